Context: an optimization exercise on an open-source flow, tuned for small area, a short achievable clock period and few clock cycles per item. The choices shown serve that exercise and are no tape-out recipe. The RTL was checked by simulation tests, not by an equivalence proof against the original design. The runs stand in the order in which they began. Some may have run side by side, so a run need not build on the results above it, and the first need not be the original design. The series may have gaps, and a smaller design here may also do less where the tests do not look. No activity file was given, so power comes from the tool's default toggle rates.

### design/flow/run.sh
#!/bin/bash
# synth_recipe.tcl (not shown) runs the flow's synth.tcl, then flattens the netlist and writes it again
# the make line also repeats each setting of config.mk as NAME=value (left out here)
make -C /OpenROAD-flow-scripts/flow DESIGN_CONFIG=/design/flow/config.mk WORK_HOME=/design/flow/orfs CLKGATE_MAP_FILE= SYNTH_SCRIPT=/design/flow/synth_recipe.tcl finish
### design/flow/config.mk
export PLATFORM = sky130hd
export DESIGN_NAME = mlp_backprop_train_step
export DESIGN_NICKNAME = mlp_backprop_train_step
export VERILOG_FILES = /design/flow/design.v
export SDC_FILE = /design/flow/constraint.sdc
export NUM_CORES = 4
export LEC_CHECK = 0
export CAP_MARGIN = 20
export CORE_MARGIN = 2
export CORE_UTILIZATION = 30
export PLACE_DENSITY = 0.4
export SLEW_MARGIN = 20
### design/flow/constraint.sdc
create_clock -name core_clock -period 14.0 [get_ports {aclk}]
set_input_delay 2.8000 -clock core_clock [delete_from_list [all_inputs] [get_ports {aclk}]]
set_output_delay 2.8000 -clock core_clock [all_outputs]
set_load 0.01 [all_outputs]
### design/flow/design.v
`default_nettype none
package mlpbp_pkg;
    localparam int DEF_INPUT_BITS   = 32;
    localparam int DEF_HIDDEN_UNITS = 4;
    localparam int DEF_WEIGHT_BITS  = 24;
    localparam int S_TDATA_W = 72;
    localparam int S_TUSER_W = 2;
    localparam int M_TDATA_W = 64;
    localparam logic [31:0] EXP_STEP = 32'd4034748382;
    typedef enum logic [1:0] {
        KIND_LOAD  = 2'd0,
        KIND_READ  = 2'd1,
        KIND_TRAIN = 2'd2,
        KIND_INFER = 2'd3
    } kind_t;
endpackage
`default_nettype wire
`default_nettype none
module mlpbp_ram #(
    parameter int WIDTH = 24,
    parameter int DEPTH = 148
) (
    input  wire logic                     aclk,
    input  wire logic                     we,
    input  wire logic [$clog2(DEPTH)-1:0] waddr,
    input  wire logic [WIDTH-1:0]         wdata,
    input  wire logic [$clog2(DEPTH)-1:0] raddr,
    output logic      [WIDTH-1:0]         rdata_reg
);
    logic [WIDTH-1:0] mem [DEPTH];
    always_ff @(posedge aclk) begin
        if (we) begin
            mem[waddr] <= wdata;
        end
        rdata_reg <= mem[raddr];
    end
endmodule
`default_nettype wire
`default_nettype none
module mlpbp_mul #(
    parameter int A_W = 36,
    parameter int B_W = 26
) (
    input  wire logic                        aclk,
    input  wire logic signed [A_W-1:0]       a,
    input  wire logic signed [B_W-1:0]       b,
    output logic      signed [A_W+B_W-1:0]   prod_reg
);
    always_ff @(posedge aclk) begin
        prod_reg <= (A_W + B_W)'(a) * (A_W + B_W)'(b);
    end
endmodule
`default_nettype wire
`default_nettype none
module mlp_backprop_train_step #(
    parameter int INPUT_BITS   = mlpbp_pkg::DEF_INPUT_BITS,
    parameter int HIDDEN_UNITS = mlpbp_pkg::DEF_HIDDEN_UNITS,
    parameter int WEIGHT_BITS  = mlpbp_pkg::DEF_WEIGHT_BITS
) (
    input  wire logic                             aclk,
    input  wire logic                             aresetn,
    input  wire logic                             s_tvalid,
    output logic                                  s_tready,
    input  wire logic [mlpbp_pkg::S_TDATA_W-1:0]  s_tdata,
    input  wire logic [mlpbp_pkg::S_TUSER_W-1:0]  s_tuser,
    output logic                                  m_tvalid,
    input  wire logic                             m_tready,
    output logic [mlpbp_pkg::M_TDATA_W-1:0]       m_tdata
);
    localparam int H    = HIDDEN_UNITS;
    localparam int WB   = WEIGHT_BITS;
    localparam int NI   = (INPUT_BITS < 32) ? INPUT_BITS : 32;
    localparam int N0   = INPUT_BITS * H;
    localparam int N1   = H * H;
    localparam int NW   = N0 + N1 + H;
    localparam int AW   = $clog2(NW);
    localparam int CMAX = (NI > H) ? NI : H;
    localparam int CW   = (CMAX > 1) ? $clog2(CMAX) : 1;
    localparam int HW   = (H > 1) ? $clog2(H) : 1;
    localparam int MA   = 2 * WB - 12;
    localparam int MB   = WB + 2;
    localparam int PW   = MA + MB;
    localparam int AC   = PW + 4;
    localparam logic signed [PW-1:0] W_MAX = {{(PW-WB+1){1'b0}}, {(WB-1){1'b1}}};
    localparam logic signed [PW-1:0] W_MIN = ~W_MAX;
    localparam logic signed [PW-1:0] O_MAX = {{(PW-23){1'b0}}, {23{1'b1}}};
    localparam logic signed [PW-1:0] O_MIN = ~O_MAX;
    typedef enum logic [3:0] {
        ST_IDLE, ST_RD_WAIT, ST_F1, ST_F2, ST_F3, ST_ERR,
        ST_D2, ST_D1, ST_U2, ST_U1, ST_U0, ST_FIN
    } state_t;
    state_t                 state_reg;
    logic [2:0]             st_reg;
    logic [CW-1:0]          i_reg;
    logic [CW-1:0]          j_reg;
    mlpbp_pkg::kind_t       kind_reg;
    logic [31:0]            samp_reg;
    logic                   tgt_reg;
    logic                   idx_ok_reg;
    logic signed [AC-1:0]   acc_reg;
    logic [15:0]            l1_reg [H];
    logic [15:0]            l2_reg [H];
    logic signed [WB-1:0]   d2_reg [H];
    logic signed [MA-1:0]   d1_reg [H];
    logic signed [15:0]     d3_reg;
    logic [14:0]            dtmp_reg;
    logic [15:0]            pred_reg;
    logic signed [17:0]     err_reg;
    logic signed [23:0]     wout_reg;
    logic [NW-1:0]          vld_reg;
    logic                   rvld_reg;
    logic                   m_tvalid_reg;
    logic [15:0]            m_pred_reg;
    logic signed [17:0]     m_err_reg;
    logic signed [23:0]     m_wout_reg;
    logic                   ram_we;
    logic [AW-1:0]          ram_waddr;
    logic [WB-1:0]          ram_wdata;
    logic [AW-1:0]          ram_raddr;
    logic [WB-1:0]          ram_rdata;
    logic signed [MA-1:0]   mul_a;
    logic signed [MB-1:0]   mul_b;
    logic signed [PW-1:0]   prod;
    logic                   s_acc;
    mlpbp_pkg::kind_t       s_kind;
    logic [7:0]             s_idx;
    logic signed [23:0]     s_wv;
    logic                   s_idx_ok;
    logic [HW-1:0]          i_h;
    logic [HW-1:0]          j_h;
    logic [AW-1:0]          addr0;
    logic [AW-1:0]          addr1;
    logic [AW-1:0]          addr2;
    logic                   bit_set;
    logic signed [WB-1:0]   w_ext;
    logic signed [PW-1:0]   prod_sh;
    logic [14:0]            dnow;
    logic signed [AC-1:0]   sum_w;
    logic signed [AC-1:0]   sum_p;
    logic                   i_last_in;
    logic                   i_last_h;
    logic                   j_last;
    logic [15:0]            l3_new;
    function automatic logic [15:0] sig_table(input logic [7:0] idx);
        case (idx)
            8'd0: sig_table = 16'h0016;
            8'd1: sig_table = 16'h0017;
            8'd2: sig_table = 16'h0019;
            8'd3: sig_table = 16'h001b;
            8'd4: sig_table = 16'h001c;
            8'd5: sig_table = 16'h001e;
            8'd6: sig_table = 16'h0020;
            8'd7: sig_table = 16'h0022;
            8'd8: sig_table = 16'h0024;
            8'd9: sig_table = 16'h0027;
            8'd10: sig_table = 16'h0029;
            8'd11: sig_table = 16'h002c;
            8'd12: sig_table = 16'h002f;
            8'd13: sig_table = 16'h0032;
            8'd14: sig_table = 16'h0035;
            8'd15: sig_table = 16'h0038;
            8'd16: sig_table = 16'h003c;
            8'd17: sig_table = 16'h0040;
            8'd18: sig_table = 16'h0044;
            8'd19: sig_table = 16'h0048;
            8'd20: sig_table = 16'h004d;
            8'd21: sig_table = 16'h0052;
            8'd22: sig_table = 16'h0057;
            8'd23: sig_table = 16'h005c;
            8'd24: sig_table = 16'h0062;
            8'd25: sig_table = 16'h0069;
            8'd26: sig_table = 16'h006f;
            8'd27: sig_table = 16'h0077;
            8'd28: sig_table = 16'h007e;
            8'd29: sig_table = 16'h0086;
            8'd30: sig_table = 16'h008f;
            8'd31: sig_table = 16'h0098;
            8'd32: sig_table = 16'h00a2;
            8'd33: sig_table = 16'h00ac;
            8'd34: sig_table = 16'h00b8;
            8'd35: sig_table = 16'h00c3;
            8'd36: sig_table = 16'h00d0;
            8'd37: sig_table = 16'h00dd;
            8'd38: sig_table = 16'h00ec;
            8'd39: sig_table = 16'h00fb;
            8'd40: sig_table = 16'h010b;
            8'd41: sig_table = 16'h011c;
            8'd42: sig_table = 16'h012e;
            8'd43: sig_table = 16'h0141;
            8'd44: sig_table = 16'h0156;
            8'd45: sig_table = 16'h016c;
            8'd46: sig_table = 16'h0183;
            8'd47: sig_table = 16'h019c;
            8'd48: sig_table = 16'h01b7;
            8'd49: sig_table = 16'h01d3;
            8'd50: sig_table = 16'h01f1;
            8'd51: sig_table = 16'h0210;
            8'd52: sig_table = 16'h0232;
            8'd53: sig_table = 16'h0256;
            8'd54: sig_table = 16'h027c;
            8'd55: sig_table = 16'h02a5;
            8'd56: sig_table = 16'h02d0;
            8'd57: sig_table = 16'h02fe;
            8'd58: sig_table = 16'h032f;
            8'd59: sig_table = 16'h0363;
            8'd60: sig_table = 16'h039a;
            8'd61: sig_table = 16'h03d4;
            8'd62: sig_table = 16'h0412;
            8'd63: sig_table = 16'h0455;
            8'd64: sig_table = 16'h049b;
            8'd65: sig_table = 16'h04e5;
            8'd66: sig_table = 16'h0535;
            8'd67: sig_table = 16'h0589;
            8'd68: sig_table = 16'h05e2;
            8'd69: sig_table = 16'h0641;
            8'd70: sig_table = 16'h06a5;
            8'd71: sig_table = 16'h0710;
            8'd72: sig_table = 16'h0781;
            8'd73: sig_table = 16'h07f9;
            8'd74: sig_table = 16'h0878;
            8'd75: sig_table = 16'h08ff;
            8'd76: sig_table = 16'h098e;
            8'd77: sig_table = 16'h0a26;
            8'd78: sig_table = 16'h0ac6;
            8'd79: sig_table = 16'h0b70;
            8'd80: sig_table = 16'h0c24;
            8'd81: sig_table = 16'h0ce2;
            8'd82: sig_table = 16'h0dac;
            8'd83: sig_table = 16'h0e81;
            8'd84: sig_table = 16'h0f62;
            8'd85: sig_table = 16'h1050;
            8'd86: sig_table = 16'h114b;
            8'd87: sig_table = 16'h1254;
            8'd88: sig_table = 16'h136b;
            8'd89: sig_table = 16'h1492;
            8'd90: sig_table = 16'h15c9;
            8'd91: sig_table = 16'h1710;
            8'd92: sig_table = 16'h1869;
            8'd93: sig_table = 16'h19d3;
            8'd94: sig_table = 16'h1b50;
            8'd95: sig_table = 16'h1ce0;
            8'd96: sig_table = 16'h1e84;
            8'd97: sig_table = 16'h203c;
            8'd98: sig_table = 16'h220a;
            8'd99: sig_table = 16'h23ed;
            8'd100: sig_table = 16'h25e6;
            8'd101: sig_table = 16'h27f6;
            8'd102: sig_table = 16'h2a1e;
            8'd103: sig_table = 16'h2c5d;
            8'd104: sig_table = 16'h2eb3;
            8'd105: sig_table = 16'h3123;
            8'd106: sig_table = 16'h33aa;
            8'd107: sig_table = 16'h364a;
            8'd108: sig_table = 16'h3903;
            8'd109: sig_table = 16'h3bd4;
            8'd110: sig_table = 16'h3ebe;
            8'd111: sig_table = 16'h41c0;
            8'd112: sig_table = 16'h44d9;
            8'd113: sig_table = 16'h480a;
            8'd114: sig_table = 16'h4b52;
            8'd115: sig_table = 16'h4eaf;
            8'd116: sig_table = 16'h5221;
            8'd117: sig_table = 16'h55a8;
            8'd118: sig_table = 16'h5941;
            8'd119: sig_table = 16'h5cec;
            8'd120: sig_table = 16'h60a7;
            8'd121: sig_table = 16'h6470;
            8'd122: sig_table = 16'h6847;
            8'd123: sig_table = 16'h6c29;
            8'd124: sig_table = 16'h7015;
            8'd125: sig_table = 16'h7409;
            8'd126: sig_table = 16'h7803;
            8'd127: sig_table = 16'h7c00;
            8'd128: sig_table = 16'h8000;
            8'd129: sig_table = 16'h8400;
            8'd130: sig_table = 16'h87fd;
            8'd131: sig_table = 16'h8bf7;
            8'd132: sig_table = 16'h8feb;
            8'd133: sig_table = 16'h93d7;
            8'd134: sig_table = 16'h97b9;
            8'd135: sig_table = 16'h9b90;
            8'd136: sig_table = 16'h9f59;
            8'd137: sig_table = 16'ha314;
            8'd138: sig_table = 16'ha6bf;
            8'd139: sig_table = 16'haa58;
            8'd140: sig_table = 16'haddf;
            8'd141: sig_table = 16'hb151;
            8'd142: sig_table = 16'hb4ae;
            8'd143: sig_table = 16'hb7f6;
            8'd144: sig_table = 16'hbb27;
            8'd145: sig_table = 16'hbe40;
            8'd146: sig_table = 16'hc142;
            8'd147: sig_table = 16'hc42c;
            8'd148: sig_table = 16'hc6fd;
            8'd149: sig_table = 16'hc9b6;
            8'd150: sig_table = 16'hcc56;
            8'd151: sig_table = 16'hcedd;
            8'd152: sig_table = 16'hd14d;
            8'd153: sig_table = 16'hd3a3;
            8'd154: sig_table = 16'hd5e2;
            8'd155: sig_table = 16'hd80a;
            8'd156: sig_table = 16'hda1a;
            8'd157: sig_table = 16'hdc13;
            8'd158: sig_table = 16'hddf6;
            8'd159: sig_table = 16'hdfc4;
            8'd160: sig_table = 16'he17c;
            8'd161: sig_table = 16'he320;
            8'd162: sig_table = 16'he4b0;
            8'd163: sig_table = 16'he62d;
            8'd164: sig_table = 16'he797;
            8'd165: sig_table = 16'he8f0;
            8'd166: sig_table = 16'hea37;
            8'd167: sig_table = 16'heb6e;
            8'd168: sig_table = 16'hec95;
            8'd169: sig_table = 16'hedac;
            8'd170: sig_table = 16'heeb5;
            8'd171: sig_table = 16'hefb0;
            8'd172: sig_table = 16'hf09e;
            8'd173: sig_table = 16'hf17f;
            8'd174: sig_table = 16'hf254;
            8'd175: sig_table = 16'hf31e;
            8'd176: sig_table = 16'hf3dc;
            8'd177: sig_table = 16'hf490;
            8'd178: sig_table = 16'hf53a;
            8'd179: sig_table = 16'hf5da;
            8'd180: sig_table = 16'hf672;
            8'd181: sig_table = 16'hf701;
            8'd182: sig_table = 16'hf788;
            8'd183: sig_table = 16'hf807;
            8'd184: sig_table = 16'hf87f;
            8'd185: sig_table = 16'hf8f0;
            8'd186: sig_table = 16'hf95b;
            8'd187: sig_table = 16'hf9bf;
            8'd188: sig_table = 16'hfa1e;
            8'd189: sig_table = 16'hfa77;
            8'd190: sig_table = 16'hfacb;
            8'd191: sig_table = 16'hfb1b;
            8'd192: sig_table = 16'hfb65;
            8'd193: sig_table = 16'hfbab;
            8'd194: sig_table = 16'hfbee;
            8'd195: sig_table = 16'hfc2c;
            8'd196: sig_table = 16'hfc66;
            8'd197: sig_table = 16'hfc9d;
            8'd198: sig_table = 16'hfcd1;
            8'd199: sig_table = 16'hfd02;
            8'd200: sig_table = 16'hfd30;
            8'd201: sig_table = 16'hfd5b;
            8'd202: sig_table = 16'hfd84;
            8'd203: sig_table = 16'hfdaa;
            8'd204: sig_table = 16'hfdce;
            8'd205: sig_table = 16'hfdf0;
            8'd206: sig_table = 16'hfe0f;
            8'd207: sig_table = 16'hfe2d;
            8'd208: sig_table = 16'hfe49;
            8'd209: sig_table = 16'hfe64;
            8'd210: sig_table = 16'hfe7d;
            8'd211: sig_table = 16'hfe94;
            8'd212: sig_table = 16'hfeaa;
            8'd213: sig_table = 16'hfebf;
            8'd214: sig_table = 16'hfed2;
            8'd215: sig_table = 16'hfee4;
            8'd216: sig_table = 16'hfef5;
            8'd217: sig_table = 16'hff05;
            8'd218: sig_table = 16'hff14;
            8'd219: sig_table = 16'hff23;
            8'd220: sig_table = 16'hff30;
            8'd221: sig_table = 16'hff3d;
            8'd222: sig_table = 16'hff48;
            8'd223: sig_table = 16'hff54;
            8'd224: sig_table = 16'hff5e;
            8'd225: sig_table = 16'hff68;
            8'd226: sig_table = 16'hff71;
            8'd227: sig_table = 16'hff7a;
            8'd228: sig_table = 16'hff82;
            8'd229: sig_table = 16'hff89;
            8'd230: sig_table = 16'hff91;
            8'd231: sig_table = 16'hff97;
            8'd232: sig_table = 16'hff9e;
            8'd233: sig_table = 16'hffa4;
            8'd234: sig_table = 16'hffa9;
            8'd235: sig_table = 16'hffae;
            8'd236: sig_table = 16'hffb3;
            8'd237: sig_table = 16'hffb8;
            8'd238: sig_table = 16'hffbc;
            8'd239: sig_table = 16'hffc0;
            8'd240: sig_table = 16'hffc4;
            8'd241: sig_table = 16'hffc8;
            8'd242: sig_table = 16'hffcb;
            8'd243: sig_table = 16'hffce;
            8'd244: sig_table = 16'hffd1;
            8'd245: sig_table = 16'hffd4;
            8'd246: sig_table = 16'hffd7;
            8'd247: sig_table = 16'hffd9;
            8'd248: sig_table = 16'hffdc;
            8'd249: sig_table = 16'hffde;
            8'd250: sig_table = 16'hffe0;
            8'd251: sig_table = 16'hffe2;
            8'd252: sig_table = 16'hffe4;
            8'd253: sig_table = 16'hffe5;
            8'd254: sig_table = 16'hffe7;
            8'd255: sig_table = 16'hffe9;
            default: sig_table = 16'h0000;
        endcase
    endfunction
    function automatic logic [15:0] sig_of(input logic signed [AC-1:0] q);
        logic signed [AC-1:0] k;
        logic [7:0]           idx;
        k = q >>> 12;
        if (k < -128) begin
            idx = 8'd0;
        end else if (k > 127) begin
            idx = 8'd255;
        end else begin
            idx = 8'(k + 128);
        end
        sig_of = sig_table(idx);
    endfunction
    function automatic logic signed [MB-1:0] compl(input logic [15:0] a);
        compl = MB'(17'h10000 - {1'b0, a});
    endfunction
    function automatic logic signed [WB-1:0] sat_w(input logic signed [PW-1:0] v);
        if (v > W_MAX) begin
            sat_w = WB'(W_MAX);
        end else if (v < W_MIN) begin
            sat_w = WB'(W_MIN);
        end else begin
            sat_w = WB'(v);
        end
    endfunction
    function automatic logic signed [23:0] sat_o(input logic signed [PW-1:0] v);
        if (v > O_MAX) begin
            sat_o = 24'(O_MAX);
        end else if (v < O_MIN) begin
            sat_o = 24'(O_MIN);
        end else begin
            sat_o = 24'(v);
        end
    endfunction
    mlpbp_ram #(
        .WIDTH (WB),
        .DEPTH (NW)
    ) u_wram (
        .aclk      (aclk),
        .we        (ram_we),
        .waddr     (ram_waddr),
        .wdata     (ram_wdata),
        .raddr     (ram_raddr),
        .rdata_reg (ram_rdata)
    );
    mlpbp_mul #(
        .A_W (MA),
        .B_W (MB)
    ) u_mul (
        .aclk     (aclk),
        .a        (mul_a),
        .b        (mul_b),
        .prod_reg (prod)
    );
    assign s_tready = (state_reg == ST_IDLE);
    assign s_acc    = s_tvalid && s_tready;
    assign s_kind   = mlpbp_pkg::kind_t'(s_tuser[1:0]);
    assign s_idx    = s_tdata[40:33];
    assign s_wv     = s_tdata[64:41];
    assign s_idx_ok = int'(s_idx) < NW;
    assign i_h       = i_reg[HW-1:0];
    assign j_h       = j_reg[HW-1:0];
    assign addr0     = AW'(int'(i_reg) * H + int'(j_reg));
    assign addr1     = AW'(N0 + int'(i_reg) * H + int'(j_reg));
    assign addr2     = AW'(N0 + N1 + int'(j_reg));
    assign bit_set   = samp_reg[5'(i_reg)];
    assign w_ext     = rvld_reg ? $signed(ram_rdata) : '0;
    assign prod_sh   = prod >>> 16;
    assign dnow      = 15'(prod_sh);
    assign sum_w     = acc_reg + AC'(w_ext);
    assign sum_p     = acc_reg + AC'(prod);
    assign i_last_in = (i_reg == CW'(NI - 1));
    assign i_last_h  = (i_reg == CW'(H - 1));
    assign j_last    = (j_reg == CW'(H - 1));
    assign l3_new    = sig_of(sum_p >>> 16);
    assign m_tvalid = m_tvalid_reg;
    assign m_tdata  = {6'b0, m_wout_reg, m_err_reg, m_pred_reg};
    always_comb begin
        ram_we    = 1'b0;
        ram_waddr = addr0;
        ram_wdata = '0;
        ram_raddr = addr0;
        mul_a     = '0;
        mul_b     = '0;
        unique case (state_reg)
            ST_IDLE: begin
                ram_raddr = AW'(s_idx);
                ram_waddr = AW'(s_idx);
                ram_wdata = sat_w(PW'(s_wv));
                ram_we    = s_acc && (s_kind == mlpbp_pkg::KIND_LOAD) && s_idx_ok;
            end
            ST_F1: begin
                ram_raddr = addr0;
            end
            ST_F2: begin
                ram_raddr = addr1;
                mul_a     = MA'(w_ext);
                mul_b     = MB'(l1_reg[i_h]);
            end
            ST_F3: begin
                ram_raddr = addr2;
                mul_a     = MA'(w_ext);
                mul_b     = MB'(l2_reg[j_h]);
            end
            ST_ERR: begin
                if (st_reg == 3'd0) begin
                    mul_a = MA'(pred_reg);
                    mul_b = compl(pred_reg);
                end else begin
                    mul_a = MA'(err_reg);
                    mul_b = MB'(dnow);
                end
            end
            ST_D2: begin
                ram_raddr = addr2;
                if (st_reg == 3'd0) begin
                    mul_a = MA'(l2_reg[j_h]);
                    mul_b = compl(l2_reg[j_h]);
                end else if (st_reg == 3'd1) begin
                    mul_a = MA'(w_ext);
                    mul_b = MB'(d3_reg);
                end else begin
                    mul_a = MA'(prod_sh);
                    mul_b = MB'(dtmp_reg);
                end
            end
            ST_D1: begin
                ram_raddr = addr1;
                if (st_reg == 3'd3) begin
                    mul_a = MA'(l1_reg[i_h]);
                    mul_b = compl(l1_reg[i_h]);
                end else if (st_reg == 3'd4) begin
                    mul_a = MA'(acc_reg >>> 16);
                    mul_b = MB'(dnow);
                end else begin
                    mul_a = MA'(w_ext);
                    mul_b = MB'(d2_reg[j_h]);
                end
            end
            ST_U2: begin
                ram_raddr = addr2;
                ram_waddr = addr2;
                mul_a     = MA'(d3_reg);
                mul_b     = MB'(l2_reg[j_h]);
                ram_wdata = sat_w(PW'(w_ext) + prod_sh);
                ram_we    = (st_reg == 3'd1);
            end
            ST_U1: begin
                ram_raddr = addr1;
                ram_waddr = addr1;
                mul_a     = MA'(d2_reg[j_h]);
                mul_b     = MB'(l1_reg[i_h]);
                ram_wdata = sat_w(PW'(w_ext) + prod_sh);
                ram_we    = (st_reg == 3'd1);
            end
            ST_U0: begin
                ram_raddr = addr0;
                ram_waddr = addr0;
                ram_wdata = sat_w(PW'(w_ext) + PW'(d1_reg[j_h]));
                ram_we    = (st_reg == 3'd1);
            end
            default: begin
            end
        endcase
    end
    always_ff @(posedge aclk) begin
        if (!aresetn) begin
            state_reg    <= ST_IDLE;
            st_reg       <= '0;
            i_reg        <= '0;
            j_reg        <= '0;
            vld_reg      <= '0;
            m_tvalid_reg <= 1'b0;
        end else begin
            rvld_reg <= vld_reg[ram_raddr];
            if (ram_we) begin
                vld_reg[ram_waddr] <= 1'b1;
            end
            if (m_tvalid_reg && m_tready && (state_reg != ST_FIN)) begin
                m_tvalid_reg <= 1'b0;
            end
            unique case (state_reg)
                ST_IDLE: begin
                    if (s_acc) begin
                        kind_reg   <= s_kind;
                        samp_reg   <= s_tdata[31:0];
                        tgt_reg    <= s_tdata[32];
                        idx_ok_reg <= s_idx_ok;
                        pred_reg   <= '0;
                        err_reg    <= '0;
                        wout_reg   <= '0;
                        acc_reg    <= '0;
                        i_reg      <= '0;
                        j_reg      <= '0;
                        st_reg     <= '0;
                        unique case (s_kind)
                            mlpbp_pkg::KIND_LOAD:  state_reg <= ST_FIN;
                            mlpbp_pkg::KIND_READ:  state_reg <= ST_RD_WAIT;
                            mlpbp_pkg::KIND_TRAIN,
                            mlpbp_pkg::KIND_INFER: state_reg <= ST_F1;
                            default:               state_reg <= ST_FIN;
                        endcase
                    end
                end
                ST_RD_WAIT: begin
                    wout_reg  <= idx_ok_reg ? sat_o(PW'(w_ext)) : '0;
                    state_reg <= ST_FIN;
                end
                ST_F1: begin
                    if (st_reg == 3'd0 && bit_set) begin
                        st_reg <= 3'd1;
                    end else begin
                        st_reg <= 3'd0;
                        if (i_last_in) begin
                            l1_reg[j_h] <= sig_of((st_reg == 3'd1) ? sum_w : acc_reg);
                            acc_reg     <= '0;
                            i_reg       <= '0;
                            if (j_last) begin
                                j_reg     <= '0;
                                state_reg <= ST_F2;
                            end else begin
                                j_reg <= j_reg + 1'b1;
                            end
                        end else begin
                            acc_reg <= (st_reg == 3'd1) ? sum_w : acc_reg;
                            i_reg   <= i_reg + 1'b1;
                        end
                    end
                end
                ST_F2: begin
                    if (st_reg != 3'd2) begin
                        st_reg <= st_reg + 3'd1;
                    end else begin
                        st_reg <= 3'd0;
                        if (i_last_h) begin
                            l2_reg[j_h] <= sig_of(sum_p >>> 16);
                            acc_reg     <= '0;
                            i_reg       <= '0;
                            if (j_last) begin
                                j_reg     <= '0;
                                state_reg <= ST_F3;
                            end else begin
                                j_reg <= j_reg + 1'b1;
                            end
                        end else begin
                            acc_reg <= sum_p;
                            i_reg   <= i_reg + 1'b1;
                        end
                    end
                end
                ST_F3: begin
                    if (st_reg != 3'd2) begin
                        st_reg <= st_reg + 3'd1;
                    end else begin
                        st_reg <= 3'd0;
                        if (j_last) begin
                            acc_reg  <= '0;
                            j_reg    <= '0;
                            pred_reg <= l3_new;
                            if (kind_reg == mlpbp_pkg::KIND_TRAIN) begin
                                err_reg   <= (tgt_reg ? 18'sh10000 : 18'sh0)
                                             - $signed({2'b0, l3_new});
                                state_reg <= ST_ERR;
                            end else begin
                                state_reg <= ST_FIN;
                            end
                        end else begin
                            acc_reg <= sum_p;
                            j_reg   <= j_reg + 1'b1;
                        end
                    end
                end
                ST_ERR: begin
                    if (st_reg != 3'd2) begin
                        st_reg <= st_reg + 3'd1;
                    end else begin
                        d3_reg    <= 16'(prod_sh);
                        st_reg    <= 3'd0;
                        state_reg <= ST_D2;
                    end
                end
                ST_D2: begin
                    if (st_reg == 3'd1) begin
                        dtmp_reg <= dnow;
                    end
                    if (st_reg != 3'd3) begin
                        st_reg <= st_reg + 3'd1;
                    end else begin
                        d2_reg[j_h] <= WB'(prod_sh);
                        st_reg      <= 3'd0;
                        if (j_last) begin
                            j_reg     <= '0;
                            i_reg     <= '0;
                            state_reg <= ST_D1;
                        end else begin
                            j_reg <= j_reg + 1'b1;
                        end
                    end
                end
                ST_D1: begin
                    unique case (st_reg)
                        3'd0, 3'd1, 3'd3, 3'd4: st_reg <= st_reg + 3'd1;
                        3'd2: begin
                            acc_reg <= sum_p;
                            if (j_last) begin
                                j_reg  <= '0;
                                st_reg <= 3'd3;
                            end else begin
                                j_reg  <= j_reg + 1'b1;
                                st_reg <= 3'd0;
                            end
                        end
                        default: begin
                            d1_reg[i_h] <= MA'(prod_sh);
                            acc_reg     <= '0;
                            st_reg      <= 3'd0;
                            if (i_last_h) begin
                                i_reg     <= '0;
                                state_reg <= ST_U2;
                            end else begin
                                i_reg <= i_reg + 1'b1;
                            end
                        end
                    endcase
                end
                ST_U2: begin
                    if (st_reg == 3'd0) begin
                        st_reg <= 3'd1;
                    end else begin
                        st_reg <= 3'd0;
                        if (j_last) begin
                            j_reg     <= '0;
                            i_reg     <= '0;
                            state_reg <= ST_U1;
                        end else begin
                            j_reg <= j_reg + 1'b1;
                        end
                    end
                end
                ST_U1: begin
                    if (st_reg == 3'd0) begin
                        st_reg <= 3'd1;
                    end else begin
                        st_reg <= 3'd0;
                        if (j_last) begin
                            j_reg <= '0;
                            if (i_last_h) begin
                                i_reg     <= '0;
                                state_reg <= ST_U0;
                            end else begin
                                i_reg <= i_reg + 1'b1;
                            end
                        end else begin
                            j_reg <= j_reg + 1'b1;
                        end
                    end
                end
                ST_U0: begin
                    if (st_reg == 3'd0 && bit_set) begin
                        st_reg <= 3'd1;
                    end else begin
                        st_reg <= 3'd0;
                        if (st_reg == 3'd1 && !j_last) begin
                            j_reg <= j_reg + 1'b1;
                        end else begin
                            j_reg <= '0;
                            if (i_last_in) begin
                                i_reg     <= '0;
                                state_reg <= ST_FIN;
                            end else begin
                                i_reg <= i_reg + 1'b1;
                            end
                        end
                    end
                end
                ST_FIN: begin
                    if (!m_tvalid_reg || m_tready) begin
                        m_tvalid_reg <= 1'b1;
                        m_pred_reg   <= pred_reg;
                        m_err_reg    <= err_reg;
                        m_wout_reg   <= wout_reg;
                        state_reg    <= ST_IDLE;
                    end
                end
                default: state_reg <= ST_IDLE;
            endcase
        end
    end
endmodule
`default_nettype wire
==> results.cfg, run 1 <==
[floorplanning]
start_util = 0.301
ios = 144
die_area_um2 = 787000
die_w_um = 887
core_area_um2 = 778000
die_y_um = 887
rows = 324

[critical_path]
worstPathMaxFanout = 25
worstSetupEndpointType = flip-flop
critical_path_class = reg -> reg
start_kind = flip-flop
worstPathArrival_ns = 14.36
slowest_stage = mux4_2
worstPathRequired_ns = 14.95
cpPeakStageDelay_ns = 0.69
cpMostUsedCell = fa_1

[status]
outcome = no timing/DRC/antenna violations

[clock_tree]
ctsHoldBuffers = 0
clk_pin_slew_ns = 0.06
cts_root_buf = clkbuf_16
cts_buffers = 536
clkLatencyLatePin_ns = 1.10
cts_buffer_depth = 4
htree_levels = 6
clock_sinks = 4426
cts_tree = done

[synth]
synth_edf_count = 4170
ys.flop_type = edfxtp_1
synth_cells = 21200
synth-seq-cells = 4426
netlist_top_cells_count = nand2_1, edfxtp_1, inv_1
synth.area.top_cells = edfxtp_1, fa_1, nand2_1
ys_types = 120
seq_area_frac_synth = 0.557
syn-mean-instance-area_um2 = 11.0
async_flop_share = 0
synth_largest_type_area_fraction = 0.535
yosysMostFrequentCell = nand2_1
ys_warn_count = 3
synth_area_um2 = 234000
yosysTopAreaCell = edfxtp_1

[grt]
antenna_found_initial = 52
grt_pass1_vias = 167000
grtUsageTotal = 0.231
grt_overflow = 0
grt_first_pass_wirelength_mm = 1320
grt_max_degree = 149

[pwr]
clkPwrFrac = 0.217
internal_power_uw = 32900
p_switching_uw = 29300
power_frac_comb = 0.495
p_sw_frac = 0.471
p_total_uw = 62200
leakage_uw = 0.0970
p_seq_frac = 0.288
ir_drop_v = 0.000360
powerDensity_nw_per_um2 = 232

[detailed_routing]
drt_pre_antenna_iters = 7
wire_per_inst_um = 29.4
ant_nets = 0
finalWirelength_mm = 941
vias_per_cell = 5.37
dr_total_vias = 172000
drt_first_iter_violations = 16100
drcViolationCount = 0

[min_path]
min_path_type = reg -> reg

[cells_and_area]
syn_to_final_growth_pct = 14.7
fin_nets = 22800
drive_gt1_frac = 0.0936
largest_register_ff_count = 3552

[sta]
fmax_mhz = 74.6
min_period_over_period = 0.958
finalSetupTns_ns = 0
rsz0062_at_grt = false
slew_viol_final = 0
slew_headroom = 0.175
finClkSkew_ns = 0.0906
hold_viol = 0
worst_pin_slew_ns = 1.23
holdWs_ns = 0.407
fin_crit_ns = 13.41
finalSetupViolCount = 0

[placed_design]
numPortBuffers = 130
place_hpwl_mm = 618
place.gp.congestion = 0.932

[job]
maxCapViolCount = 0
-- cell type report --
cell class | instances | area (um^2)
Sequential cell | 4426 | 130000
Antenna cell | 34 | 85.1
Inverter | 1346 | 5070
Fill cell | 77600 | 509000
Multi-Input combinational cell | 14100 | 95600
Clock buffer | 692 | 14300
Clock inverter | 246 | 2400
Timing Repair Buffer | 881 | 7940
Tap cell | 10300 | 12800
-- repair_timing --
item	4_1_cts	5_1_grt
gates resized for setup	0	1
setup endpoints to repair	0	4
setup buffers	0	0
-- power groups by stage --
stage               Sequential, uW  Clock, uW  Combinational (uW)
global route                 17900      14300               32600
finish                       17900      13500               30800
floorplan                    18600          0               16300
CTS                          17900      13800               30700
global placement             18200          0               30700
detailed placement           18200          0               30600
-- logic make-up (layout without fill, tap and decap cells) --
| group | after synthesis | after routing | share of synthesized area |
|---|---|---|---|
| compound gates | 3373 | 3373 | 0.105 |
| xor+xnor | 258 | 258 | 0.00965 |
| fa+ha+maj | 1413 | 1413 | 0.106 |
| buf+inv | 2735 | 3165 | 0.0443 |
| flops | 4426 | 4426 | 0.557 |
| mux | 170 | 170 | 0.0128 |
| other cells | 1 | 40 | 0.0000160 |
| simple gates | 8850 | 8850 | 0.165 |
-- cell usage in the layout (no fill, tap or decap), drive strengths merged, types with 431 or more instances in the layout --
cell type,n
nand3,1303
fa,953
and3,489
ha,460
nand2,4864
a21oi,639
inv,1375
a311oi,816
edfxtp,4170
o21ai,431
clkbuf,692
nor2,1154
buf,752
-- worst paths after layout --
| path | from | to | slack (ns) | cells after the start |
|---|---|---|---|---|
| min | wout_reg[10] | m_wout_reg[10] | 0.41 | 0 |
| min reg2reg | wout_reg[10] | m_wout_reg[10] | 0.41 | 0 |
| max | flip-flop | u_mul.prod_reg[60] | 0.59 | 40 |
| max reg2reg | flip-flop | u_mul.prod_reg[60] | 0.59 | 40 |
-- metrics by stage --
stage	utilization	instance area, um^2	worst slack (ns)	std cells
2_1_floorplan	-	234000	0.502	21200
3_3_place_gp	0.323	251000	0.501	31000
3_5_place_dp	0.323	252000	0.637	31000
4_1_cts	0.345	268000	0.504	31900
5_1_grt	0.345	268000	0.0428	31900
6_report	0.345	269000	0.593	32000
-- critical path, delay by kind of cell, from the launching register on --
family          cells  cell delay [ns]
compound gates     14             4.48
xor+xnor            2             0.27
fa+ha+maj           8             3.78
buf+inv             6             0.81
flops               1             0.52
mux                 1             0.69
simple gates        9             2.68
-- per-layer routing --
| layer | global-route usage | share of wire | vias to the layer above | wire length (um) |
|---|---|---|---|---|
| li1 | - | - | 76400 | - |
| met1 | 0.312 | 0.43 | 88600 | 408000 |
| met2 | 0.380 | 0.47 | 5299 | 443000 |
| met3 | 0.0279 | 0.051 | 1450 | 48000 |
| met4 | 0.0869 | 0.045 | 8 | 42100 |
| met5 | 0 | 0.000079 | - | 74 |
Testbench counts, summed over its fixed seeds: cycles 139,498, items 992.
==> inputs of run 2 (changes only) <==
==> design/flow/design.v (replaced) <==
`default_nettype none
package mlpbp_pkg;
    localparam int DEF_INPUT_BITS   = 32;
    localparam int DEF_HIDDEN_UNITS = 4;
    localparam int DEF_WEIGHT_BITS  = 24;
    localparam int S_TDATA_W = 72;
    localparam int S_TUSER_W = 2;
    localparam int M_TDATA_W = 64;
    localparam logic [31:0] EXP_STEP = 32'd4034748382;
    typedef enum logic [1:0] {
        KIND_LOAD  = 2'd0,
        KIND_READ  = 2'd1,
        KIND_TRAIN = 2'd2,
        KIND_INFER = 2'd3
    } kind_t;
endpackage
`default_nettype wire
`default_nettype none
module mlpbp_ram #(
    parameter int WIDTH = 24,
    parameter int DEPTH = 148
) (
    input  wire logic                     aclk,
    input  wire logic                     we,
    input  wire logic [$clog2(DEPTH)-1:0] waddr,
    input  wire logic [WIDTH-1:0]         wdata,
    input  wire logic [$clog2(DEPTH)-1:0] raddr,
    output logic      [WIDTH-1:0]         rdata_reg
);
    logic [WIDTH-1:0] mem [DEPTH];
    always_ff @(posedge aclk) begin
        if (we) begin
            mem[waddr] <= wdata;
        end
        rdata_reg <= mem[raddr];
    end
endmodule
`default_nettype wire
`default_nettype none
module mlpbp_mul #(
    parameter int AW = 24,
    parameter int BW = 22,    
    parameter int CW = 1      
) (
    input  wire logic [AW-1:0]    a,
    input  wire logic [BW-1:0]    b,
    input  wire logic [CW-1:0]    c,
    output logic      [AW+BW-1:0] p
);
    localparam int NR = BW / 2;
    localparam int PW = AW + BW;
    function automatic logic [PW-1:0] kconst();
        logic [PW-1:0] k;
        k = '0;
        for (int r = 0; r < NR; r++) begin
            k = k - (PW'(1) << (AW + 2 * r));
        end
        kconst = k;
    endfunction
    logic [NR-1:0][AW:0] rows;
    logic [NR-1:0]       negs;
    always_comb begin
        logic [AW:0] mag;
        logic        b0, b1, b2, s1, s2;
        for (int r = 0; r < NR; r++) begin
            b2 = b[2 * r + 1];
            b1 = b[2 * r];
            b0 = (r == 0) ? 1'b0 : b[2 * r - 1];
            s1 = b1 ^ b0;
            s2 = (b2 & ~b1 & ~b0) | (~b2 & b1 & b0);
            mag = ({(AW + 1){s1}} & {a[AW-1], a}) | ({(AW + 1){s2}} & {a, 1'b0});
            mag = mag ^ {(AW + 1){b2}};
            rows[r] = {~mag[AW], mag[AW-1:0]};
            negs[r] = b2;
        end
    end
    always_comb begin
        logic [PW-1:0] acc;
        acc = kconst() + PW'(c);
        for (int r = 0; r < NR; r++) begin
            acc = acc + (PW'(rows[r]) << (2 * r)) + (PW'(negs[r]) << (2 * r));
        end
        p = acc;
    end
endmodule
`default_nettype wire
`default_nettype none
module mlp_backprop_train_step (
    input  wire logic         aclk,
    input  wire logic         aresetn,
    input  wire logic         s_tvalid,
    output logic              s_tready,
    input  wire logic [71:0]  s_tdata,
    input  wire logic [1:0]   s_tuser,
    output logic              m_tvalid,
    input  wire logic         m_tready,
    output logic [63:0]       m_tdata
);
    localparam logic [3:0] S_IDLE = 4'd0,  S_RD0 = 4'd1,  S_RD1 = 4'd2,  S_L1  = 4'd3,
                           S_ACT1 = 4'd4,  S_F2  = 4'd5,  S_F3  = 4'd6,  S_D3  = 4'd7,
                           S_D2A  = 4'd8,  S_D2B = 4'd9,  S_D1  = 4'd10, S_U0  = 4'd11,
                           S_FIN  = 4'd12;
    function automatic logic [15:0] tab_t(input logic [7:0] k);
        logic [15:0] v;
        case (k)
            8'd0: v = 16'd22;
            8'd1: v = 16'd23;
            8'd2: v = 16'd25;
            8'd3: v = 16'd27;
            8'd4: v = 16'd28;
            8'd5: v = 16'd30;
            8'd6: v = 16'd32;
            8'd7: v = 16'd34;
            8'd8: v = 16'd36;
            8'd9: v = 16'd39;
            8'd10: v = 16'd41;
            8'd11: v = 16'd44;
            8'd12: v = 16'd47;
            8'd13: v = 16'd50;
            8'd14: v = 16'd53;
            8'd15: v = 16'd56;
            8'd16: v = 16'd60;
            8'd17: v = 16'd64;
            8'd18: v = 16'd68;
            8'd19: v = 16'd72;
            8'd20: v = 16'd77;
            8'd21: v = 16'd82;
            8'd22: v = 16'd87;
            8'd23: v = 16'd92;
            8'd24: v = 16'd98;
            8'd25: v = 16'd105;
            8'd26: v = 16'd111;
            8'd27: v = 16'd119;
            8'd28: v = 16'd126;
            8'd29: v = 16'd134;
            8'd30: v = 16'd143;
            8'd31: v = 16'd152;
            8'd32: v = 16'd162;
            8'd33: v = 16'd172;
            8'd34: v = 16'd184;
            8'd35: v = 16'd195;
            8'd36: v = 16'd208;
            8'd37: v = 16'd221;
            8'd38: v = 16'd236;
            8'd39: v = 16'd251;
            8'd40: v = 16'd267;
            8'd41: v = 16'd284;
            8'd42: v = 16'd302;
            8'd43: v = 16'd321;
            8'd44: v = 16'd342;
            8'd45: v = 16'd364;
            8'd46: v = 16'd387;
            8'd47: v = 16'd412;
            8'd48: v = 16'd439;
            8'd49: v = 16'd467;
            8'd50: v = 16'd497;
            8'd51: v = 16'd528;
            8'd52: v = 16'd562;
            8'd53: v = 16'd598;
            8'd54: v = 16'd636;
            8'd55: v = 16'd677;
            8'd56: v = 16'd720;
            8'd57: v = 16'd766;
            8'd58: v = 16'd815;
            8'd59: v = 16'd867;
            8'd60: v = 16'd922;
            8'd61: v = 16'd980;
            8'd62: v = 16'd1042;
            8'd63: v = 16'd1109;
            8'd64: v = 16'd1179;
            8'd65: v = 16'd1253;
            8'd66: v = 16'd1333;
            8'd67: v = 16'd1417;
            8'd68: v = 16'd1506;
            8'd69: v = 16'd1601;
            8'd70: v = 16'd1701;
            8'd71: v = 16'd1808;
            8'd72: v = 16'd1921;
            8'd73: v = 16'd2041;
            8'd74: v = 16'd2168;
            8'd75: v = 16'd2303;
            8'd76: v = 16'd2446;
            8'd77: v = 16'd2598;
            8'd78: v = 16'd2758;
            8'd79: v = 16'd2928;
            8'd80: v = 16'd3108;
            8'd81: v = 16'd3298;
            8'd82: v = 16'd3500;
            8'd83: v = 16'd3713;
            8'd84: v = 16'd3938;
            8'd85: v = 16'd4176;
            8'd86: v = 16'd4427;
            8'd87: v = 16'd4692;
            8'd88: v = 16'd4971;
            8'd89: v = 16'd5266;
            8'd90: v = 16'd5577;
            8'd91: v = 16'd5904;
            8'd92: v = 16'd6249;
            8'd93: v = 16'd6611;
            8'd94: v = 16'd6992;
            8'd95: v = 16'd7392;
            8'd96: v = 16'd7812;
            8'd97: v = 16'd8252;
            8'd98: v = 16'd8714;
            8'd99: v = 16'd9197;
            8'd100: v = 16'd9702;
            8'd101: v = 16'd10230;
            8'd102: v = 16'd10782;
            8'd103: v = 16'd11357;
            8'd104: v = 16'd11955;
            8'd105: v = 16'd12579;
            8'd106: v = 16'd13226;
            8'd107: v = 16'd13898;
            8'd108: v = 16'd14595;
            8'd109: v = 16'd15316;
            8'd110: v = 16'd16062;
            8'd111: v = 16'd16832;
            8'd112: v = 16'd17625;
            8'd113: v = 16'd18442;
            8'd114: v = 16'd19282;
            8'd115: v = 16'd20143;
            8'd116: v = 16'd21025;
            8'd117: v = 16'd21928;
            8'd118: v = 16'd22849;
            8'd119: v = 16'd23788;
            8'd120: v = 16'd24743;
            8'd121: v = 16'd25712;
            8'd122: v = 16'd26695;
            8'd123: v = 16'd27689;
            8'd124: v = 16'd28693;
            8'd125: v = 16'd29705;
            8'd126: v = 16'd30723;
            8'd127: v = 16'd31744;
            8'd128: v = 16'd32768;
            8'd129: v = 16'd33792;
            8'd130: v = 16'd34813;
            8'd131: v = 16'd35831;
            8'd132: v = 16'd36843;
            8'd133: v = 16'd37847;
            8'd134: v = 16'd38841;
            8'd135: v = 16'd39824;
            8'd136: v = 16'd40793;
            8'd137: v = 16'd41748;
            8'd138: v = 16'd42687;
            8'd139: v = 16'd43608;
            8'd140: v = 16'd44511;
            8'd141: v = 16'd45393;
            8'd142: v = 16'd46254;
            8'd143: v = 16'd47094;
            8'd144: v = 16'd47911;
            8'd145: v = 16'd48704;
            8'd146: v = 16'd49474;
            8'd147: v = 16'd50220;
            8'd148: v = 16'd50941;
            8'd149: v = 16'd51638;
            8'd150: v = 16'd52310;
            8'd151: v = 16'd52957;
            8'd152: v = 16'd53581;
            8'd153: v = 16'd54179;
            8'd154: v = 16'd54754;
            8'd155: v = 16'd55306;
            8'd156: v = 16'd55834;
            8'd157: v = 16'd56339;
            8'd158: v = 16'd56822;
            8'd159: v = 16'd57284;
            8'd160: v = 16'd57724;
            8'd161: v = 16'd58144;
            8'd162: v = 16'd58544;
            8'd163: v = 16'd58925;
            8'd164: v = 16'd59287;
            8'd165: v = 16'd59632;
            8'd166: v = 16'd59959;
            8'd167: v = 16'd60270;
            8'd168: v = 16'd60565;
            8'd169: v = 16'd60844;
            8'd170: v = 16'd61109;
            8'd171: v = 16'd61360;
            8'd172: v = 16'd61598;
            8'd173: v = 16'd61823;
            8'd174: v = 16'd62036;
            8'd175: v = 16'd62238;
            8'd176: v = 16'd62428;
            8'd177: v = 16'd62608;
            8'd178: v = 16'd62778;
            8'd179: v = 16'd62938;
            8'd180: v = 16'd63090;
            8'd181: v = 16'd63233;
            8'd182: v = 16'd63368;
            8'd183: v = 16'd63495;
            8'd184: v = 16'd63615;
            8'd185: v = 16'd63728;
            8'd186: v = 16'd63835;
            8'd187: v = 16'd63935;
            8'd188: v = 16'd64030;
            8'd189: v = 16'd64119;
            8'd190: v = 16'd64203;
            8'd191: v = 16'd64283;
            8'd192: v = 16'd64357;
            8'd193: v = 16'd64427;
            8'd194: v = 16'd64494;
            8'd195: v = 16'd64556;
            8'd196: v = 16'd64614;
            8'd197: v = 16'd64669;
            8'd198: v = 16'd64721;
            8'd199: v = 16'd64770;
            8'd200: v = 16'd64816;
            8'd201: v = 16'd64859;
            8'd202: v = 16'd64900;
            8'd203: v = 16'd64938;
            8'd204: v = 16'd64974;
            8'd205: v = 16'd65008;
            8'd206: v = 16'd65039;
            8'd207: v = 16'd65069;
            8'd208: v = 16'd65097;
            8'd209: v = 16'd65124;
            8'd210: v = 16'd65149;
            8'd211: v = 16'd65172;
            8'd212: v = 16'd65194;
            8'd213: v = 16'd65215;
            8'd214: v = 16'd65234;
            8'd215: v = 16'd65252;
            8'd216: v = 16'd65269;
            8'd217: v = 16'd65285;
            8'd218: v = 16'd65300;
            8'd219: v = 16'd65315;
            8'd220: v = 16'd65328;
            8'd221: v = 16'd65341;
            8'd222: v = 16'd65352;
            8'd223: v = 16'd65364;
            8'd224: v = 16'd65374;
            8'd225: v = 16'd65384;
            8'd226: v = 16'd65393;
            8'd227: v = 16'd65402;
            8'd228: v = 16'd65410;
            8'd229: v = 16'd65417;
            8'd230: v = 16'd65425;
            8'd231: v = 16'd65431;
            8'd232: v = 16'd65438;
            8'd233: v = 16'd65444;
            8'd234: v = 16'd65449;
            8'd235: v = 16'd65454;
            8'd236: v = 16'd65459;
            8'd237: v = 16'd65464;
            8'd238: v = 16'd65468;
            8'd239: v = 16'd65472;
            8'd240: v = 16'd65476;
            8'd241: v = 16'd65480;
            8'd242: v = 16'd65483;
            8'd243: v = 16'd65486;
            8'd244: v = 16'd65489;
            8'd245: v = 16'd65492;
            8'd246: v = 16'd65495;
            8'd247: v = 16'd65497;
            8'd248: v = 16'd65500;
            8'd249: v = 16'd65502;
            8'd250: v = 16'd65504;
            8'd251: v = 16'd65506;
            8'd252: v = 16'd65508;
            8'd253: v = 16'd65509;
            8'd254: v = 16'd65511;
            8'd255: v = 16'd65513;
            default: v = 16'd0;
        endcase
        tab_t = v;
    endfunction
    function automatic logic [14:0] tab_s(input logic [7:0] k);
        logic [14:0] v;
        case (k)
            8'd0: v = 15'd21;
            8'd1: v = 15'd22;
            8'd2: v = 15'd24;
            8'd3: v = 15'd26;
            8'd4: v = 15'd27;
            8'd5: v = 15'd29;
            8'd6: v = 15'd31;
            8'd7: v = 15'd33;
            8'd8: v = 15'd35;
            8'd9: v = 15'd38;
            8'd10: v = 15'd40;
            8'd11: v = 15'd43;
            8'd12: v = 15'd46;
            8'd13: v = 15'd49;
            8'd14: v = 15'd52;
            8'd15: v = 15'd55;
            8'd16: v = 15'd59;
            8'd17: v = 15'd63;
            8'd18: v = 15'd67;
            8'd19: v = 15'd71;
            8'd20: v = 15'd76;
            8'd21: v = 15'd81;
            8'd22: v = 15'd86;
            8'd23: v = 15'd91;
            8'd24: v = 15'd97;
            8'd25: v = 15'd104;
            8'd26: v = 15'd110;
            8'd27: v = 15'd118;
            8'd28: v = 15'd125;
            8'd29: v = 15'd133;
            8'd30: v = 15'd142;
            8'd31: v = 15'd151;
            8'd32: v = 15'd161;
            8'd33: v = 15'd171;
            8'd34: v = 15'd183;
            8'd35: v = 15'd194;
            8'd36: v = 15'd207;
            8'd37: v = 15'd220;
            8'd38: v = 15'd235;
            8'd39: v = 15'd250;
            8'd40: v = 15'd265;
            8'd41: v = 15'd282;
            8'd42: v = 15'd300;
            8'd43: v = 15'd319;
            8'd44: v = 15'd340;
            8'd45: v = 15'd361;
            8'd46: v = 15'd384;
            8'd47: v = 15'd409;
            8'd48: v = 15'd436;
            8'd49: v = 15'd463;
            8'd50: v = 15'd493;
            8'd51: v = 15'd523;
            8'd52: v = 15'd557;
            8'd53: v = 15'd592;
            8'd54: v = 15'd629;
            8'd55: v = 15'd670;
            8'd56: v = 15'd712;
            8'd57: v = 15'd757;
            8'd58: v = 15'd804;
            8'd59: v = 15'd855;
            8'd60: v = 15'd909;
            8'd61: v = 15'd965;
            8'd62: v = 15'd1025;
            8'd63: v = 15'd1090;
            8'd64: v = 15'd1157;
            8'd65: v = 15'd1229;
            8'd66: v = 15'd1305;
            8'd67: v = 15'd1386;
            8'd68: v = 15'd1471;
            8'd69: v = 15'd1561;
            8'd70: v = 15'd1656;
            8'd71: v = 15'd1758;
            8'd72: v = 15'd1864;
            8'd73: v = 15'd1977;
            8'd74: v = 15'd2096;
            8'd75: v = 15'd2222;
            8'd76: v = 15'd2354;
            8'd77: v = 15'd2495;
            8'd78: v = 15'd2641;
            8'd79: v = 15'd2797;
            8'd80: v = 15'd2960;
            8'd81: v = 15'd3132;
            8'd82: v = 15'd3313;
            8'd83: v = 15'd3502;
            8'd84: v = 15'd3701;
            8'd85: v = 15'd3909;
            8'd86: v = 15'd4127;
            8'd87: v = 15'd4356;
            8'd88: v = 15'd4593;
            8'd89: v = 15'd4842;
            8'd90: v = 15'd5102;
            8'd91: v = 15'd5372;
            8'd92: v = 15'd5653;
            8'd93: v = 15'd5944;
            8'd94: v = 15'd6246;
            8'd95: v = 15'd6558;
            8'd96: v = 15'd6880;
            8'd97: v = 15'd7212;
            8'd98: v = 15'd7555;
            8'd99: v = 15'd7906;
            8'd100: v = 15'd8265;
            8'd101: v = 15'd8633;
            8'd102: v = 15'd9008;
            8'd103: v = 15'd9388;
            8'd104: v = 15'd9774;
            8'd105: v = 15'd10164;
            8'd106: v = 15'd10556;
            8'd107: v = 15'd10950;
            8'd108: v = 15'd11344;
            8'd109: v = 15'd11736;
            8'd110: v = 15'd12125;
            8'd111: v = 15'd12508;
            8'd112: v = 15'd12885;
            8'd113: v = 15'd13252;
            8'd114: v = 15'd13608;
            8'd115: v = 15'd13951;
            8'd116: v = 15'd14279;
            8'd117: v = 15'd14591;
            8'd118: v = 15'd14882;
            8'd119: v = 15'd15153;
            8'd120: v = 15'd15401;
            8'd121: v = 15'd15624;
            8'd122: v = 15'd15821;
            8'd123: v = 15'd15990;
            8'd124: v = 15'd16130;
            8'd125: v = 15'd16240;
            8'd126: v = 15'd16320;
            8'd127: v = 15'd16368;
            8'd128: v = 15'd16384;
            8'd129: v = 15'd16368;
            8'd130: v = 15'd16320;
            8'd131: v = 15'd16240;
            8'd132: v = 15'd16130;
            8'd133: v = 15'd15990;
            8'd134: v = 15'd15821;
            8'd135: v = 15'd15624;
            8'd136: v = 15'd15401;
            8'd137: v = 15'd15153;
            8'd138: v = 15'd14882;
            8'd139: v = 15'd14591;
            8'd140: v = 15'd14279;
            8'd141: v = 15'd13951;
            8'd142: v = 15'd13608;
            8'd143: v = 15'd13252;
            8'd144: v = 15'd12885;
            8'd145: v = 15'd12508;
            8'd146: v = 15'd12125;
            8'd147: v = 15'd11736;
            8'd148: v = 15'd11344;
            8'd149: v = 15'd10950;
            8'd150: v = 15'd10556;
            8'd151: v = 15'd10164;
            8'd152: v = 15'd9774;
            8'd153: v = 15'd9388;
            8'd154: v = 15'd9008;
            8'd155: v = 15'd8633;
            8'd156: v = 15'd8265;
            8'd157: v = 15'd7906;
            8'd158: v = 15'd7555;
            8'd159: v = 15'd7212;
            8'd160: v = 15'd6880;
            8'd161: v = 15'd6558;
            8'd162: v = 15'd6246;
            8'd163: v = 15'd5944;
            8'd164: v = 15'd5653;
            8'd165: v = 15'd5372;
            8'd166: v = 15'd5102;
            8'd167: v = 15'd4842;
            8'd168: v = 15'd4593;
            8'd169: v = 15'd4356;
            8'd170: v = 15'd4127;
            8'd171: v = 15'd3909;
            8'd172: v = 15'd3701;
            8'd173: v = 15'd3502;
            8'd174: v = 15'd3313;
            8'd175: v = 15'd3132;
            8'd176: v = 15'd2960;
            8'd177: v = 15'd2797;
            8'd178: v = 15'd2641;
            8'd179: v = 15'd2495;
            8'd180: v = 15'd2354;
            8'd181: v = 15'd2222;
            8'd182: v = 15'd2096;
            8'd183: v = 15'd1977;
            8'd184: v = 15'd1864;
            8'd185: v = 15'd1758;
            8'd186: v = 15'd1656;
            8'd187: v = 15'd1561;
            8'd188: v = 15'd1471;
            8'd189: v = 15'd1386;
            8'd190: v = 15'd1305;
            8'd191: v = 15'd1229;
            8'd192: v = 15'd1157;
            8'd193: v = 15'd1090;
            8'd194: v = 15'd1025;
            8'd195: v = 15'd965;
            8'd196: v = 15'd909;
            8'd197: v = 15'd855;
            8'd198: v = 15'd804;
            8'd199: v = 15'd757;
            8'd200: v = 15'd712;
            8'd201: v = 15'd670;
            8'd202: v = 15'd629;
            8'd203: v = 15'd592;
            8'd204: v = 15'd557;
            8'd205: v = 15'd523;
            8'd206: v = 15'd493;
            8'd207: v = 15'd463;
            8'd208: v = 15'd436;
            8'd209: v = 15'd409;
            8'd210: v = 15'd384;
            8'd211: v = 15'd361;
            8'd212: v = 15'd340;
            8'd213: v = 15'd319;
            8'd214: v = 15'd300;
            8'd215: v = 15'd282;
            8'd216: v = 15'd265;
            8'd217: v = 15'd250;
            8'd218: v = 15'd235;
            8'd219: v = 15'd220;
            8'd220: v = 15'd207;
            8'd221: v = 15'd194;
            8'd222: v = 15'd183;
            8'd223: v = 15'd171;
            8'd224: v = 15'd161;
            8'd225: v = 15'd151;
            8'd226: v = 15'd142;
            8'd227: v = 15'd133;
            8'd228: v = 15'd125;
            8'd229: v = 15'd118;
            8'd230: v = 15'd110;
            8'd231: v = 15'd104;
            8'd232: v = 15'd97;
            8'd233: v = 15'd91;
            8'd234: v = 15'd86;
            8'd235: v = 15'd81;
            8'd236: v = 15'd76;
            8'd237: v = 15'd71;
            8'd238: v = 15'd67;
            8'd239: v = 15'd63;
            8'd240: v = 15'd59;
            8'd241: v = 15'd55;
            8'd242: v = 15'd52;
            8'd243: v = 15'd49;
            8'd244: v = 15'd46;
            8'd245: v = 15'd43;
            8'd246: v = 15'd40;
            8'd247: v = 15'd38;
            8'd248: v = 15'd35;
            8'd249: v = 15'd33;
            8'd250: v = 15'd31;
            8'd251: v = 15'd29;
            8'd252: v = 15'd27;
            8'd253: v = 15'd26;
            8'd254: v = 15'd24;
            8'd255: v = 15'd22;
            default: v = 15'd0;
        endcase
        tab_s = v;
    endfunction
    function automatic logic [15:0] tab_d0(input logic [7:0] k);
        logic [15:0] v;
        case (k)
            8'd0: v = 16'd65535;
            8'd1: v = 16'd65535;
            8'd2: v = 16'd65535;
            8'd3: v = 16'd65535;
            8'd4: v = 16'd65535;
            8'd5: v = 16'd65535;
            8'd6: v = 16'd65535;
            8'd7: v = 16'd65535;
            8'd8: v = 16'd65535;
            8'd9: v = 16'd65535;
            8'd10: v = 16'd65535;
            8'd11: v = 16'd65535;
            8'd12: v = 16'd65535;
            8'd13: v = 16'd65535;
            8'd14: v = 16'd65535;
            8'd15: v = 16'd65535;
            8'd16: v = 16'd65535;
            8'd17: v = 16'd65535;
            8'd18: v = 16'd65535;
            8'd19: v = 16'd65535;
            8'd20: v = 16'd65535;
            8'd21: v = 16'd65535;
            8'd22: v = 16'd65535;
            8'd23: v = 16'd65535;
            8'd24: v = 16'd65535;
            8'd25: v = 16'd65535;
            8'd26: v = 16'd65535;
            8'd27: v = 16'd65535;
            8'd28: v = 16'd65535;
            8'd29: v = 16'd65535;
            8'd30: v = 16'd65535;
            8'd31: v = 16'd65535;
            8'd32: v = 16'd65535;
            8'd33: v = 16'd65535;
            8'd34: v = 16'd65535;
            8'd35: v = 16'd65535;
            8'd36: v = 16'd65535;
            8'd37: v = 16'd65535;
            8'd38: v = 16'd65535;
            8'd39: v = 16'd65535;
            8'd40: v = 16'd65534;
            8'd41: v = 16'd65534;
            8'd42: v = 16'd65534;
            8'd43: v = 16'd65534;
            8'd44: v = 16'd65534;
            8'd45: v = 16'd65533;
            8'd46: v = 16'd65533;
            8'd47: v = 16'd65533;
            8'd48: v = 16'd65533;
            8'd49: v = 16'd65532;
            8'd50: v = 16'd65532;
            8'd51: v = 16'd65531;
            8'd52: v = 16'd65531;
            8'd53: v = 16'd65530;
            8'd54: v = 16'd65529;
            8'd55: v = 16'd65529;
            8'd56: v = 16'd65528;
            8'd57: v = 16'd65527;
            8'd58: v = 16'd65526;
            8'd59: v = 16'd65524;
            8'd60: v = 16'd65523;
            8'd61: v = 16'd65521;
            8'd62: v = 16'd65519;
            8'd63: v = 16'd65517;
            8'd64: v = 16'd65515;
            8'd65: v = 16'd65512;
            8'd66: v = 16'd65509;
            8'd67: v = 16'd65506;
            8'd68: v = 16'd65502;
            8'd69: v = 16'd65497;
            8'd70: v = 16'd65493;
            8'd71: v = 16'd65487;
            8'd72: v = 16'd65481;
            8'd73: v = 16'd65474;
            8'd74: v = 16'd65466;
            8'd75: v = 16'd65457;
            8'd76: v = 16'd65448;
            8'd77: v = 16'd65437;
            8'd78: v = 16'd65424;
            8'd79: v = 16'd65411;
            8'd80: v = 16'd65395;
            8'd81: v = 16'd65378;
            8'd82: v = 16'd65359;
            8'd83: v = 16'd65337;
            8'd84: v = 16'd65313;
            8'd85: v = 16'd65286;
            8'd86: v = 16'd65257;
            8'd87: v = 16'd65224;
            8'd88: v = 16'd65187;
            8'd89: v = 16'd65146;
            8'd90: v = 16'd65101;
            8'd91: v = 16'd65052;
            8'd92: v = 16'd64996;
            8'd93: v = 16'd64936;
            8'd94: v = 16'd64869;
            8'd95: v = 16'd64796;
            8'd96: v = 16'd64715;
            8'd97: v = 16'd64627;
            8'd98: v = 16'd64531;
            8'd99: v = 16'd64426;
            8'd100: v = 16'd64312;
            8'd101: v = 16'd64188;
            8'd102: v = 16'd64054;
            8'd103: v = 16'd63909;
            8'd104: v = 16'd63753;
            8'd105: v = 16'd63585;
            8'd106: v = 16'd63405;
            8'd107: v = 16'd63213;
            8'd108: v = 16'd63009;
            8'd109: v = 16'd62793;
            8'd110: v = 16'd62564;
            8'd111: v = 16'd62323;
            8'd112: v = 16'd62070;
            8'd113: v = 16'd61806;
            8'd114: v = 16'd61532;
            8'd115: v = 16'd61248;
            8'd116: v = 16'd60955;
            8'd117: v = 16'd60653;
            8'd118: v = 16'd60347;
            8'd119: v = 16'd60035;
            8'd120: v = 16'd59721;
            8'd121: v = 16'd59406;
            8'd122: v = 16'd59091;
            8'd123: v = 16'd58780;
            8'd124: v = 16'd58473;
            8'd125: v = 16'd58175;
            8'd126: v = 16'd57885;
            8'd127: v = 16'd57607;
            8'd128: v = 16'd57344;
            8'd129: v = 16'd57096;
            8'd130: v = 16'd56866;
            8'd131: v = 16'd56656;
            8'd132: v = 16'd56468;
            8'd133: v = 16'd56301;
            8'd134: v = 16'd56159;
            8'd135: v = 16'd56041;
            8'd136: v = 16'd55949;
            8'd137: v = 16'd55883;
            8'd138: v = 16'd55842;
            8'd139: v = 16'd55827;
            8'd140: v = 16'd55837;
            8'd141: v = 16'd55872;
            8'd142: v = 16'd55931;
            8'd143: v = 16'd56013;
            8'd144: v = 16'd56116;
            8'd145: v = 16'd56240;
            8'd146: v = 16'd56382;
            8'd147: v = 16'd56542;
            8'd148: v = 16'd56718;
            8'd149: v = 16'd56908;
            8'd150: v = 16'd57110;
            8'd151: v = 16'd57322;
            8'd152: v = 16'd57544;
            8'd153: v = 16'd57774;
            8'd154: v = 16'd58009;
            8'd155: v = 16'd58250;
            8'd156: v = 16'd58494;
            8'd157: v = 16'd58739;
            8'd158: v = 16'd58985;
            8'd159: v = 16'd59232;
            8'd160: v = 16'd59476;
            8'd161: v = 16'd59717;
            8'd162: v = 16'd59956;
            8'd163: v = 16'd60191;
            8'd164: v = 16'd60422;
            8'd165: v = 16'd60647;
            8'd166: v = 16'd60868;
            8'd167: v = 16'd61083;
            8'd168: v = 16'd61291;
            8'd169: v = 16'd61491;
            8'd170: v = 16'd61687;
            8'd171: v = 16'd61876;
            8'd172: v = 16'd62057;
            8'd173: v = 16'd62232;
            8'd174: v = 16'd62399;
            8'd175: v = 16'd62561;
            8'd176: v = 16'd62716;
            8'd177: v = 16'd62863;
            8'd178: v = 16'd63006;
            8'd179: v = 16'd63139;
            8'd180: v = 16'd63269;
            8'd181: v = 16'd63392;
            8'd182: v = 16'd63509;
            8'd183: v = 16'd63620;
            8'd184: v = 16'd63726;
            8'd185: v = 16'd63826;
            8'd186: v = 16'd63922;
            8'd187: v = 16'd64013;
            8'd188: v = 16'd64098;
            8'd189: v = 16'd64179;
            8'd190: v = 16'd64257;
            8'd191: v = 16'd64330;
            8'd192: v = 16'd64399;
            8'd193: v = 16'd64464;
            8'd194: v = 16'd64527;
            8'd195: v = 16'd64585;
            8'd196: v = 16'd64639;
            8'd197: v = 16'd64692;
            8'd198: v = 16'd64741;
            8'd199: v = 16'd64787;
            8'd200: v = 16'd64831;
            8'd201: v = 16'd64872;
            8'd202: v = 16'd64913;
            8'd203: v = 16'd64949;
            8'd204: v = 16'd64983;
            8'd205: v = 16'd65017;
            8'd206: v = 16'd65046;
            8'd207: v = 16'd65076;
            8'd208: v = 16'd65102;
            8'd209: v = 16'd65129;
            8'd210: v = 16'd65154;
            8'd211: v = 16'd65177;
            8'd212: v = 16'd65197;
            8'd213: v = 16'd65218;
            8'd214: v = 16'd65237;
            8'd215: v = 16'd65255;
            8'd216: v = 16'd65272;
            8'd217: v = 16'd65286;
            8'd218: v = 16'd65301;
            8'd219: v = 16'd65316;
            8'd220: v = 16'd65329;
            8'd221: v = 16'd65342;
            8'd222: v = 16'd65353;
            8'd223: v = 16'd65365;
            8'd224: v = 16'd65375;
            8'd225: v = 16'd65385;
            8'd226: v = 16'd65394;
            8'd227: v = 16'd65403;
            8'd228: v = 16'd65411;
            8'd229: v = 16'd65418;
            8'd230: v = 16'd65426;
            8'd231: v = 16'd65432;
            8'd232: v = 16'd65439;
            8'd233: v = 16'd65445;
            8'd234: v = 16'd65450;
            8'd235: v = 16'd65455;
            8'd236: v = 16'd65460;
            8'd237: v = 16'd65465;
            8'd238: v = 16'd65469;
            8'd239: v = 16'd65473;
            8'd240: v = 16'd65477;
            8'd241: v = 16'd65481;
            8'd242: v = 16'd65484;
            8'd243: v = 16'd65487;
            8'd244: v = 16'd65490;
            8'd245: v = 16'd65493;
            8'd246: v = 16'd65496;
            8'd247: v = 16'd65498;
            8'd248: v = 16'd65501;
            8'd249: v = 16'd65503;
            8'd250: v = 16'd65505;
            8'd251: v = 16'd65507;
            8'd252: v = 16'd65509;
            8'd253: v = 16'd65510;
            8'd254: v = 16'd65512;
            8'd255: v = 16'd65514;
            default: v = 16'd0;
        endcase
        tab_d0 = v;
    endfunction
    function automatic logic [15:0] tab_d1(input logic [7:0] k);
        logic [15:0] v;
        case (k)
            8'd0: v = 16'd20;
            8'd1: v = 16'd21;
            8'd2: v = 16'd23;
            8'd3: v = 16'd25;
            8'd4: v = 16'd26;
            8'd5: v = 16'd28;
            8'd6: v = 16'd30;
            8'd7: v = 16'd32;
            8'd8: v = 16'd34;
            8'd9: v = 16'd37;
            8'd10: v = 16'd39;
            8'd11: v = 16'd42;
            8'd12: v = 16'd45;
            8'd13: v = 16'd48;
            8'd14: v = 16'd51;
            8'd15: v = 16'd54;
            8'd16: v = 16'd58;
            8'd17: v = 16'd62;
            8'd18: v = 16'd66;
            8'd19: v = 16'd70;
            8'd20: v = 16'd75;
            8'd21: v = 16'd80;
            8'd22: v = 16'd85;
            8'd23: v = 16'd90;
            8'd24: v = 16'd96;
            8'd25: v = 16'd103;
            8'd26: v = 16'd109;
            8'd27: v = 16'd117;
            8'd28: v = 16'd124;
            8'd29: v = 16'd132;
            8'd30: v = 16'd141;
            8'd31: v = 16'd150;
            8'd32: v = 16'd160;
            8'd33: v = 16'd170;
            8'd34: v = 16'd182;
            8'd35: v = 16'd193;
            8'd36: v = 16'd206;
            8'd37: v = 16'd219;
            8'd38: v = 16'd234;
            8'd39: v = 16'd249;
            8'd40: v = 16'd263;
            8'd41: v = 16'd280;
            8'd42: v = 16'd298;
            8'd43: v = 16'd317;
            8'd44: v = 16'd338;
            8'd45: v = 16'd358;
            8'd46: v = 16'd381;
            8'd47: v = 16'd406;
            8'd48: v = 16'd433;
            8'd49: v = 16'd459;
            8'd50: v = 16'd489;
            8'd51: v = 16'd518;
            8'd52: v = 16'd552;
            8'd53: v = 16'd586;
            8'd54: v = 16'd622;
            8'd55: v = 16'd663;
            8'd56: v = 16'd704;
            8'd57: v = 16'd748;
            8'd58: v = 16'd794;
            8'd59: v = 16'd843;
            8'd60: v = 16'd896;
            8'd61: v = 16'd950;
            8'd62: v = 16'd1008;
            8'd63: v = 16'd1071;
            8'd64: v = 16'd1136;
            8'd65: v = 16'd1205;
            8'd66: v = 16'd1278;
            8'd67: v = 16'd1356;
            8'd68: v = 16'd1437;
            8'd69: v = 16'd1522;
            8'd70: v = 16'd1613;
            8'd71: v = 16'd1709;
            8'd72: v = 16'd1809;
            8'd73: v = 16'd1915;
            8'd74: v = 16'd2026;
            8'd75: v = 16'd2143;
            8'd76: v = 16'd2266;
            8'd77: v = 16'd2396;
            8'd78: v = 16'd2529;
            8'd79: v = 16'd2672;
            8'd80: v = 16'd2819;
            8'd81: v = 16'd2974;
            8'd82: v = 16'd3136;
            8'd83: v = 16'd3303;
            8'd84: v = 16'd3478;
            8'd85: v = 16'd3659;
            8'd86: v = 16'd3848;
            8'd87: v = 16'd4044;
            8'd88: v = 16'd4244;
            8'd89: v = 16'd4452;
            8'd90: v = 16'd4667;
            8'd91: v = 16'd4888;
            8'd92: v = 16'd5113;
            8'd93: v = 16'd5344;
            8'd94: v = 16'd5579;
            8'd95: v = 16'd5818;
            8'd96: v = 16'd6059;
            8'd97: v = 16'd6303;
            8'd98: v = 16'd6550;
            8'd99: v = 16'd6796;
            8'd100: v = 16'd7041;
            8'd101: v = 16'd7285;
            8'd102: v = 16'd7526;
            8'd103: v = 16'd7761;
            8'd104: v = 16'd7991;
            8'd105: v = 16'd8213;
            8'd106: v = 16'd8425;
            8'd107: v = 16'd8627;
            8'd108: v = 16'd8817;
            8'd109: v = 16'd8993;
            8'd110: v = 16'd9153;
            8'd111: v = 16'd9295;
            8'd112: v = 16'd9419;
            8'd113: v = 16'd9522;
            8'd114: v = 16'd9604;
            8'd115: v = 16'd9663;
            8'd116: v = 16'd9698;
            8'd117: v = 16'd9708;
            8'd118: v = 16'd9693;
            8'd119: v = 16'd9652;
            8'd120: v = 16'd9586;
            8'd121: v = 16'd9494;
            8'd122: v = 16'd9376;
            8'd123: v = 16'd9234;
            8'd124: v = 16'd9067;
            8'd125: v = 16'd8879;
            8'd126: v = 16'd8669;
            8'd127: v = 16'd8439;
            8'd128: v = 16'd8192;
            8'd129: v = 16'd7928;
            8'd130: v = 16'd7650;
            8'd131: v = 16'd7360;
            8'd132: v = 16'd7062;
            8'd133: v = 16'd6755;
            8'd134: v = 16'd6444;
            8'd135: v = 16'd6129;
            8'd136: v = 16'd5814;
            8'd137: v = 16'd5500;
            8'd138: v = 16'd5188;
            8'd139: v = 16'd4882;
            8'd140: v = 16'd4580;
            8'd141: v = 16'd4287;
            8'd142: v = 16'd4003;
            8'd143: v = 16'd3729;
            8'd144: v = 16'd3465;
            8'd145: v = 16'd3212;
            8'd146: v = 16'd2971;
            8'd147: v = 16'd2742;
            8'd148: v = 16'd2526;
            8'd149: v = 16'd2322;
            8'd150: v = 16'd2130;
            8'd151: v = 16'd1950;
            8'd152: v = 16'd1782;
            8'd153: v = 16'd1626;
            8'd154: v = 16'd1481;
            8'd155: v = 16'd1347;
            8'd156: v = 16'd1223;
            8'd157: v = 16'd1109;
            8'd158: v = 16'd1004;
            8'd159: v = 16'd908;
            8'd160: v = 16'd820;
            8'd161: v = 16'd739;
            8'd162: v = 16'd666;
            8'd163: v = 16'd599;
            8'd164: v = 16'd539;
            8'd165: v = 16'd483;
            8'd166: v = 16'd434;
            8'd167: v = 16'd389;
            8'd168: v = 16'd348;
            8'd169: v = 16'd311;
            8'd170: v = 16'd278;
            8'd171: v = 16'd249;
            8'd172: v = 16'd222;
            8'd173: v = 16'd198;
            8'd174: v = 16'd176;
            8'd175: v = 16'd157;
            8'd176: v = 16'd140;
            8'd177: v = 16'd124;
            8'd178: v = 16'd111;
            8'd179: v = 16'd98;
            8'd180: v = 16'd87;
            8'd181: v = 16'd78;
            8'd182: v = 16'd69;
            8'd183: v = 16'd61;
            8'd184: v = 16'd54;
            8'd185: v = 16'd48;
            8'd186: v = 16'd42;
            8'd187: v = 16'd38;
            8'd188: v = 16'd33;
            8'd189: v = 16'd29;
            8'd190: v = 16'd26;
            8'd191: v = 16'd23;
            8'd192: v = 16'd20;
            8'd193: v = 16'd18;
            8'd194: v = 16'd16;
            8'd195: v = 16'd14;
            8'd196: v = 16'd12;
            8'd197: v = 16'd11;
            8'd198: v = 16'd9;
            8'd199: v = 16'd8;
            8'd200: v = 16'd7;
            8'd201: v = 16'd6;
            8'd202: v = 16'd6;
            8'd203: v = 16'd5;
            8'd204: v = 16'd4;
            8'd205: v = 16'd4;
            8'd206: v = 16'd3;
            8'd207: v = 16'd3;
            8'd208: v = 16'd2;
            8'd209: v = 16'd2;
            8'd210: v = 16'd2;
            8'd211: v = 16'd2;
            8'd212: v = 16'd1;
            8'd213: v = 16'd1;
            8'd214: v = 16'd1;
            8'd215: v = 16'd1;
            8'd216: v = 16'd1;
            8'd217: v = 16'd0;
            8'd218: v = 16'd0;
            8'd219: v = 16'd0;
            8'd220: v = 16'd0;
            8'd221: v = 16'd0;
            8'd222: v = 16'd0;
            8'd223: v = 16'd0;
            8'd224: v = 16'd0;
            8'd225: v = 16'd0;
            8'd226: v = 16'd0;
            8'd227: v = 16'd0;
            8'd228: v = 16'd0;
            8'd229: v = 16'd0;
            8'd230: v = 16'd0;
            8'd231: v = 16'd0;
            8'd232: v = 16'd0;
            8'd233: v = 16'd0;
            8'd234: v = 16'd0;
            8'd235: v = 16'd0;
            8'd236: v = 16'd0;
            8'd237: v = 16'd0;
            8'd238: v = 16'd0;
            8'd239: v = 16'd0;
            8'd240: v = 16'd0;
            8'd241: v = 16'd0;
            8'd242: v = 16'd0;
            8'd243: v = 16'd0;
            8'd244: v = 16'd0;
            8'd245: v = 16'd0;
            8'd246: v = 16'd0;
            8'd247: v = 16'd0;
            8'd248: v = 16'd0;
            8'd249: v = 16'd0;
            8'd250: v = 16'd0;
            8'd251: v = 16'd0;
            8'd252: v = 16'd0;
            8'd253: v = 16'd0;
            8'd254: v = 16'd0;
            8'd255: v = 16'd0;
            default: v = 16'd0;
        endcase
        tab_d1 = v;
    endfunction
    function automatic logic [7:0] clampk(input logic signed [19:0] k);
        logic [7:0] r;
        if (k[19:7] != {13{k[19]}}) begin
            r = {8{~k[19]}};
        end else begin
            r = {~k[7], k[6:0]};
        end
        clampk = r;
    endfunction
    function automatic logic [23:0] sat29(input logic signed [28:0] v);
        logic [23:0] r;
        if (v[28:23] != {6{v[28]}}) begin
            r = {v[28], {23{~v[28]}}};
        end else begin
            r = v[23:0];
        end
        sat29 = r;
    endfunction
    function automatic logic last4(input logic [31:0] m);
        logic r;
        r = 1'b1;
        for (int g = 0; g < 8; g++) begin
            if ((m[4*g +: 4] & (m[4*g +: 4] - 4'd1)) != 4'd0) r = 1'b0;
        end
        last4 = r;
    endfunction
    function automatic logic last8(input logic [31:0] m);
        logic r;
        r = 1'b1;
        for (int g = 0; g < 4; g++) begin
            if ((m[8*g +: 8] & (m[8*g +: 8] - 8'd1)) != 8'd0) r = 1'b0;
        end
        last8 = r;
    endfunction
    logic [3:0]   state;
    logic [3:0]   cnt;
    logic [3:0]   state_n;
    logic [3:0]   cnt_n;
    logic         s_tready_r;
    logic [1:0]   zc;           
    logic         m_tvalid_r;
    logic [57:0]  m_data_r;
    logic [31:0]  req_x;
    logic         req_t;
    logic         req_train;
    logic [7:0]   req_idx;
    logic [23:0]  req_val;
    logic         r_load;       
    logic [31:0][3:0][23:0] w0;
    logic [3:0][3:0][23:0]  w1;
    logic [3:0][23:0]       w2;
    logic [31:0]            rem;      
    logic [3:0][28:0]       acc1;
    logic [3:0][15:0]       l1;
    logic [3:0][14:0]       sl1;
    logic [3:0][7:0]        k1;
    logic [3:0][7:0]        k2;
    logic [3:0][15:0]       l2;
    logic [3:0][14:0]       sl2;
    logic [15:0]            pr;
    logic [17:0]            err;
    logic [23:0]            wout;
    logic [15:0]            d3;
    logic [3:0][20:0]       d2;
    logic [3:0][27:0]       d1;
    logic [29:0]            sreg;
    logic [45:0]            pd;
    logic [3:0][44:0]       pm;
    logic [7:0][3:0]        sel;      
    logic [7:0][3:0][23:0]  port;     
    logic [3:0][3:0][23:0]  port8;    
    always_comb begin
        for (int g = 0; g < 8; g++) begin
            sel[g] = 4'd0;
        end
        if (state == S_RD0) begin
            for (int g = 0; g < 8; g++) begin
                sel[g] = (!req_idx[7] && req_idx[6:4] == 3'(g)) ? (4'd1 << req_idx[3:2]) : 4'd0;
            end
        end else if (state == S_L1) begin
            for (int g = 0; g < 8; g++) begin
                sel[g] = rem[4*g +: 4] & (~rem[4*g +: 4] + 4'd1);
            end
        end else if (state == S_U0) begin
            for (int g = 0; g < 4; g++) begin
                {sel[2*g+1], sel[2*g]} = rem[8*g +: 8] & (~rem[8*g +: 8] + 8'd1);
            end
        end
        for (int g = 0; g < 8; g++) begin
            for (int j = 0; j < 4; j++) begin
                port[g][j] = ({24{sel[g][0]}} & w0[4*g+0][j]) | ({24{sel[g][1]}} & w0[4*g+1][j])
                           | ({24{sel[g][2]}} & w0[4*g+2][j]) | ({24{sel[g][3]}} & w0[4*g+3][j]);
            end
        end
        for (int g = 0; g < 4; g++) begin
            for (int j = 0; j < 4; j++) begin
                port8[g][j] = port[2*g][j] | port[2*g+1][j];
            end
        end
    end
    logic [3:0][28:0] l1sum;
    always_comb begin
        for (int j = 0; j < 4; j++) begin
            l1sum[j] = $signed(acc1[j])
                + 29'($signed(port[0][j])) + 29'($signed(port[1][j]))
                + 29'($signed(port[2][j])) + 29'($signed(port[3][j]))
                + 29'($signed(port[4][j])) + 29'($signed(port[5][j]))
                + 29'($signed(port[6][j])) + 29'($signed(port[7][j]));
        end
    end
    logic [3:0][3:0][23:0] upd0;
    always_comb begin
        for (int g = 0; g < 4; g++) begin
            for (int j = 0; j < 4; j++) begin
                upd0[g][j] = sat29(29'($signed(port8[g][j])) + 29'($signed(d1[j])));
            end
        end
    end
    logic [1:0]       w1_ri;
    logic [3:0][23:0] w1row;
    always_comb begin
        if (state == S_RD0 || state == S_RD1) begin
            w1_ri = req_idx[3:2];
        end else if (state == S_D1 && cnt < 4'd4) begin
            w1_ri = cnt[1:0];
        end else begin
            w1_ri = 2'(cnt - 4'd6);
        end
        w1row = w1[w1_ri];
    end
    logic [3:0][23:0] ma;
    logic [3:0][21:0] mb;
    logic [3:0][45:0] mp;
    logic [3:0][15:0] l1_nx, l2_nx;
    logic [3:0][14:0] sl2_nx;
    logic [3:0][20:0] d2_nx;
    logic [15:0]      d3_nx;
    always_comb begin
        l1_nx = (state == S_ACT1) ? tv : l1;
        l2_nx = l2;
        if (state == S_F2 && cnt != 4'd0) begin
            l2_nx[2'(cnt - 4'd1)] = tv[0];
        end
        sl2_nx = sl2;
        if ((state == S_F2 && cnt == 4'd4) || state == S_F3 || state == S_D2A) begin
            sl2_nx[(state == S_F2) ? 2'd0 : (state == S_D2A) ? 2'd3 : (cnt == 4'd0) ? 2'd1 : 2'd2] = sv;
        end
        d3_nx = (state == S_F3 && cnt == 4'd1) ? (req_t ? tab_d1(kidx[0]) : tab_d0(kidx[0])) : d3;
        d2_nx = d2;
        if (state == S_D1 && cnt == 4'd0) begin
            for (int j = 0; j < 4; j++) d2_nx[j] = pm[j][36:16];
        end
    end
    logic [3:0][23:0] opa, opa_n;
    logic [3:0][21:0] opb, opb_n;
    logic             abyp, bbyp;
    logic [1:0] nx_i;
    always_comb begin
        nx_i = (state == S_ACT1 || state == S_D2B) ? 2'd0 : 2'(cnt + 4'd1);
        for (int j = 0; j < 4; j++) begin
            opa_n[j] = 24'd0;
            opb_n[j] = 22'd0;
            if (state == S_ACT1 || (state == S_F2 && cnt < 4'd3)) begin
                opa_n[j] = w1[j][nx_i];
                opb_n[j] = {6'd0, l1_nx[j]};
            end else if (state == S_F2 && cnt == 4'd4) begin
                opa_n[j] = w2[j];
                opb_n[j] = {6'd0, l2_nx[j]};
            end else if (state == S_F3) begin
                opa_n[j] = w2[j];
                opb_n[j] = 22'($signed(d3_nx));
            end else if (state == S_D2A) begin
                opb_n[j] = {7'd0, sl2_nx[j]};
            end else if (state == S_D2B || (state == S_D1 && cnt < 4'd3)) begin
                opa_n[j] = w1[nx_i][j];
                opb_n[j] = 22'($signed(d2_nx[j]));
            end else if (state == S_D1 && cnt == 4'd3) begin
                opa_n[j] = 24'($signed(d3));
                opb_n[j] = {6'd0, l2[j]};
            end else begin
                opa_n[j] = 24'($signed(d2[j]));
                opb_n[j] = {6'd0, l1[2'(cnt - 4'd4)]};
            end
        end
    end
    always_ff @(posedge aclk) begin
        opa  <= opa_n;
        opb  <= opb_n;
        abyp <= (state == S_D2A);
        bbyp <= (state == S_D2B);
    end
    always_comb begin
        for (int j = 0; j < 4; j++) begin
            ma[j] = abyp ? pm[j][39:16] : opa[j];
            mb[j] = bbyp ? 22'($signed(pm[j][36:16])) : opb[j];
        end
    end
    mlpbp_mul #(.AW(24), .BW(22), .CW(1))  u_mul0 (.a(ma[0]), .b(mb[0]), .c(1'b0), .p(mp[0]));
    mlpbp_mul #(.AW(24), .BW(22), .CW(1))  u_mul1 (.a(ma[1]), .b(mb[1]), .c(1'b0), .p(mp[1]));
    mlpbp_mul #(.AW(24), .BW(22), .CW(1))  u_mul2 (.a(ma[2]), .b(mb[2]), .c(1'b0), .p(mp[2]));
    mlpbp_mul #(.AW(24), .BW(22), .CW(1))  u_mul3 (.a(ma[3]), .b(mb[3]), .c(1'b0), .p(mp[3]));
    always_ff @(posedge aclk) begin
        for (int j = 0; j < 4; j++) begin
            pm[j] <= mp[j][44:0];
        end
    end
    logic [46:0] psum;
    always_comb begin
        psum = 47'($signed(pm[0])) + 47'($signed(pm[1])) + 47'($signed(pm[2])) + 47'($signed(pm[3]));
    end
    logic [14:0] sl1op;      
    logic [45:0] dp;
    mlpbp_mul #(.AW(30), .BW(16), .CW(1)) u_mul4 (.a(sreg), .b({1'b0, sl1op}), .c(1'b0), .p(dp));
    always_ff @(posedge aclk) begin
        sreg  <= psum[45:16];
        pd    <= dp;
        sl1op <= sl1[2'(cnt - 4'd1)];
    end
    logic [3:0][7:0]  kidx;
    logic [3:0][15:0] tv;
    logic [7:0]       ks;
    logic [14:0]      sv;
    always_comb begin
        for (int j = 0; j < 4; j++) begin
            if (state == S_ACT1 || j != 0) begin
                kidx[j] = clampk(20'($signed(acc1[j]) >>> 12));
            end else begin
                kidx[j] = clampk(20'($signed(psum) >>> 28));
            end
            tv[j] = tab_t(kidx[j]);
        end
        case (state)
            S_F2:    ks = (cnt == 4'd4) ? k2[0] : k1[cnt[1:0]];
            S_F3:    ks = (cnt == 4'd0) ? k2[1] : k2[2];
            default: ks = k2[3];
        endcase
        sv = tab_s(ks);
    end
    logic hs, hs_load, take, ofree;
    logic last_now, last_next, place_ok, core_to_out, zero_push, m_tvalid_n;
    logic [3:0]  start_state;
    logic [1:0]  zc_n;
    logic [31:0] rem_n;
    logic [57:0] res_now, res_sel;
    logic [23:0] rd_val;
    assign s_tready = s_tready_r;
    assign m_tvalid = m_tvalid_r;
    assign m_tdata  = {6'd0, m_data_r};
    assign hs      = s_tvalid && s_tready_r;
    assign hs_load = hs && (s_tuser == 2'd0);
    assign take    = m_tvalid_r && m_tready;
    assign ofree   = !m_tvalid_r || take;
    always_comb begin
        case (s_tuser)
            2'd1:    start_state = S_RD0;
            2'd2,
            2'd3:    start_state = S_L1;
            default: start_state = S_IDLE;
        endcase
    end
    always_comb begin
        if (!req_idx[7]) begin
            rd_val = acc1[req_idx[1:0]][23:0];
        end else if (req_idx[6:4] == 3'd0) begin
            rd_val = w1row[req_idx[1:0]];
        end else if (req_idx[6:2] == 5'd4) begin
            rd_val = w2[req_idx[1:0]];
        end else begin
            rd_val = 24'd0;
        end
    end
    always_comb begin
        last_now = (state == S_RD1)
                || (state == S_F3 && cnt == 4'd1 && !req_train)
                || (state == S_U0 && last8(rem) && cnt >= 4'd9);
        if (state == S_RD1) begin
            res_now = {rd_val, 18'd0, 16'd0};
        end else if (state == S_F3) begin
            res_now = {24'd0, 18'd0, tv[0]};
        end else begin
            res_now = {wout, err, pr};
        end
        res_sel = (state == S_FIN) ? {wout, err, pr} : res_now;
        place_ok    = (zc == 2'd0);
        core_to_out = (last_now || state == S_FIN) && place_ok && ofree;
        zero_push   = ofree && !core_to_out && ((zc != 2'd0) || hs_load);
        zc_n        = zc + {1'b0, hs_load} - {1'b0, zero_push};
        m_tvalid_n  = core_to_out || zero_push || (m_tvalid_r && !take);
        state_n = state;
        case (state)
            S_IDLE: if (hs) state_n = start_state;
            S_RD0:  state_n = S_RD1;
            S_L1:   if (last4(rem)) state_n = S_ACT1;
            S_ACT1: state_n = S_F2;
            S_F2:   if (cnt == 4'd4) state_n = S_F3;
            S_F3:   if (cnt == 4'd1) state_n = S_D2A;
            S_D2A:  state_n = S_D2B;
            S_D2B:  state_n = S_D1;
            S_D1:   if (cnt == 4'd6) state_n = S_U0;
            S_U0:   state_n = S_U0;
            S_FIN:  if (core_to_out) state_n = S_IDLE;
            default: state_n = S_IDLE;
        endcase
        if (last_now) begin
            if (core_to_out) begin
                state_n = hs ? start_state : S_IDLE;
            end else begin
                state_n = S_FIN;
            end
        end
        cnt_n = (state_n != state && !(state == S_D1 && state_n == S_U0)) ? 4'd0 : cnt + 4'd1;
        if (s_tready_r) begin
            rem_n = s_tdata[31:0];
        end else if (state == S_D1 && cnt == 4'd6) begin
            rem_n = req_x;
        end else if (state == S_L1 || state == S_U0) begin
            rem_n = rem & ~sel;
        end else begin
            rem_n = rem;
        end
        last_next = (state_n == S_RD1)
                 || (state_n == S_F3 && cnt_n == 4'd1 && !req_train)
                 || (state_n == S_U0 && last8(rem_n) && cnt_n >= 4'd9);
    end
    always_ff @(posedge aclk) begin
        if (!aresetn) begin
            state      <= S_IDLE;
            cnt        <= 4'd0;
            s_tready_r <= 1'b1;
            zc         <= 2'd0;
            m_tvalid_r <= 1'b0;
            r_load     <= 1'b0;
        end else begin
            state      <= state_n;
            cnt        <= cnt_n;
            s_tready_r <= ((state_n == S_IDLE) && (zc_n < 2'd2))
                       || (last_next && (zc_n == 2'd0) && !m_tvalid_n);
            zc         <= zc_n;
            r_load     <= hs_load;
            if (core_to_out || zero_push) begin
                m_tvalid_r <= 1'b1;
            end else if (take) begin
                m_tvalid_r <= 1'b0;
            end
        end
    end
    always_ff @(posedge aclk) begin
        if (core_to_out) begin
            m_data_r <= res_sel;
        end else if (zero_push) begin
            m_data_r <= 58'd0;
        end
        if (s_tready_r) begin
            req_x     <= s_tdata[31:0];
            req_t     <= s_tdata[32];
            req_idx   <= s_tdata[40:33];
            req_val   <= s_tdata[64:41];
            req_train <= (s_tuser == 2'd2);
        end
        rem <= rem_n;
        for (int j = 0; j < 4; j++) begin
            if (s_tready_r) begin
                acc1[j] <= 29'd0;
            end else if (state == S_L1 || state == S_RD0) begin
                acc1[j] <= l1sum[j];
            end
        end
        if (state == S_ACT1) begin
            l1 <= tv;
            k1 <= kidx;
        end
        if (state == S_F2 && cnt != 4'd0) begin
            l2[2'(cnt - 4'd1)] <= tv[0];
            k2[2'(cnt - 4'd1)] <= kidx[0];
        end
        if ((state == S_F2 && cnt == 4'd4) || state == S_F3 || state == S_D2A) begin
            sl2[(state == S_F2) ? 2'd0 : (state == S_D2A) ? 2'd3 : (cnt == 4'd0) ? 2'd1 : 2'd2] <= sv;
        end
        if (state == S_F3 && cnt == 4'd1) begin
            d3 <= req_t ? tab_d1(kidx[0]) : tab_d0(kidx[0]);
        end
        if (state == S_D1 && cnt == 4'd0) begin
            for (int j = 0; j < 4; j++) d2[j] <= pm[j][36:16];
        end
        if (state == S_F2 && cnt != 4'd4) begin
            sl1[cnt[1:0]] <= sv;
        end
        if (state == S_RD1) begin
            pr   <= 16'd0;
            err  <= 18'd0;
            wout <= rd_val;
        end else if (state == S_F3 && cnt == 4'd1) begin
            pr   <= tv[0];
            err  <= 18'd0;
            wout <= 24'd0;
        end else if (state == S_D2A) begin
            err  <= {~req_t, ~req_t, ~pr} + 18'd1;
        end
        if (state == S_D1 && cnt >= 4'd3) begin
            d1[2'(cnt - 4'd3)] <= pd[43:16];
        end
    end
    logic                  ld_we, u1_wr, u2_wr;
    logic [3:0][3:0][23:0] wd0;
    logic [3:0][23:0]      wd1;
    logic [3:0][23:0]      wd2;
    logic [3:0][23:0]      usat;
    assign ld_we = r_load && (req_idx < 8'd148);
    assign u2_wr = (state == S_D1 && cnt == 4'd5);
    assign u1_wr = ((state == S_D1 || state == S_U0) && cnt >= 4'd6 && cnt <= 4'd9);
    always_comb begin
        for (int g = 0; g < 4; g++) begin
            for (int j = 0; j < 4; j++) begin
                wd0[g][j] = !aresetn ? 24'd0 : (state == S_U0) ? upd0[g][j] : req_val;
            end
        end
        for (int j = 0; j < 4; j++) begin
            usat[j] = sat29(29'($signed(u2_wr ? w2[j] : w1row[j])) + 29'($signed(pm[j][40:16])));
            wd1[j] = !aresetn ? 24'd0 : u1_wr ? usat[j] : req_val;
            wd2[j] = !aresetn ? 24'd0 : u2_wr ? usat[j] : req_val;
        end
    end
    always_ff @(posedge aclk) begin
        for (int r = 0; r < 32; r++) begin
            for (int j = 0; j < 4; j++) begin
                if (!aresetn || (ld_we && req_idx == 8'(4 * r + j))
                    || (state == S_U0 && sel[r / 4][r % 4])) begin
                    w0[r][j] <= wd0[r / 8][j];
                end
            end
        end
        for (int i = 0; i < 4; i++) begin
            for (int j = 0; j < 4; j++) begin
                if (!aresetn || (ld_we && req_idx == 8'(128 + 4 * i + j))
                    || (u1_wr && w1_ri == 2'(i))) begin
                    w1[i][j] <= wd1[j];
                end
            end
        end
        for (int j = 0; j < 4; j++) begin
            if (!aresetn || (ld_we && req_idx == 8'(144 + j)) || u2_wr) begin
                w2[j] <= wd2[j];
            end
        end
    end
endmodule
`default_nettype wire
--- a/design/flow/config.mk
+++ b/design/flow/config.mk
@@ -9,4 +9,5 @@
 export CORE_MARGIN = 2
 export CORE_UTILIZATION = 30
 export PLACE_DENSITY = 0.4
+export SETUP_SLACK_MARGIN = 5
 export SLEW_MARGIN = 20
==> run 2 against run 1 <==
Against the previous run: still clean on timing, DRC and antenna; non-clock buffer count up 1272; critical path depth decreased by 10; worst hold slack gained 0.045 ns; via count increased by 89%; synthesized cell count grew 69%; cell count increased by 64%; clock skew is 0.0066 ns higher; final area is 54% higher; setup slack improved by 4.2 ns; critical path type unchanged; largest cell class is now multi-input combinational cells.
==> results.cfg, run 2 <==
[status]
outcome = no timing/DRC/antenna violations

[synth]
syn-mean-instance-area_um2 = 9.83
synth_edf_count = 3951
synth_cells = 35900
yosysTopAreaCell = edfxtp_1
synth-seq-cells = 4838
yosysMostFrequentCell = edfxtp_1
synth_largest_type_area_fraction = 0.336
ys_types = 120
netlist_top_cells_count = edfxtp_1, nand2_1, a21oi_1
ys.flop_type = edfxtp_1
synth_area_um2 = 353000
ys_warn_count = 3
synth.area.top_cells = edfxtp_1, fa_1, ha_1
async_flop_share = 0
seq_area_frac_synth = 0.386

[critical_path]
worstSetupEndpointType = flip-flop
worstPathMaxFanout = 16
worstPathRequired_ns = 15.02
start_kind = flip-flop
critical_path_class = reg -> reg
timing.rr.end = opb[67]
reg2reg_depth = 30
r2r_slack_ns = 4.81
regToRegStartpoint = pm[61]
slowest_stage = a311oi_1
worstPathArrival_ns = 10.20
cpPeakStageDelay_ns = 1.06
cpMostUsedCell = buf_4

[floorplanning]
die_y_mm = 1.09
ios = 144
core_area_um2 = 1170000
die_area_um2 = 1190000
die_w_mm = 1.09
start_util = 0.301
rows = 398

[min_path]
hold_path_end = err[8]
min_path_type = reg -> reg
min_from = err[8]
min_path_cells = 2

[job]
maxCapViolCount = 0

[sta]
holdWs_ns = 0.451
rsz0062_at_grt = true
timing.final.ws_setup_ns = 4.81
slew_viol_final = 0
finalSetupViolCount = 0
finalSetupTns_ns = 0
fmax_mhz = 109
worst_pin_slew_ns = 1.41
slew_headroom = 0.0559
finClkSkew_ns = 0.0972
min_period_over_period = 0.656
fin_crit_ns = 9.19
hold_viol = 0

[detailed_routing]
wire_per_inst_um = 39.3
dr_total_vias = 324000
drcViolationCount = 0
vias_per_cell = 6.16
drt_first_iter_violations = 46400
ant_nets = 0
drt_pre_antenna_iters = 13
finalWirelength_mm = 2070

[placed_design]
numPortBuffers = 130
place.gp.congestion = 1.00
dp_slack_ns = 2.09
place_hpwl_mm = 1460

[cells_and_area]
drive_gt1_frac = 0.148
fin_nets = 39200
top_register = w0
final_cell_mix = edfxtp_1, nand2_1, a21oi_1
num-fill-cells = 118000
final_common_cell = edfxtp_1
largest_register_ff_count = 3072
syn_to_final_growth_pct = 17.4

[clock_tree]
ctsHoldBuffers = 0
cts_buffer_depth = 5
clk_pin_slew_ns = 0.06
clock_sinks = 4838
cts_tree = done
cts_buffers = 612
cts_root_buf = clkbuf_16
htree_levels = 6
clkLatencyLatePin_ns = 1.17

[grt]
grt_overflow = 0
grt_first_pass_wirelength_mm = 2730
antenna_found_initial = 275
grt_pass1_vias = 301000
grt_max_degree = 119
grtUsageTotal = 0.333
[run 2: cell types whose count changed after synthesis, sizes merged, moves of 542 or more]
cell    before   now
nand2     4864  3462
ha         460  1544
clkbuf    1158  2531
a21oi      639  3285
dfxtp      256   887
o221ai      31   584
nand3     1303   642
nor2      1154  1973
fa         953  1789
a221oi      56   598
o21ai      431  2722
inv       1344  2444
o22ai       69  1156
a311oi     816    86
[run 2: cell families after synthesis]
logic type,count (synthesis),synth area share
other cells,1,0.0000106
compound gates,12300,0.227
flops,4838,0.386
buf+inv,5412,0.0582
mux,1063,0.0482
xor+xnor,777,0.0193
fa+ha+maj,3487,0.160
simple gates,8031,0.101
[run 2: how the worst max path moves through the flow]
stage               start       end  slack, ns  depth (start not counted)
2_1_floorplan        bbyp   pm[133]       5.01                         35
3_3_place_gp     state[2]  acc1[57]       2.02                         35
3_5_place_dp     state[2]  acc1[57]       2.09                         35
4_1_cts        req_idx[5]  acc1[57]       4.76                         37
5_1_grt        req_idx[3]  acc1[57]       4.73                         41
6_report           pm[61]   opb[67]       4.81                         30
[run 2: what timing repair did]
item,CTS,global route
resized for setup,872,753
setup buffers,256,165
cloned,49,31
pin swaps,103,177
hold endpoints to repair,0,0
endpoints found under the setup margin,3855,2838
[run 2: cell type report]
type                       count  area [um^2]  area share
multi-input combinational  25700       207000       0.499
sequential                  4838       137000       0.329
timing repair buffer        2153        20300      0.0491
tap                        15600        19500      0.0471
clock buffer                 759        16400      0.0394
inverter                    2464         9380      0.0226
clock inverter               346         3770     0.00910
antenna                      685         1710     0.00413
timing repair inverter         1         5.00   0.0000121
[run 2: critical path, delay by kind of cell, from the launching register on]
family / cells / cell delay, ns
AO/OA/AOI/OAI: 12 / 3.20
AND/OR/NAND/NOR: 5 / 1.61
multiplexers: 1 / 0.22
adder cells (fa/ha/maj): 3 / 1.43
buffers and inverters: 9 / 1.98
flip-flops: 1 / 0.53
[run 2: metrics by stage]
stage,cell area (um^2),std cells,util
6_report,415000,52500,0.353
5_1_grt,414000,52400,0.353
4_1_cts,407000,51700,0.347
3_5_place_dp,380000,50300,0.324
3_3_place_gp,380000,50200,0.324
2_1_floorplan,353000,35900,-
[run 2: layer usage]
layer / vias up / track usage / share of wire / routed length, um
met4: 90 / 0.219 / 0.081 / 168000
met5: - / 0 / 0.00047 / 970
li1: 135000 / - / - / -
met3: 3951 / 0.0675 / 0.091 / 187000
met1: 166000 / 0.428 / 0.39 / 811000
met2: 19300 / 0.507 / 0.44 / 899000
Testbench counts for the RTL of run 2, summed over its fixed seeds: cycles 7,891, items 992.
Power of run 2 is left out: the tool's default activity adds up to more than one toggle a clock period on the data nets, which glitch-free logic cannot reach.

## static timing again, ports no longer ideal
No port has a modelled driver above. Below, the same layouts with a new extraction and two added sets of constraints. Step 1 sets driving cells, clkbuf_16 on the clock port and buf_2 on the other inputs (assumed; they add their load-dependent delay and slew). Step 2 times the ports against the registers' clock, not the clock port: input delays grow and output delays shrink by t, the midpoint of the rising clock arrivals with the driver on. a / b / c = ideal ports / drivers / drivers and shift; a / b = the first two.
| run | t, ns | setup WS [ns] | worst hold slack (ns) | cell pins on the clock port's net |
|---|---|---|---|---|
| run 1 | 1.187 | 0.593 / 0.593 / 0.593 | 0.407 / 0.407 / 0.407 | 1 |
| run 2 | 1.302 | 4.812 / 4.812 / 4.812 | 0.451 / 0.451 / 0.451 | 1 |
After both steps setup and hold are still met in every run listed.
